From an optimization exercise on the open Yosys and OpenROAD flow, aimed at small area and a short achievable clock period; shortcuts taken in it are not production practice. Function was checked by simulation only, so behaviour that the tests miss may differ from the original. Order is by start time. A run may have started before the one above it ended, and the first run may already hold edits. Some runs may be left out. An edit can pass the tests and still lose a function that they never use. Power is estimated from default activity; no workload was simulated.

==> flow/design.v <==
package drive_geometry_pkg;
    localparam int NUM_CHANNELS = 2;
    localparam int PAGE_POSITIONS = 1920;
    localparam int POS_WIDTH = 11;
    localparam int PAGE_WIDTH = 12;
    localparam int IMAGE_WIDTH = 3;
    localparam int PAGE_ADDR_WIDTH = 22;
    localparam int PAGE_OFFSET_WIDTH = PAGE_ADDR_WIDTH - IMAGE_WIDTH - PAGE_WIDTH;
endpackage
package drive_timing_pkg;
    typedef enum logic [1:0]
    {
        st_idle,
        st_access,
        st_shift,
        st_done
    } seq_state_t;
    localparam int SYNC_STAGES = 2;
    localparam int ACCESS_CYCLES = 8;
    localparam int BIT_CYCLES = 4;
    localparam int CYCLE_CNT_WIDTH =
        $clog2((ACCESS_CYCLES > BIT_CYCLES) ? ACCESS_CYCLES : BIT_CYCLES);
endpackage
`timescale 1ns/10ps
import drive_geometry_pkg::*;
import drive_timing_pkg::*;
module shift_sequencer
(
    input  logic                       master_clock,
    input  logic                       rst,
    input  logic                       power_good,
    input  logic                       bubble_shift_enable,
    input  logic                       replicator_enable,
    input  logic                       bootloop_enable,
    input  logic [IMAGE_WIDTH-1:0]     image_dip_switch,
    output logic [POS_WIDTH-1:0]       read_address,
    output logic                       read_strobe,
    output logic                       bit_window,
    output logic                       load_page,
    output logic                       load_bootloader,
    output logic [PAGE_ADDR_WIDTH-1:0] start_of_page_address
);
    logic [2:0]                 sync_q [0:SYNC_STAGES-1];
    logic [2:0]                 strobe_sync;
    logic [1:0]                 strobe_prev;
    logic                       shift_req;
    logic                       repl_req;
    logic                       shift_released;
    logic                       bootloop;
    drive_timing_pkg::seq_state_t state;
    logic [CYCLE_CNT_WIDTH-1:0] cycle_cnt;
    logic [PAGE_WIDTH-1:0]      page_cnt;
    logic                       last_position;
    assign strobe_sync = sync_q[SYNC_STAGES-1];
    assign shift_req      = strobe_prev[0] & ~strobe_sync[0];
    assign repl_req       = strobe_prev[1] & ~strobe_sync[1];
    assign shift_released = strobe_sync[0];
    assign bootloop       = strobe_sync[2];
    assign last_position = (read_address == POS_WIDTH'(PAGE_POSITIONS - 1));
    always_ff @(posedge master_clock)
    begin
        if (rst)
        begin
            for (int i = 0; i < SYNC_STAGES; i++)
            begin
                sync_q[i] <= 3'b011;
            end
            strobe_prev <= 2'b11;
        end
        else
        begin
            sync_q[0] <= {bootloop_enable, replicator_enable, bubble_shift_enable};
            for (int i = 1; i < SYNC_STAGES; i++)
            begin
                sync_q[i] <= sync_q[i-1];
            end
            strobe_prev <= strobe_sync[1:0];
        end
    end
    always_ff @(posedge master_clock)
    begin
        if (rst || !power_good)
        begin
            state        <= st_idle;
            cycle_cnt    <= '0;
            read_address <= '0;
            read_strobe  <= 1'b0;
            bit_window   <= 1'b0;
        end
        else
        begin
            read_strobe <= 1'b0;
            case (state)
                st_idle:
                begin
                    if (shift_req)
                    begin
                        state     <= st_access;
                        cycle_cnt <= CYCLE_CNT_WIDTH'(ACCESS_CYCLES - 1);
                    end
                end
                st_access:
                begin
                    if (shift_released)
                    begin
                        state <= st_idle;
                    end
                    else if (cycle_cnt == '0)
                    begin
                        state        <= st_shift;
                        read_address <= '0;
                        read_strobe  <= 1'b1;
                        bit_window   <= 1'b1;
                        cycle_cnt    <= CYCLE_CNT_WIDTH'(BIT_CYCLES - 1);
                    end
                    else
                    begin
                        cycle_cnt <= cycle_cnt - 1'b1;
                    end
                end
                st_shift:
                begin
                    if (shift_released)
                    begin
                        state      <= st_idle;
                        bit_window <= 1'b0;
                    end
                    else if (cycle_cnt == '0)
                    begin
                        if (last_position)
                        begin
                            state      <= st_done;
                            bit_window <= 1'b0;
                        end
                        else
                        begin
                            read_address <= read_address + 1'b1;
                            read_strobe  <= 1'b1;
                            cycle_cnt    <= CYCLE_CNT_WIDTH'(BIT_CYCLES - 1);
                        end
                    end
                    else
                    begin
                        cycle_cnt <= cycle_cnt - 1'b1;
                    end
                end
                st_done:
                begin
                    if (shift_released)
                    begin
                        state <= st_idle;
                    end
                end
            endcase
        end
    end
    always_ff @(posedge master_clock)
    begin
        if (rst || !power_good)
        begin
            page_cnt        <= '0;
            load_page       <= 1'b0;
            load_bootloader <= 1'b0;
        end
        else
        begin
            load_page       <= 1'b0;
            load_bootloader <= 1'b0;
            if (repl_req && (state == st_idle || state == st_done))
            begin
                if (bootloop)
                begin
                    page_cnt        <= '0;
                    load_bootloader <= 1'b1;
                end
                else
                begin
                    page_cnt  <= page_cnt + 1'b1;
                    load_page <= 1'b1;
                end
            end
        end
    end
    always_ff @(posedge master_clock)
    begin
        start_of_page_address <= {image_dip_switch, page_cnt, {PAGE_OFFSET_WIDTH{1'b0}}};
    end
endmodule
`timescale 1ns/10ps
import drive_geometry_pkg::*;
module channel_buffer
(
    input  logic                 master_clock,
    input  logic                 rst,
    input  logic                 write_enable,
    input  logic                 write_strobe,
    input  logic [POS_WIDTH-1:0] write_address,
    input  logic                 write_bit,
    input  logic                 read_strobe,
    input  logic [POS_WIDTH-1:0] read_address,
    output logic                 channel_bit
);
    logic page_mem [0:PAGE_POSITIONS-1];
    logic write_hit;
    assign write_hit = write_strobe && !write_enable &&
                       (write_address < POS_WIDTH'(PAGE_POSITIONS));
    always_ff @(posedge master_clock)
    begin
        if (write_hit)
        begin
            page_mem[write_address] <= write_bit;
        end
    end
    always_ff @(posedge master_clock)
    begin
        if (rst)
        begin
            channel_bit <= 1'b0;
        end
        else if (read_strobe)
        begin
            channel_bit <= page_mem[read_address];
        end
    end
endmodule
`timescale 1ns/10ps
import drive_geometry_pkg::*;
module bubble_output_stage
(
    input  logic                    master_clock,
    input  logic                    rst,
    input  logic                    bit_window,
    input  logic [NUM_CHANNELS-1:0] channel_bits,
    output logic                    bubble_out_odd,
    output logic                    bubble_out_even
);
    logic                    window_d;
    logic [NUM_CHANNELS-1:0] gated_bits;
    logic [NUM_CHANNELS-1:0] out_q;
    always_ff @(posedge master_clock)
    begin
        if (rst)
        begin
            window_d <= 1'b0;
        end
        else
        begin
            window_d <= bit_window;
        end
    end
    assign gated_bits = channel_bits & {NUM_CHANNELS{window_d}};
    always_ff @(posedge master_clock)
    begin
        if (rst)
        begin
            out_q <= '0;
        end
        else
        begin
            out_q <= gated_bits;
        end
    end
    assign bubble_out_odd  = out_q[0];
    assign bubble_out_even = out_q[1];
endmodule
`timescale 1ns/10ps
import drive_geometry_pkg::*;
module bubble_drive_top
(
    input  logic                       master_clock,
    input  logic                       rst,
    input  logic                       power_good,
    input  logic                       bubble_shift_enable,
    input  logic                       replicator_enable,
    input  logic                       bootloop_enable,
    input  logic [IMAGE_WIDTH-1:0]     image_dip_switch,
    input  logic                       bubble_buffer_write_enable,
    input  logic                       bubble_buffer_write_strobe,
    input  logic [POS_WIDTH-1:0]       bubble_buffer_write_address,
    input  logic [NUM_CHANNELS-1:0]    bubble_buffer_data_input,
    output logic                       bubble_out_odd,
    output logic                       bubble_out_even,
    output logic                       load_page,
    output logic                       load_bootloader,
    output logic [PAGE_ADDR_WIDTH-1:0] start_of_page_address
);
    logic [POS_WIDTH-1:0]    read_address;
    logic                    read_strobe;
    logic                    bit_window;
    logic [NUM_CHANNELS-1:0] channel_bits;
    shift_sequencer sequencer_i
    (
        .master_clock          (master_clock),
        .rst                   (rst),
        .power_good            (power_good),
        .bubble_shift_enable   (bubble_shift_enable),
        .replicator_enable     (replicator_enable),
        .bootloop_enable       (bootloop_enable),
        .image_dip_switch      (image_dip_switch),
        .read_address          (read_address),
        .read_strobe           (read_strobe),
        .bit_window            (bit_window),
        .load_page             (load_page),
        .load_bootloader       (load_bootloader),
        .start_of_page_address (start_of_page_address)
    );
    for (genvar ch = 0; ch < NUM_CHANNELS; ch++)
    begin : g_channel
        channel_buffer buffer_i
        (
            .master_clock  (master_clock),
            .rst           (rst),
            .write_enable  (bubble_buffer_write_enable),
            .write_strobe  (bubble_buffer_write_strobe),
            .write_address (bubble_buffer_write_address),
            .write_bit     (bubble_buffer_data_input[ch]),
            .read_strobe   (read_strobe),
            .read_address  (read_address),
            .channel_bit   (channel_bits[ch])
        );
    end
    bubble_output_stage output_stage_i
    (
        .master_clock    (master_clock),
        .rst             (rst),
        .bit_window      (bit_window),
        .channel_bits    (channel_bits),
        .bubble_out_odd  (bubble_out_odd),
        .bubble_out_even (bubble_out_even)
    );
endmodule
==> flow/run.sh <==
#!/bin/bash
# synth_recipe.tcl (not shown) runs the flow's synth.tcl, then flattens the netlist and writes it again
# the make line also repeats each setting of config.mk as NAME=value (left out here)
make -C /OpenROAD-flow-scripts/flow DESIGN_CONFIG=/design/flow/config.mk WORK_HOME=/design/flow/orfs CLKGATE_MAP_FILE= SYNTH_SCRIPT=/design/flow/synth_recipe.tcl finish
==> flow/config.mk <==
export PLATFORM = sky130hd
export DESIGN_NAME = bubble_drive_top
export DESIGN_NICKNAME = bubble_drive_top
export VERILOG_FILES = /design/flow/design.v
export SDC_FILE = /design/flow/constraint.sdc
export NUM_CORES = 4
export LEC_CHECK = 0
export CAP_MARGIN = 20
export CORE_MARGIN = 2
export CORE_UTILIZATION = 40
export SLEW_MARGIN = 20
==> flow/constraint.sdc <==
create_clock -name core_clock -period 6.0 [get_ports {master_clock}]
set_input_delay 1.2000 -clock core_clock [delete_from_list [all_inputs] [get_ports {master_clock}]]
set_output_delay 1.2000 -clock core_clock [all_outputs]
set_load 0.01 [all_outputs]
==> impl_metrics.sql, run 1 <==
INSERT INTO impl_metrics (metric_group, metric, value, unit) VALUES
('routing', 'wl', '464000', 'um'),
('worst_setup_path', 'class_of_the_most_critical_setup_path', 'register to register', ''),
('sta', 'timing.final.hold_violations', '0', ''),
('final_layout', 'final_area', '0.179', 'mm2'),
('clocking', 'clk_latency', '0.96', 'ns'),
('sta', 'timing.setup.tns', '0', 'ns'),
('clocking', 'tritoncts_clock_tree', 'built', ''),
('hold_path', 'hold_class', 'register to register', ''),
('sta', 'finalWorstPathRequiredPeriod', '5.02', 'ns'),
('synth', 'synthMostInstantiatedCell', 'sky130_fd_sc_hd__edfxtp_1', ''),
('placement', 'dp_worst_setup_slack', '1.01', 'ns'),
('synth', 'synth.yosys.warnings', '4', ''),
('worst_setup_path', 'cp_max_fo', '24', ''),
('sta', 'clock.fmax', '199', 'MHz'),
('clocking', 'hold_buffers', '0', ''),
('routing', 'detail-route-antenna-nets', '0', ''),
('grt', 'grt_pass1_wl', '655000', 'um'),
('routing', 'wl_per_cell', '32.2', 'um'),
('run_status', 'run_status', 'timing/DRC/antenna clean', ''),
('synth', 'yosys.area.top_type_share', '0.728', ''),
('synth', 'dominantRegCellSynth', 'sky130_fd_sc_hd__edfxtp_1', ''),
('floorplan', 'rows', '231', ''),
('clocking', 'cts_htree_levels', '5', ''),
('clocking', 'cts_max_path_buffers', '4', ''),
('placement', 'place_area', '0.166', 'mm2'),
('grt', 'grt_antenna_before_repair', '36', ''),
('floorplan', 'die_height', '633', 'um'),
('final_layout', 'drive_above_1_share', '0.223', ''),
('floorplan', 'core-area', '0.395', 'mm2'),
('synth', 'netlist.top_cell.by_area', 'sky130_fd_sc_hd__edfxtp_1', ''),
('pwr', 'peakVddDrop', '0.000225', 'V'),
('floorplan', 'die_x', '633', 'um'),
('routing', 'dr_vias_cell', '5.95', ''),
('run', 'max_cap_violations', '0', ''),
('sta', 'timing_worst_slew_pin_value', '1.39', 'ns'),
('final_layout', 'nets', '8842', ''),
('worst_setup_path', 'timing.critical_path.cells', 'buf_12 -> buf_4 -> mux4_2 -> mux2_2 -> a221oi_1 -> o41ai_1 -> a21oi_1 -> nor4_1 -> buf_4 -> nor4_1 -> o32ai_1', ''),
('worst_setup_path', 'arrival_time_reported_for_the_critical_path_endpoint', '5.84', 'ns'),
('placement', 'place.detailed.instances', '13600', ''),
('final_layout', 'area_delta_synth_final', '12.9', '%'),
('clocking', 'cts.repair_timing.setup_buffer_count', '0', ''),
('placement', 'dp.final_hpwl', '271000', 'um'),
('clocking', 'numCtsBuffers', '406', ''),
('floorplan', 'num_io_pins', '50', ''),
('worst_setup_path', 'critPathSlowestCell', 'sky130_fd_sc_hd__dfxtp_4', ''),
('routing', 'routed-via-count', '85600', ''),
('clocking', 'path_clk_slew', '0.06', 'ns'),
('sta', 'period_share', '0.836', ''),
('synth', 'yosysSeqAreaShare', '0.736', ''),
('grt', 'gr-usage-all-layers', '0.229', ''),
('clocking', 'clock_tree_root', 'sky130_fd_sc_hd__clkbuf_16', ''),
('grt', 'grt_max_degree', '234', ''),
('sta', 'fin_ws', '0.983', 'ns'),
('synth', 'synth.ff_latch_count', '3900', ''),
('synth', 'synthArstFlopShare', '0', ''),
('synth', 'synth_enable_flop_cells', '3840', ''),
('sta', 'hold-worst-slack', '0.371', 'ns'),
('sta', 'maxSlewViolCount', '0', ''),
('grt', 'globalRouteOverflowTotal', '0', ''),
('sta', 'skew', '0.0548', 'ns'),
('synth', 'post_synth_instance_area', '0.158', 'mm2'),
('floorplan', 'floorplan_die_area', '0.401', 'mm2'),
('placement', 'port-buffer-count', '42', ''),
('worst_setup_path', 'crit_path_end_kind', 'register', ''),
('synth', 'synth_top_cells_by_area', 'sky130_fd_sc_hd__edfxtp_1, sky130_fd_sc_hd__mux4_2, sky130_fd_sc_hd__nor2_1', ''),
('pwr', 'power_per_cell_area', '311', 'mW/mm2'),
('pwr', 'total_leakage_power', '52.1', 'nW'),
('sta', 'slew_headroom', '0.0743', ''),
('routing', 'drcViolationCount', '0', ''),
('floorplan', 'initial_utilization', '0.401', ''),
('sta', 'rsz0062_at_grt', 'false', '');
## per-stage QoR
| stage | utilization | total power [mW] |
|---|---|---|
| after detailed placement | 0.419 | 31.2 |
| after global routing | 0.452 | 56.9 |
| after floorplan | - | 30.6 |
| final | 0.452 | 55.6 |
| after global placement | 0.419 | 31.2 |
| after CTS | 0.452 | 55.9 |
## area by class of cell
class                           instances  area [um2]
Fill cell                           33300      216000
Sequential cell                      3900      117000
Multi-Input combinational cell       4112       38500
Clock buffer                          505       10700
Tap cell                             5242        6560
Timing Repair Buffer                  381        4120
Clock inverter                        231        2300
Inverter                                8        37.5
Antenna cell                           12        30.0
## worst paths after layout
path	start	end	slack, ns	cells after the start
min	sequencer_i.page_cnt[11]	sequencer_i.start_of_page_address[18]	0.37	0
max reg2reg	sequencer_i.read_address[0]	g_channel[1].buffer_i.channel_bit	0.98	11
min reg2reg	sequencer_i.page_cnt[11]	sequencer_i.start_of_page_address[18]	0.37	0
max	sequencer_i.read_address[0]	g_channel[1].buffer_i.channel_bit	0.98	11
## critical path, delay by kind of cell, from the launching register on
kind / cells / cell delay, ns
compound gates: 4 / 1.49
flops: 1 / 1.05
buf+inv: 3 / 0.84
mux: 2 / 0.83
simple gates: 2 / 0.59
## metal layers
metal | track usage | part of all wire | wire (um) | vias to the layer above
li1 | - | - | - | 34500
met1 | 0.308 | 0.38 | 176000 | 45600
met2 | 0.370 | 0.48 | 222000 | 4659
met3 | 0.0440 | 0.099 | 46100 | 807
met4 | 0.0861 | 0.042 | 19400 | 12
met5 | 0 | 0.00015 | 69 | -
## registers in the layout, indices dropped and copies added, names as in the netlist
name	count
sequencer_i.read_address	11
sequencer_i.load_page	1
sequencer_i.page_cnt	12
g_channel.buffer_i.channel_bit	2
sequencer_i.state	2
sequencer_i.sync_q	6
sequencer_i.cycle_cnt	3
output_stage_i.window_d	1
sequencer_i.bit_window	1
sequencer_i.strobe_prev	2
sequencer_i.load_bootloader	1
output_stage_i.out_q	2
sequencer_i.start_of_page_address	15
g_channel.buffer_i.page_mem	3840
sequencer_i.read_strobe	1
## logic make-up (layout without fill, tap and decap cells)
kind of cell | after synthesis | in the layout | synth area share
multiplexers | 1226 | 1226 | 0.158
flip-flops | 3900 | 3900 | 0.736
other | 1 | 19 | 0.0000237
AO/OA/AOI/OAI | 407 | 407 | 0.0184
buffers and inverters | 745 | 1125 | 0.0242
adder cells (fa/ha/maj) | 9 | 9 | 0.000711
AND/OR/NAND/NOR | 2442 | 2442 | 0.0615
XOR/XNOR | 21 | 21 | 0.00116
## where the power goes
part	total, mW	internal [mW]	switching (mW)
clock	24.9	14.3	10.7
combinational	0.746	0.112	0.634
sequential	29.9	29.9	0.00445
## cell usage in the layout (no fill, tap or decap), types with 22 or more instances in the layout
cell                              synthesis  routed
sky130_fd_sc_hd__clkinv_2                 0      74
sky130_fd_sc_hd__clkbuf_1               483      86
sky130_fd_sc_hd__nor2b_1                 28      22
sky130_fd_sc_hd__clkbuf_16                0     410
sky130_fd_sc_hd__nand2_4                  0      32
sky130_fd_sc_hd__dfxtp_1                 60      52
sky130_fd_sc_hd__clkinv_1                 0      80
sky130_fd_sc_hd__mux2i_1                193     193
sky130_fd_sc_hd__bufinv_16                0      38
sky130_fd_sc_hd__o221ai_1                52      52
sky130_fd_sc_hd__nand3_1                 48      48
sky130_fd_sc_hd__buf_4                   48     246
sky130_fd_sc_hd__mux4_2                1019    1019
sky130_fd_sc_hd__o22ai_1                 40      40
sky130_fd_sc_hd__a21oi_1                 70      70
sky130_fd_sc_hd__nor2_1                2014    2009
sky130_fd_sc_hd__a22oi_1                 77      77
sky130_fd_sc_hd__a211oi_1                23      23
sky130_fd_sc_hd__clkdlybuf4s50_1          0      40
sky130_fd_sc_hd__o21ai_0                 37      34
sky130_fd_sc_hd__buf_12                  14      89
sky130_fd_sc_hd__nand2_1                185     136
sky130_fd_sc_hd__nor3_1                  32      29
sky130_fd_sc_hd__edfxtp_1              3840    3840
sky130_fd_sc_hd__nand4_1                 23      23
==> inputs of run 2 (changes only) <==
--- a/flow/design.v
+++ b/flow/design.v
@@ -34,6 +34,7 @@
     input  logic                       bootloop_enable,
     input  logic [IMAGE_WIDTH-1:0]     image_dip_switch,
     output logic [POS_WIDTH-1:0]       read_address,
+    output logic [POS_WIDTH-1:0]       read_address_next,
     output logic                       read_strobe,
     output logic                       bit_window,
     output logic                       load_page,
@@ -77,78 +78,85 @@
             strobe_prev <= strobe_sync[1:0];
         end
     end
-    always_ff @(posedge master_clock)
+    drive_timing_pkg::seq_state_t state_next;
+    logic [CYCLE_CNT_WIDTH-1:0] cycle_cnt_next;
+    logic                       read_strobe_next;
+    logic                       bit_window_next;
+    always_comb
     begin
+        state_next        = state;
+        cycle_cnt_next    = cycle_cnt;
+        read_address_next = read_address;
+        read_strobe_next  = 1'b0;
+        bit_window_next   = bit_window;
         if (rst || !power_good)
         begin
-            state        <= st_idle;
-            cycle_cnt    <= '0;
-            read_address <= '0;
-            read_strobe  <= 1'b0;
-            bit_window   <= 1'b0;
+            state_next        = st_idle;
+            cycle_cnt_next    = '0;
+            read_address_next = '0;
+            bit_window_next   = 1'b0;
         end
         else
         begin
-            read_strobe <= 1'b0;
             case (state)
                 st_idle:
                 begin
                     if (shift_req)
                     begin
-                        state     <= st_access;
-                        cycle_cnt <= CYCLE_CNT_WIDTH'(ACCESS_CYCLES - 1);
+                        state_next     = st_access;
+                        cycle_cnt_next = CYCLE_CNT_WIDTH'(ACCESS_CYCLES - 1);
                     end
                 end
                 st_access:
                 begin
                     if (shift_released)
                     begin
-                        state <= st_idle;
+                        state_next = st_idle;
                     end
                     else if (cycle_cnt == '0)
                     begin
-                        state        <= st_shift;
-                        read_address <= '0;
-                        read_strobe  <= 1'b1;
-                        bit_window   <= 1'b1;
-                        cycle_cnt    <= CYCLE_CNT_WIDTH'(BIT_CYCLES - 1);
+                        state_next        = st_shift;
+                        read_address_next = '0;
+                        read_strobe_next  = 1'b1;
+                        bit_window_next   = 1'b1;
+                        cycle_cnt_next    = CYCLE_CNT_WIDTH'(BIT_CYCLES - 1);
                     end
                     else
                     begin
-                        cycle_cnt <= cycle_cnt - 1'b1;
+                        cycle_cnt_next = cycle_cnt - 1'b1;
                     end
                 end
                 st_shift:
                 begin
                     if (shift_released)
                     begin
-                        state      <= st_idle;
-                        bit_window <= 1'b0;
+                        state_next      = st_idle;
+                        bit_window_next = 1'b0;
                     end
                     else if (cycle_cnt == '0)
                     begin
                         if (last_position)
                         begin
-                            state      <= st_done;
-                            bit_window <= 1'b0;
+                            state_next      = st_done;
+                            bit_window_next = 1'b0;
                         end
                         else
                         begin
-                            read_address <= read_address + 1'b1;
-                            read_strobe  <= 1'b1;
-                            cycle_cnt    <= CYCLE_CNT_WIDTH'(BIT_CYCLES - 1);
+                            read_address_next = read_address + 1'b1;
+                            read_strobe_next  = 1'b1;
+                            cycle_cnt_next    = CYCLE_CNT_WIDTH'(BIT_CYCLES - 1);
                         end
                     end
                     else
                     begin
-                        cycle_cnt <= cycle_cnt - 1'b1;
+                        cycle_cnt_next = cycle_cnt - 1'b1;
                     end
                 end
                 st_done:
                 begin
                     if (shift_released)
                     begin
-                        state <= st_idle;
+                        state_next = st_idle;
                     end
                 end
             endcase
@@ -156,6 +164,14 @@
     end
     always_ff @(posedge master_clock)
     begin
+        state        <= state_next;
+        cycle_cnt    <= cycle_cnt_next;
+        read_address <= read_address_next;
+        read_strobe  <= read_strobe_next;
+        bit_window   <= bit_window_next;
+    end
+    always_ff @(posedge master_clock)
+    begin
         if (rst || !power_good)
         begin
             page_cnt        <= '0;
@@ -190,37 +206,81 @@
 import drive_geometry_pkg::*;
 module channel_buffer
 (
-    input  logic                 master_clock,
-    input  logic                 rst,
-    input  logic                 write_enable,
-    input  logic                 write_strobe,
-    input  logic [POS_WIDTH-1:0] write_address,
-    input  logic                 write_bit,
-    input  logic                 read_strobe,
-    input  logic [POS_WIDTH-1:0] read_address,
-    output logic                 channel_bit
+    input  logic                    master_clock,
+    input  logic                    rst,
+    input  logic                    write_enable,
+    input  logic                    write_strobe,
+    input  logic [POS_WIDTH-1:0]    write_address,
+    input  logic [NUM_CHANNELS-1:0] write_bits,
+    input  logic                    read_strobe,
+    input  logic [POS_WIDTH-1:0]    read_address,
+    input  logic [POS_WIDTH-1:0]    read_address_next,
+    output logic [NUM_CHANNELS-1:0] channel_bits
 );
-    logic page_mem [0:PAGE_POSITIONS-1];
-    logic write_hit;
-    assign write_hit = write_strobe && !write_enable &&
-                       (write_address < POS_WIDTH'(PAGE_POSITIONS));
+    localparam int COL_WIDTH  = 5;
+    localparam int COLS       = 1 << COL_WIDTH;
+    localparam int ROWS       = PAGE_POSITIONS / COLS;
+    localparam int ROW_WIDTH  = POS_WIDTH - COL_WIDTH;
+    localparam int GROUP_ROWS = 4;
+    localparam int GROUPS     = ROWS / GROUP_ROWS;
+    logic            write_on;
+    logic [ROWS-1:0] write_row;
+    logic [COLS-1:0] write_col;
+    logic [ROWS-1:0] read_row;
+    logic [COLS-1:0] read_col_q;
+    logic [COLS-1:0]   page_mem  [0:NUM_CHANNELS-1][0:ROWS-1];
+    logic [ROWS-1:0]   row_bits  [0:NUM_CHANNELS-1];
+    logic [GROUPS-1:0] group_bits [0:NUM_CHANNELS-1];
+    logic [GROUPS-1:0] group_q    [0:NUM_CHANNELS-1];
+    assign write_on = write_strobe && !write_enable;
+    for (genvar r = 0; r < ROWS; r++)
+    begin : g_row_sel
+        assign write_row[r] = write_on && (write_address[POS_WIDTH-1:COL_WIDTH] == ROW_WIDTH'(r));
+        assign read_row[r]  = (read_address[POS_WIDTH-1:COL_WIDTH] == ROW_WIDTH'(r));
+    end
+    for (genvar c = 0; c < COLS; c++)
+    begin : g_col_sel
+        assign write_col[c] = (write_address[COL_WIDTH-1:0] == COL_WIDTH'(c));
+    end
     always_ff @(posedge master_clock)
     begin
-        if (write_hit)
+        for (int c = 0; c < COLS; c++)
         begin
-            page_mem[write_address] <= write_bit;
+            read_col_q[c] <= (read_address_next[COL_WIDTH-1:0] == COL_WIDTH'(c));
         end
     end
-    always_ff @(posedge master_clock)
-    begin
-        if (rst)
-        begin
-            channel_bit <= 1'b0;
+    for (genvar ch = 0; ch < NUM_CHANNELS; ch++)
+    begin : g_channel
+        for (genvar r = 0; r < ROWS; r++)
+        begin : g_row
+            for (genvar c = 0; c < COLS; c++)
+            begin : g_col
+                always_ff @(posedge master_clock)
+                begin
+                    if (write_row[r] && write_col[c])
+                    begin
+                        page_mem[ch][r][c] <= write_bits[ch];
+                    end
+                end
+            end
+            assign row_bits[ch][r] = |(page_mem[ch][r] & read_col_q) && read_row[r];
         end
-        else if (read_strobe)
+        for (genvar g = 0; g < GROUPS; g++)
+        begin : g_group
+            assign group_bits[ch][g] = |row_bits[ch][g*GROUP_ROWS +: GROUP_ROWS];
+        end
+        always_ff @(posedge master_clock)
         begin
-            channel_bit <= page_mem[read_address];
+            if (rst)
+            begin
+                group_q[ch] <= '0;
+            end
+            else if (read_strobe)
+            begin
+                group_q[ch] <= group_bits[ch];
+            end
         end
+        assign channel_bits[ch] = |group_q[ch];
     end
 endmodule
 `timescale 1ns/10ps
@@ -285,6 +345,7 @@
     output logic [PAGE_ADDR_WIDTH-1:0] start_of_page_address
 );
     logic [POS_WIDTH-1:0]    read_address;
+    logic [POS_WIDTH-1:0]    read_address_next;
     logic                    read_strobe;
     logic                    bit_window;
     logic [NUM_CHANNELS-1:0] channel_bits;
@@ -298,27 +359,26 @@
         .bootloop_enable       (bootloop_enable),
         .image_dip_switch      (image_dip_switch),
         .read_address          (read_address),
+        .read_address_next     (read_address_next),
         .read_strobe           (read_strobe),
         .bit_window            (bit_window),
         .load_page             (load_page),
         .load_bootloader       (load_bootloader),
         .start_of_page_address (start_of_page_address)
     );
-    for (genvar ch = 0; ch < NUM_CHANNELS; ch++)
-    begin : g_channel
-        channel_buffer buffer_i
-        (
-            .master_clock  (master_clock),
-            .rst           (rst),
-            .write_enable  (bubble_buffer_write_enable),
-            .write_strobe  (bubble_buffer_write_strobe),
-            .write_address (bubble_buffer_write_address),
-            .write_bit     (bubble_buffer_data_input[ch]),
-            .read_strobe   (read_strobe),
-            .read_address  (read_address),
-            .channel_bit   (channel_bits[ch])
-        );
-    end
+    channel_buffer buffer_i
+    (
+        .master_clock  (master_clock),
+        .rst           (rst),
+        .write_enable  (bubble_buffer_write_enable),
+        .write_strobe  (bubble_buffer_write_strobe),
+        .write_address (bubble_buffer_write_address),
+        .write_bits    (bubble_buffer_data_input),
+        .read_strobe   (read_strobe),
+        .read_address  (read_address),
+        .read_address_next (read_address_next),
+        .channel_bits  (channel_bits)
+    );
     bubble_output_stage output_stage_i
     (
         .master_clock    (master_clock),
==> run 2 against run 1 <==
Effect of this change:
- still clean on timing, DRC and antenna
- clock skew grew 0.015 ns
- total power increased by 0.86%
- fmax rose by 45%
- critical path depth fell by 6
- critical path type is now input port to register
- critical endpoint is now buffer_i.page_mem[107][26]
- largest cell class unchanged
==> impl_metrics.sql, run 2 <==
INSERT INTO impl_metrics (metric_group, metric, value, unit) VALUES
('grt', 'globalRouteOverflowTotal', '0', ''),
('synth', 'synthMostInstantiatedCell', 'sky130_fd_sc_hd__edfxtp_1', ''),
('sta', 'hold-worst-slack', '0.369', 'ns'),
('clocking', 'path_clk_slew', '0.07', 'ns'),
('grt', 'grt_pass1_wl', '735000', 'um'),
('synth', 'synth.ff_latch_count', '3960', ''),
('final_layout', 'regMostFlops', 'buffer_i.page_mem', ''),
('sta', 'fin_ws', '2.54', 'ns'),
('synth', 'dominantRegCellSynth', 'sky130_fd_sc_hd__edfxtp_1', ''),
('clocking', 'clk_latency', '1.01', 'ns'),
('worst_setup_path', 'class_of_the_most_critical_setup_path', 'input port to register', ''),
('worst_setup_path', 'crit_path_end_kind', 'register', ''),
('placement', 'dp.final_hpwl', '284000', 'um'),
('floorplan', 'core-area', '0.373', 'mm2'),
('routing', 'dr.first_iter.drc_count', '18100', ''),
('clocking', 'clock_tree_root', 'sky130_fd_sc_hd__clkbuf_16', ''),
('floorplan', 'initial_utilization', '0.402', ''),
('sta', 'period_share', '0.576', ''),
('run', 'max_cap_violations', '0', ''),
('routing', 'drcViolationCount', '0', ''),
('synth', 'synth_enable_flop_cells', '3840', ''),
('synth', 'synth_common_cells', 'sky130_fd_sc_hd__edfxtp_1, sky130_fd_sc_hd__nor2_1, sky130_fd_sc_hd__a22oi_1, sky130_fd_sc_hd__clkbuf_1, sky130_fd_sc_hd__nand4_1', ''),
('final_layout', 'nets', '9825', ''),
('clocking', 'tritoncts_clock_tree', 'built', ''),
('placement', 'gp_congestion', '0.870', ''),
('clocking', 'cts_htree_levels', '5', ''),
('placement', 'port-buffer-count', '42', ''),
('routing', 'wl_per_cell', '35.3', 'um'),
('routing', 'dr_vias_cell', '6.48', ''),
('synth', 'synthArstFlopShare', '0', ''),
('sta', 'maxSlewViolCount', '0', ''),
('final_layout', 'layout_top_registers', 'buffer_i.page_mem (3840), buffer_i.read_col_q (32), buffer_i.group_q (30)', ''),
('final_layout', 'area_delta_synth_final', '13.4', '%'),
('grt', 'grt_antenna_before_repair', '19', ''),
('routing', 'drt_pass1_iterations', '6', ''),
('routing', 'detail-route-antenna-nets', '0', ''),
('synth', 'synth.yosys.warnings', '8', ''),
('clocking', 'cts_max_path_buffers', '4', ''),
('floorplan', 'rows', '224', ''),
('sta', 'timing.final.setup_violations', '0', ''),
('sta', 'timing_worst_slew_pin_value', '1.24', 'ns'),
('pwr', 'peakVddDrop', '0.000247', 'V'),
('final_layout', 'number_of_flip_flops_under_the_largest_register_name', '3840', ''),
('synth', 'ys_types', '73', ''),
('grt', 'grt_max_degree', '212', ''),
('sta', 'slew_headroom', '0.173', ''),
('clocking', 'postcts_resize_cnt', '0', ''),
('sta', 'timing.setup.tns', '0', 'ns'),
('synth', 'yosysSeqAreaShare', '0.785', ''),
('pwr', 'power_per_cell_area', '330', 'mW/mm2'),
('clocking', 'numCtsBuffers', '397', ''),
('sta', 'timing.final.hold_violations', '0', ''),
('final_layout', 'layout.filler_cells', '32300', ''),
('synth', 'post_synth_instance_area', '0.150', 'mm2'),
('placement', 'dp_worst_setup_slack', '1.38', 'ns'),
('floorplan', 'num_io_pins', '50', ''),
('clocking', 'sink_count', '3960', ''),
('run_status', 'run_status', 'timing/DRC/antenna clean', ''),
('clocking', 'hold_buffers', '0', ''),
('final_layout', 'drive_above_1_share', '0.101', ''),
('sta', 'rsz0062_at_grt', 'false', ''),
('final_layout', 'layout.cells.most_common_list', 'sky130_fd_sc_hd__edfxtp_1, sky130_fd_sc_hd__nor2_1, sky130_fd_sc_hd__a22oi_1', ''),
('floorplan', 'die_x', '616', 'um'),
('sta', 'skew', '0.0702', 'ns'),
('synth', 'netlist.top_cell.by_area', 'sky130_fd_sc_hd__edfxtp_1', ''),
('floorplan', 'die_height', '616', 'um'),
('sta', 'finalWorstPathRequiredPeriod', '3.46', 'ns'),
('sta', 'clock.fmax', '289', 'MHz'),
('grt', 'number_of_global_route_vias_before_repair', '94800', ''),
('floorplan', 'floorplan_die_area', '0.380', 'mm2'),
('synth', 'yosys.area.top_type_share', '0.769', ''),
('pwr', 'total_leakage_power', '49.8', 'nW'),
('routing', 'wl', '533000', 'um'),
('final_layout', 'mostFrequentLayoutCell', 'sky130_fd_sc_hd__edfxtp_1', ''),
('grt', 'gr-usage-all-layers', '0.272', ''),
('worst_setup_path', 'cp_max_fo', '32', ''),
('synth', 'synth_top_cells_by_area', 'sky130_fd_sc_hd__edfxtp_1, sky130_fd_sc_hd__a22oi_1, sky130_fd_sc_hd__nor2_1', ''),
('clocking', 'cts.repair_timing.setup_buffer_count', '0', ''),
('routing', 'routed-via-count', '97800', ''),
('hold_path', 'hold_class', 'register to register', ''),
('synth', 'post_synth_inst_count', '9870', ''),
('worst_setup_path', 'arrival_time_reported_for_the_critical_path_endpoint', '4.10', 'ns'),
('synth', 'avgSynthCellArea', '15.2', 'um2'),
('worst_setup_path', 'cp-start-kind', 'input port', ''),
('worst_setup_path', 'cp.required', '6.65', 'ns');
run 2: worst paths after layout:
path,start,endpoint,slack [ns],cells after the start
setup / recovery,bubble_buffer_write_address[6],buffer_i.page_mem[107][26],2.54,5
hold / removal,sequencer_i.page_cnt[11],sequencer_i.start_of_page_address[18],0.37,0
setup reg to reg,sequencer_i.read_address[6],buffer_i.read_col_q[16],2.60,6
hold reg to reg,sequencer_i.page_cnt[11],sequencer_i.start_of_page_address[18],0.37,0
run 2: final cells by class:
type,count,area (um2),share of cell area
flip-flops and latches,3960,118000,0.693
multi-input cells,5055,29300,0.173
clock buffers,493,10500,0.0618
well taps,4972,6220,0.0366
repair buffers,360,3730,0.0219
clock inverters,231,2300,0.0135
inverters,17,63.8,0.000375
diodes,12,30.0,0.000177
run 2: critical path, stage by stage:
cell and delay, ns:
sky130_fd_sc_hd__clkdlybuf4s50_1 0.80, sky130_fd_sc_hd__nand2_1 0.24, sky130_fd_sc_hd__nor2_1 0.79, sky130_fd_sc_hd__nand2_2 0.67, sky130_fd_sc_hd__nor2_1 0.38
run 2: routing by layer:
layer / wire length, um / part of all wire / global-route usage
met2: 247000 / 0.46 / 0.431
met5: 7 / 0.000013 / 0
met3: 65100 / 0.12 / 0.0534
met4: 26900 / 0.051 / 0.124
met1: 194000 / 0.36 / 0.364
run 2: logic make-up after synthesis:
kind of cell | synth area share
adder cells (fa/ha/maj) | 0.000834
AO/OA/AOI/OAI | 0.103
buffers and inverters | 0.0223
other | 0.0000250
multiplexers | 0.000200
AND/OR/NAND/NOR | 0.0878
XOR/XNOR | 0.000584
flip-flops | 0.785
run 2: metrics by stage:
step | area (um2) | power [mW] | utilization | std cells
global route | 170000 | 57.1 | 0.456 | 15100
global placement | 157000 | 31.7 | 0.421 | 14400
floorplan | 150000 | 31.0 | - | 9876
CTS | 170000 | 56.1 | 0.456 | 15100
finish | 170000 | 56.1 | 0.456 | 15100
detailed placement | 157000 | 31.8 | 0.422 | 14400
run 2: power breakdown:
group	total [mW]	switching (mW)	internal, mW
Sequential	30.3	0.00914	30.3
Combinational	0.902	0.785	0.117
Clock	24.9	10.8	14.1
==> inputs of run 3 (changes only) <==
--- a/flow/design.v
+++ b/flow/design.v
@@ -35,6 +35,8 @@
     input  logic [IMAGE_WIDTH-1:0]     image_dip_switch,
     output logic [POS_WIDTH-1:0]       read_address,
     output logic [POS_WIDTH-1:0]       read_address_next,
+    output logic                       read_start_next,
+    output logic                       read_step_next,
     output logic                       read_strobe,
     output logic                       bit_window,
     output logic                       load_page,
@@ -89,12 +91,15 @@
         read_address_next = read_address;
         read_strobe_next  = 1'b0;
         bit_window_next   = bit_window;
+        read_start_next   = 1'b0;
+        read_step_next    = 1'b0;
         if (rst || !power_good)
         begin
             state_next        = st_idle;
             cycle_cnt_next    = '0;
             read_address_next = '0;
             bit_window_next   = 1'b0;
+            read_start_next   = 1'b1;
         end
         else
         begin
@@ -117,6 +122,7 @@
                     begin
                         state_next        = st_shift;
                         read_address_next = '0;
+                        read_start_next   = 1'b1;
                         read_strobe_next  = 1'b1;
                         bit_window_next   = 1'b1;
                         cycle_cnt_next    = CYCLE_CNT_WIDTH'(BIT_CYCLES - 1);
@@ -143,6 +149,7 @@
                         else
                         begin
                             read_address_next = read_address + 1'b1;
+                            read_step_next    = 1'b1;
                             read_strobe_next  = 1'b1;
                             cycle_cnt_next    = CYCLE_CNT_WIDTH'(BIT_CYCLES - 1);
                         end
@@ -215,6 +222,8 @@
     input  logic                    read_strobe,
     input  logic [POS_WIDTH-1:0]    read_address,
     input  logic [POS_WIDTH-1:0]    read_address_next,
+    input  logic                    read_start_next,
+    input  logic                    read_step_next,
     output logic [NUM_CHANNELS-1:0] channel_bits
 );
     localparam int COL_WIDTH  = 5;
@@ -223,30 +232,46 @@
     localparam int ROW_WIDTH  = POS_WIDTH - COL_WIDTH;
     localparam int GROUP_ROWS = 4;
     localparam int GROUPS     = ROWS / GROUP_ROWS;
-    logic            write_on;
-    logic [ROWS-1:0] write_row;
-    logic [COLS-1:0] write_col;
-    logic [ROWS-1:0] read_row;
-    logic [COLS-1:0] read_col_q;
-    logic [COLS-1:0]   page_mem  [0:NUM_CHANNELS-1][0:ROWS-1];
-    logic [ROWS-1:0]   row_bits  [0:NUM_CHANNELS-1];
+    logic                    write_on;
+    logic [ROWS-1:0]         write_row_nq;
+    logic [COLS-1:0]         write_col_nq;
+    logic [NUM_CHANNELS-1:0] write_bits_nq;
+    logic                    bypass_hit_q;
+    logic [ROWS-1:0]         read_row;
+    logic [COLS-1:0]         read_col_nq;
+    logic [COLS-1:0]   page_mem_n [0:NUM_CHANNELS-1][0:ROWS-1];
+    logic [ROWS-1:0]   row_bits   [0:NUM_CHANNELS-1];
     logic [GROUPS-1:0] group_bits [0:NUM_CHANNELS-1];
     logic [GROUPS-1:0] group_q    [0:NUM_CHANNELS-1];
+    logic                    held_bypass;
+    logic [NUM_CHANNELS-1:0] held_bypass_bits;
     assign write_on = write_strobe && !write_enable;
+    always_ff @(posedge master_clock)
+    begin
+        for (int r = 0; r < ROWS; r++)
+        begin
+            write_row_nq[r] <= !(write_on && (write_address[POS_WIDTH-1:COL_WIDTH] == ROW_WIDTH'(r)));
+        end
+        for (int c = 0; c < COLS; c++)
+        begin
+            write_col_nq[c] <= (write_address[COL_WIDTH-1:0] != COL_WIDTH'(c));
+        end
+        write_bits_nq <= ~write_bits;
+        bypass_hit_q <= write_on && (write_address == read_address_next);
+    end
     for (genvar r = 0; r < ROWS; r++)
     begin : g_row_sel
-        assign write_row[r] = write_on && (write_address[POS_WIDTH-1:COL_WIDTH] == ROW_WIDTH'(r));
-        assign read_row[r]  = (read_address[POS_WIDTH-1:COL_WIDTH] == ROW_WIDTH'(r));
-    end
-    for (genvar c = 0; c < COLS; c++)
-    begin : g_col_sel
-        assign write_col[c] = (write_address[COL_WIDTH-1:0] == COL_WIDTH'(c));
+        assign read_row[r] = (read_address[POS_WIDTH-1:COL_WIDTH] == ROW_WIDTH'(r));
     end
     always_ff @(posedge master_clock)
     begin
-        for (int c = 0; c < COLS; c++)
+        if (read_start_next)
         begin
-            read_col_q[c] <= (read_address_next[COL_WIDTH-1:0] == COL_WIDTH'(c));
+            read_col_nq <= {{(COLS-1){1'b1}}, 1'b0};
+        end
+        else if (read_step_next)
+        begin
+            read_col_nq <= {read_col_nq[COLS-2:0], read_col_nq[COLS-1]};
         end
     end
     for (genvar ch = 0; ch < NUM_CHANNELS; ch++)
@@ -257,13 +282,13 @@
             begin : g_col
                 always_ff @(posedge master_clock)
                 begin
-                    if (write_row[r] && write_col[c])
+                    if (!write_row_nq[r] && !write_col_nq[c])
                     begin
-                        page_mem[ch][r][c] <= write_bits[ch];
+                        page_mem_n[ch][r][c] <= write_bits_nq[ch];
                     end
                 end
             end
-            assign row_bits[ch][r] = |(page_mem[ch][r] & read_col_q) && read_row[r];
+            assign row_bits[ch][r] = |(~(page_mem_n[ch][r] | read_col_nq)) && read_row[r];
         end
         for (genvar g = 0; g < GROUPS; g++)
         begin : g_group
@@ -280,7 +305,20 @@
                 group_q[ch] <= group_bits[ch];
             end
         end
-        assign channel_bits[ch] = |group_q[ch];
+        assign channel_bits[ch] = held_bypass ? held_bypass_bits[ch] : |group_q[ch];
+    end
+    always_ff @(posedge master_clock)
+    begin
+        if (rst)
+        begin
+            held_bypass      <= 1'b0;
+            held_bypass_bits <= '0;
+        end
+        else if (read_strobe)
+        begin
+            held_bypass      <= bypass_hit_q;
+            held_bypass_bits <= ~write_bits_nq;
+        end
     end
 endmodule
 `timescale 1ns/10ps
@@ -346,6 +384,8 @@
 );
     logic [POS_WIDTH-1:0]    read_address;
     logic [POS_WIDTH-1:0]    read_address_next;
+    logic                    read_start_next;
+    logic                    read_step_next;
     logic                    read_strobe;
     logic                    bit_window;
     logic [NUM_CHANNELS-1:0] channel_bits;
@@ -360,6 +400,8 @@
         .image_dip_switch      (image_dip_switch),
         .read_address          (read_address),
         .read_address_next     (read_address_next),
+        .read_start_next       (read_start_next),
+        .read_step_next        (read_step_next),
         .read_strobe           (read_strobe),
         .bit_window            (bit_window),
         .load_page             (load_page),
@@ -377,6 +419,8 @@
         .read_strobe   (read_strobe),
         .read_address  (read_address),
         .read_address_next (read_address_next),
+        .read_start_next   (read_start_next),
+        .read_step_next    (read_step_next),
         .channel_bits  (channel_bits)
     );
     bubble_output_stage output_stage_i
--- a/flow/config.mk
+++ b/flow/config.mk
@@ -7,5 +7,7 @@
 export LEC_CHECK = 0
 export CAP_MARGIN = 20
 export CORE_MARGIN = 2
-export CORE_UTILIZATION = 40
+export CORE_UTILIZATION = 55
+export PLACE_DENSITY = 0.7
+export SETUP_SLACK_MARGIN = 3.0
 export SLEW_MARGIN = 20
==> run 3 against run 2 <==
Effect of this change:
- still clean on timing, DRC and antenna
- sequential cell count is 98 higher
- fmax is 6.6% higher
- combinational power is 22% lower
- cell area is 0.29% higher
- via count is 7.1% higher
- count of clock-buffer cells in the layout is 6 lower
- worst hold slack worse by 0.013 ns
- utilization is 17 points higher
- clock power is 2% lower
- critical path depth is 2 higher
- area after synthesis is 0.59% higher
- first-iteration DRC count is 23% higher
- critical endpoint is now buffer_i.group_q[1][3]
- highest routed layer unchanged
==> impl_metrics.sql, run 3 <==
INSERT INTO impl_metrics (metric_group, metric, value, unit) VALUES
('run_status', 'run_status', 'timing/DRC/antenna clean', ''),
('final_layout', 'stdcell_count', '14300', ''),
('floorplan', 'die_height', '528', 'um'),
('routing', 'routed-via-count', '105000', ''),
('worst_setup_path', 'critical_path.top_delay_family', 'simple AND/OR/NAND/NOR gates', ''),
('routing', 'drt_pass1_iterations', '6', ''),
('final_layout', 'mostFrequentLayoutCell', 'sky130_fd_sc_hd__edfxtp_1', ''),
('worst_setup_path', 'critical-path-max-stage-delay', '0.70', 'ns'),
('floorplan', 'num_io_pins', '50', ''),
('sta', 'finalWorstPathRequiredPeriod', '3.24', 'ns'),
('routing', 'dr.first_iter.drc_count', '22200', ''),
('routing', 'dr_vias_cell', '7.31', ''),
('worst_setup_path', 'class_of_the_most_critical_setup_path', 'register to register', ''),
('routing', 'drcViolationCount', '0', ''),
('sta', 'rsz0062_at_grt', 'true', ''),
('routing', 'top_signal_layer_used', 'met5', ''),
('grt', 'number_of_global_route_vias_before_repair', '98200', ''),
('synth', 'yosys.area.top_type_share', '0.764', ''),
('clocking', 'path_clk_slew', '0.07', 'ns'),
('synth', 'synth.yosys.warnings', '8', ''),
('sta', 'period_share', '0.540', ''),
('routing', 'detail-route-antenna-nets', '0', ''),
('synth', 'post_synth_inst_count', '10400', ''),
('synth', 'yosysSeqAreaShare', '0.793', ''),
('grt', 'grt_antenna_before_repair', '33', ''),
('pwr', 'total_leakage_power', '51.9', 'nW'),
('floorplan', 'floorplan_die_area', '0.278', 'mm2'),
('routing', 'detail_route.wirelength.met1', '171000', 'um'),
('placement', 'place.detailed.instances', '13400', ''),
('sta', 'clock.fmax', '308', 'MHz'),
('synth', 'netlist.top_cell.by_area', 'sky130_fd_sc_hd__edfxtp_1', ''),
('worst_setup_path', 'crit_path_end_kind', 'register', ''),
('floorplan', 'die_x', '528', 'um'),
('sta', 'timing.final.hold_violations', '0', ''),
('clocking', 'tritoncts_clock_tree', 'built', ''),
('pwr', 'share_clk_of_total_power', '0.433', ''),
('hold_path', 'hold_path_startpoint', 'sequencer_i.page_cnt[10]', ''),
('clocking', 'cts_max_path_buffers', '4', ''),
('pwr', 'sw_frac_of_total', '0.204', ''),
('synth', 'synth_top_cells_by_area', 'sky130_fd_sc_hd__edfxtp_1, sky130_fd_sc_hd__o22ai_1, sky130_fd_sc_hd__nor2_1', ''),
('synth', 'post_synth_instance_area', '0.151', 'mm2'),
('routing', 'wl_per_cell', '37.9', 'um'),
('sta', 'timing_worst_slew_pin_value', '1.32', 'ns'),
('grt', 'gr-usage-all-layers', '0.379', ''),
('synth', 'dominantRegCellSynth', 'sky130_fd_sc_hd__edfxtp_1', ''),
('floorplan', 'rows', '192', ''),
('pwr', 'p_seq_frac', '0.554', ''),
('worst_setup_path', 'cp.required', '6.79', 'ns'),
('worst_setup_path', 'cp_max_fo', '16', ''),
('worst_setup_path', 'worst-path-stages', '7', ''),
('grt', 'globalRouteOverflowTotal', '0', ''),
('pwr', 'p_switching', '11.4', 'mW'),
('clocking', 'hold_buffers', '0', ''),
('final_layout', 'layout_top_registers', 'buffer_i.page_mem_n (3840), buffer_i.write_row_nq (60)', ''),
('final_layout', 'nets', '10400', ''),
('worst_setup_path', 'cp-start-kind', 'register', ''),
('pwr', 'combPwrFrac', '0.013', ''),
('worst_setup_path', 'cp.buffers_inverters', '1', ''),
('worst_setup_path', 'arrival_time_reported_for_the_critical_path_endpoint', '4.03', 'ns'),
('worst_setup_path', 'timing.rr.start', 'buffer_i.read_col_nq[3]', ''),
('pwr', 'power_per_cell_area', '329', 'mW/mm2'),
('floorplan', 'core-area', '0.273', 'mm2'),
('final_layout', 'regMostFlops', 'buffer_i.page_mem_n', ''),
('final_layout', 'area_delta_synth_final', '13.0', '%'),
('final_layout', 'drive_above_1_share', '0.111', ''),
('synth', 'synthMostInstantiatedCell', 'sky130_fd_sc_hd__edfxtp_1', ''),
('clocking', 'numCtsBuffers', '389', ''),
('placement', 'gp_congestion', '0.943', ''),
('grt', 'grt_pass1_wl', '741000', 'um'),
('clocking', 'clk_latency', '0.95', 'ns'),
('sta', 'maxSlewViolCount', '0', ''),
('routing', 'met3WireLength', '99600', 'um'),
('pwr', 'peakVddDrop', '0.000407', 'V'),
('grt', 'grt_max_degree', '227', ''),
('sta', 'skew', '0.0597', 'ns'),
('synth', 'avgSynthCellArea', '14.6', 'um2'),
('clocking', 'clock_tree_root', 'sky130_fd_sc_hd__clkbuf_16', ''),
('hold_path', 'hold_class', 'register to register', ''),
('sta', 'slew_headroom', '0.120', ''),
('final_layout', 'number_of_flip_flops_under_the_largest_register_name', '3840', ''),
('synth', 'synth_enable_flop_cells', '3840', ''),
('clocking', 'cts_htree_levels', '5', ''),
('sta', 'timing.setup.tns', '0', 'ns'),
('placement', 'dp.final_hpwl', '283000', 'um'),
('worst_setup_path', 'worst_setup_path_startpoint', 'buffer_i.read_col_nq[3]', ''),
('clocking', 'sink_count', '4058', ''),
('hold_path', 'worstHoldPathCells', '0', ''),
('placement', 'port-buffer-count', '42', ''),
('sta', 'timing.final.setup_violations', '0', ''),
('synth', 'synth.ff_latch_count', '4058', ''),
('routing', 'wl_met2', '233000', 'um'),
('worst_setup_path', 'critPathSlowestCell', 'sky130_fd_sc_hd__dfxtp_4', ''),
('worst_setup_path', 'timing.critical_path.cells', 'buf_4 -> o22ai_1 -> nor4_1 -> nand4_1 -> nand2_1 -> a41o_1 -> a21oi_1', ''),
('floorplan', 'initial_utilization', '0.552', ''),
('synth', 'synth_common_cells', 'sky130_fd_sc_hd__edfxtp_1, sky130_fd_sc_hd__nor2_1, sky130_fd_sc_hd__o22ai_1, sky130_fd_sc_hd__clkbuf_1, sky130_fd_sc_hd__nor4_1', ''),
('synth', 'ys_types', '69', ''),
('worst_setup_path', 'reg2reg_depth', '7', ''),
('synth', 'synthArstFlopShare', '0', ''),
('final_layout', 'layout.cells.most_common_list', 'sky130_fd_sc_hd__edfxtp_1, sky130_fd_sc_hd__nor2_1, sky130_fd_sc_hd__o22ai_1', ''),
('pwr', 'internal-power', '44.6', 'mW'),
('run', 'max_cap_violations', '0', ''),
('routing', 'wl', '543000', 'um');
-- run 3: changes by cell type after synthesis, moves of 35 or more --
cell / change
sky130_fd_sc_hd__clkbuf_1: +83
sky130_fd_sc_hd__a21oi_1: +35
sky130_fd_sc_hd__o221ai_1: +42
sky130_fd_sc_hd__nand3_1: +183
sky130_fd_sc_hd__dfxtp_1: +98
sky130_fd_sc_hd__buf_1: -50
sky130_fd_sc_hd__nand4_1: -435
sky130_fd_sc_hd__a22oi_1: -1922
sky130_fd_sc_hd__o21ai_0: +64
sky130_fd_sc_hd__nor2_1: +288
sky130_fd_sc_hd__o22ai_1: +1829
sky130_fd_sc_hd__o22a_1: +40
sky130_fd_sc_hd__nor4_1: +190
-- run 3: layout make-up --
type | instances | area (um2)
diodes | 38 | 95.1
well taps | 3589 | 4490
inverters | 21 | 78.8
clock inverters | 214 | 1950
fillers | 19100 | 103000
clock buffers | 487 | 10400
multi-input cells | 5394 | 27800
flip-flops and latches | 4058 | 120000
repair buffers | 540 | 5730
-- run 3: cells by family after synthesis --
kind of cell	Yosys count	share of synthesized area
XOR/XNOR	10	0.000581
flip-flops	4058	0.793
multiplexers	9	0.000763
AO/OA/AOI/OAI	2153	0.0911
AND/OR/NAND/NOR	3203	0.0896
adder cells (fa/ha/maj)	11	0.000912
other	1	0.0000249
buffers and inverters	919	0.0236
-- run 3: through the flow --
| stage | utilization | total power [mW] | hold slack [ns] | instance area [um2] | worst slack, ns |
|---|---|---|---|---|---|
| 6_report | 0.624 | 56.0 | 0.356 | 171000 | 2.76 |
| 3_5_place_dp | 0.570 | 32.3 | 0.350 | 156000 | 1.88 |
| 2_1_floorplan | - | 32.1 | 0.331 | 151000 | -2.97 |
| 5_1_grt | 0.624 | 56.9 | 0.363 | 170000 | 2.96 |
| 3_3_place_gp | 0.569 | 32.3 | 0.342 | 155000 | 1.93 |
| 4_1_cts | 0.620 | 55.8 | 0.360 | 169000 | 2.91 |
-- run 3: path summary, 6_finish.rpt --
path | endpoint | slack, ns
setup / recovery | buffer_i.group_q[1][3] | 2.76
hold / removal | sequencer_i.start_of_page_address[17] | 0.36
setup reg to reg | buffer_i.group_q[1][3] | 2.76
hold reg to reg | sequencer_i.start_of_page_address[17] | 0.36
-- run 3: metal layers --
metal  GRT usage  vias to the layer above
met1       0.493                    51400
met5     0.00277                        -
met2       0.553                    10900
met4       0.228                       31
li1            -                    40200
met3       0.132                     2305
-- run 3: timing repair --
action,CTS,global route
endpoints found under the setup margin,55,50
gates resized for setup,58,26
setup buffers,104,78
cloned,1,2
pin swaps,2,4
endpoints found under the hold margin,0,0
-- run 3: power by group through the flow --
stage                     logic, mW  registers, mW  clock network (mW)
after CTS                     0.663           31.1                24.1
after global placement        0.640           31.7                   0
after global routing          0.714           31.0                25.2
final                         0.702           31.1                24.3
after floorplan               0.135           32.0                   0
after detailed placement      0.660           31.7                   0
==> inputs of run 4 (changes only) <==
--- a/flow/config.mk
+++ b/flow/config.mk
@@ -8,6 +8,8 @@
 export CAP_MARGIN = 20
 export CORE_MARGIN = 2
 export CORE_UTILIZATION = 55
+export CTS_BUF_LIST = sky130_fd_sc_hd__clkbuf_4 sky130_fd_sc_hd__clkbuf_8
+export CTS_CLUSTER_SIZE = 30
 export PLACE_DENSITY = 0.7
 export SETUP_SLACK_MARGIN = 3.0
 export SLEW_MARGIN = 20
==> run 4 against run 3 <==
Effect of this change:
- final cell count grew 2.7%
- clock power shrank 6%
- die area is the same
- global-route usage is essentially flat
- largest cell class unchanged
- largest power group unchanged
- highest routed layer unchanged
- sequential cell count is the same
==> impl_metrics.sql, run 4 <==
INSERT INTO impl_metrics (metric_group, metric, value, unit) VALUES
('run_status', 'run_status', 'timing/DRC/antenna clean', ''),
('final_layout', 'layout.cells.most_common_list', 'sky130_fd_sc_hd__edfxtp_1, sky130_fd_sc_hd__nor2_1, sky130_fd_sc_hd__o22ai_1', ''),
('worst_setup_path', 'arrival_time_reported_for_the_critical_path_endpoint', '4.34', 'ns'),
('placement', 'port-buffer-count', '42', ''),
('sta', 'timing_worst_slew_pin_value', '1.37', 'ns'),
('grt', 'number_of_global_route_vias_before_repair', '99400', ''),
('synth', 'synthXorXnorAreaFrac', '0.000581', ''),
('worst_setup_path', 'class_of_the_most_critical_setup_path', 'register to register', ''),
('sta', 'period_share', '0.555', ''),
('clocking', 'cts_max_path_buffers', '4', ''),
('hold_path', 'hold_class', 'register to register', ''),
('grt', 'gr-usage-all-layers', '0.379', ''),
('routing', 'wl', '542000', 'um'),
('routing', 'routed-via-count', '105000', ''),
('pwr', 'internal-power', '42.9', 'mW'),
('clocking', 'tritoncts_clock_tree', 'built', ''),
('grt', 'grt_max_degree', '227', ''),
('synth', 'avgSynthCellArea', '14.6', 'um2'),
('sta', 'maxSlewViolCount', '0', ''),
('grt', 'globalRouteOverflowTotal', '0', ''),
('worst_setup_path', 'cp-start-kind', 'register', ''),
('sta', 'slew_headroom', '0.0855', ''),
('run', 'max_cap_violations', '0', ''),
('worst_setup_path', 'crit_path_end_kind', 'register', ''),
('placement', 'gp_congestion', '0.943', ''),
('pwr', 'total_leakage_power', '52.2', 'nW'),
('synth', 'synth.ff_latch_count', '4058', ''),
('floorplan', 'floorplan_die_area', '0.278', 'mm2'),
('sta', 'clock.fmax', '300', 'MHz'),
('sta', 'timing.setup.tns', '0', 'ns'),
('final_layout', 'nets', '10700', ''),
('worst_setup_path', 'cp_max_fo', '17', ''),
('synth', 'synth_enable_flop_cells', '3840', ''),
('synth', 'synth_top_cells_by_area', 'sky130_fd_sc_hd__edfxtp_1, sky130_fd_sc_hd__o22ai_1, sky130_fd_sc_hd__nor2_1', ''),
('routing', 'drcViolationCount', '0', ''),
('pwr', 'sw_frac_of_total', '0.213', ''),
('floorplan', 'die_x', '528', 'um'),
('synth', 'synthArstFlopShare', '0', ''),
('floorplan', 'rows', '192', ''),
('sta', 'hold-worst-slack', '0.355', 'ns'),
('floorplan', 'num_io_pins', '50', ''),
('pwr', 'p_seq_frac', '0.569', ''),
('clocking', 'clk_latency', '1.14', 'ns'),
('final_layout', 'area_delta_synth_final', '12.8', '%'),
('floorplan', 'die_height', '528', 'um'),
('routing', 'dr.first_iter.drc_count', '22200', ''),
('synth', 'synth_comb_area_leader', 'compound AO/OA/AOI/OAI gates', ''),
('synth', 'muxShareOfSynthArea', '0.000763', ''),
('synth', 'dominantRegCellSynth', 'sky130_fd_sc_hd__edfxtp_1', ''),
('sta', 'finalWorstPathRequiredPeriod', '3.33', 'ns'),
('synth', 'yosys.area.top_type_share', '0.764', ''),
('placement', 'place_area', '0.156', 'mm2'),
('synth', 'synth.yosys.warnings', '8', ''),
('worst_setup_path', 'cp.required', '7.01', 'ns'),
('clocking', 'clock_tree_root', 'sky130_fd_sc_hd__clkbuf_8', ''),
('sta', 'rsz0062_at_grt', 'false', ''),
('pwr', 'share_clk_of_total_power', '0.418', ''),
('floorplan', 'core-area', '0.273', 'mm2'),
('final_layout', 'mostFrequentLayoutCell', 'sky130_fd_sc_hd__edfxtp_1', ''),
('synth', 'synth_adder_area_share', '0.000912', ''),
('synth', 'post_synth_inst_count', '10400', ''),
('final_layout', 'number_of_flip_flops_under_the_largest_register_name', '3840', ''),
('routing', 'wl_per_cell', '36.8', 'um'),
('final_layout', 'layout_top_registers', 'buffer_i.page_mem_n (3840), buffer_i.write_row_nq (60)', ''),
('final_layout', 'final_area', '0.170', 'mm2'),
('grt', 'grt_pass1_wl', '741000', 'um'),
('synth', 'compound_gate_fraction_of_synth_area', '0.0911', ''),
('sta', 'timing.final.setup_violations', '0', ''),
('synth', 'yosysSeqAreaShare', '0.793', ''),
('routing', 'dr_vias_cell', '7.15', ''),
('synth', 'synthMostInstantiatedCell', 'sky130_fd_sc_hd__edfxtp_1', ''),
('final_layout', 'drive_above_1_share', '0.146', ''),
('pwr', 'p_switching', '11.6', 'mW'),
('clocking', 'numCtsBuffers', '621', ''),
('grt', 'grt_antenna_before_repair', '33', ''),
('synth', 'synth_common_cells', 'sky130_fd_sc_hd__edfxtp_1, sky130_fd_sc_hd__nor2_1, sky130_fd_sc_hd__o22ai_1, sky130_fd_sc_hd__clkbuf_1, sky130_fd_sc_hd__nor4_1', ''),
('clocking', 'sink_count', '4058', ''),
('worst_setup_path', 'r2r_setup_slack', '2.67', 'ns'),
('pwr', 'peakVddDrop', '0.000259', 'V'),
('pwr', 'combPwrFrac', '0.013', ''),
('synth', 'simple_gate_share_of_the_synthesized_area', '0.0896', ''),
('final_layout', 'regMostFlops', 'buffer_i.page_mem_n', ''),
('final_layout', 'finalCoreUtilization', '0.623', ''),
('pwr', 'power_per_cell_area', '321', 'mW/mm2'),
('placement', 'dp.final_hpwl', '283000', 'um'),
('synth', 'post_synth_instance_area', '0.151', 'mm2'),
('sta', 'skew', '0.0918', 'ns'),
('routing', 'drt_pass1_iterations', '8', ''),
('routing', 'detail-route-antenna-nets', '0', ''),
('clocking', 'cts_htree_levels', '6', ''),
('floorplan', 'initial_utilization', '0.552', ''),
('synth', 'ys_types', '69', ''),
('clocking', 'path_clk_slew', '0.07', 'ns'),
('synth', 'netlist.top_cell.by_area', 'sky130_fd_sc_hd__edfxtp_1', ''),
('sta', 'timing.final.hold_violations', '0', '');
[run 4: cell types whose count changed in the layout (fill, tap and decap cells not counted), sizes merged]
cell | previous run | this run
bufinv | 30 | 7
clkinvlp | 9 | 18
diode | 38 | 44
inv | 31 | 39
buf | 497 | 490
clkdlybuf4s50 | 37 | 22
dlygate4sd2 | 4 | 19
clkbuf | 488 | 886
[run 4: what timing repair did]
item | 4_1_cts | 5_1_grt
resized for setup | 70 | 27
hold buffers | 0 | 0
endpoints found under the setup margin | 70 | 50
setup buffers | 93 | 82
pin swaps | 3 | 4
cloned | 1 | 1
[run 4: power by group through the flow]
stage               Clock [mW]  Combinational (mW)  Sequential, mW
floorplan                    0               0.135            32.0
global placement             0               0.640            31.7
detailed placement           0               0.660            31.7
CTS                       22.6               0.660            31.1
global route              23.9               0.713            31.0
finish                    22.8               0.699            31.1
[run 4: final cells by class]
| class | instances | area, um2 |
|---|---|---|
| well taps | 3589 | 4490 |
| clock inverters | 208 | 1270 |
| repair buffers | 532 | 5620 |
| multi-input cells | 5394 | 27800 |
| flip-flops and latches | 4058 | 120000 |
| fillers | 19400 | 103000 |
| inverters | 21 | 78.8 |
| diodes | 44 | 110 |
| clock buffers | 886 | 10800 |
[run 4: final timing paths]
check / from / end / depth (start not counted)
worst max-delay path: sequencer_i.read_address[8] / buffer_i.group_q[1][10] / 6
worst min-delay path: sequencer_i.page_cnt[10] / sequencer_i.start_of_page_address[17] / 0
worst min register to register: sequencer_i.page_cnt[10] / sequencer_i.start_of_page_address[17] / 0
worst max register to register: sequencer_i.read_address[8] / buffer_i.group_q[1][10] / 6
[run 4: through the flow]
stage / worst slack (ns) / power, mW / instances
2_1_floorplan: -2.97 / 32.1 / 10400
3_3_place_gp: 1.93 / 32.3 / 13400
3_5_place_dp: 1.88 / 32.3 / 13400
4_1_cts: 2.83 / 54.3 / 14600
5_1_grt: 2.84 / 55.6 / 14700
6_report: 2.67 / 54.6 / 14700
[run 4: cell families after synthesis]
family | Yosys count
xor+xnor | 10
buf+inv | 919
simple gates | 3203
mux | 9
flops | 4058
compound gates | 2153
fa+ha+maj | 11
other cells | 1
[run 4: worst max-delay path: stages, from the launching register on]
cell and delay [ns]:
sky130_fd_sc_hd__dfxtp_1 0.86, sky130_fd_sc_hd__nand2_1 0.40, sky130_fd_sc_hd__nor2_2 0.87, sky130_fd_sc_hd__o21ai_1 0.53, sky130_fd_sc_hd__a41oi_1 0.37, sky130_fd_sc_hd__a21oi_1 0.08
sky130_fd_sc_hd__nor2_1 0.12
[run 4: per-layer routing]
layer | track usage | part of all wire | wire length (um) | up-vias
met5 | 0 | 0.00039 | 210 | -
met4 | 0.213 | 0.070 | 38200 | 26
met3 | 0.134 | 0.18 | 99200 | 2223
met2 | 0.557 | 0.43 | 233000 | 10800
met1 | 0.492 | 0.32 | 171000 | 51500
li1 | - | - | - | 40800
==> inputs of run 5 (changes only) <==
--- a/flow/design.v
+++ b/flow/design.v
@@ -233,8 +233,12 @@
     localparam int GROUP_ROWS = 4;
     localparam int GROUPS     = ROWS / GROUP_ROWS;
     logic                    write_on;
-    logic [ROWS-1:0]         write_row_nq;
-    logic [COLS-1:0]         write_col_nq;
+    logic [7:0]              write_row_hi_q;
+    logic [7:0]              write_row_lo_q;
+    logic [7:0]              write_col_hi_q;
+    logic [3:0]              write_col_lo_q;
+    logic [ROWS-1:0]         write_row_n;
+    logic [COLS-1:0]         write_col_n;
     logic [NUM_CHANNELS-1:0] write_bits_nq;
     logic                    bypass_hit_q;
     logic [ROWS-1:0]         read_row;
@@ -248,20 +252,27 @@
     assign write_on = write_strobe && !write_enable;
     always_ff @(posedge master_clock)
     begin
-        for (int r = 0; r < ROWS; r++)
+        for (int i = 0; i < 8; i++)
         begin
-            write_row_nq[r] <= !(write_on && (write_address[POS_WIDTH-1:COL_WIDTH] == ROW_WIDTH'(r)));
+            write_row_hi_q[i] <= write_on && (write_address[10:8] == 3'(i));
+            write_row_lo_q[i] <= (write_address[7:5] == 3'(i));
+            write_col_hi_q[i] <= (write_address[4:2] == 3'(i));
         end
-        for (int c = 0; c < COLS; c++)
+        for (int i = 0; i < 4; i++)
         begin
-            write_col_nq[c] <= (write_address[COL_WIDTH-1:0] != COL_WIDTH'(c));
+            write_col_lo_q[i] <= (write_address[1:0] == 2'(i));
         end
         write_bits_nq <= ~write_bits;
         bypass_hit_q <= write_on && (write_address == read_address_next);
     end
     for (genvar r = 0; r < ROWS; r++)
     begin : g_row_sel
-        assign read_row[r] = (read_address[POS_WIDTH-1:COL_WIDTH] == ROW_WIDTH'(r));
+        assign write_row_n[r] = !(write_row_hi_q[r / 8] && write_row_lo_q[r % 8]);
+        assign read_row[r]    = (read_address[POS_WIDTH-1:COL_WIDTH] == ROW_WIDTH'(r));
+    end
+    for (genvar c = 0; c < COLS; c++)
+    begin : g_col_sel
+        assign write_col_n[c] = !(write_col_hi_q[c / 4] && write_col_lo_q[c % 4]);
     end
     always_ff @(posedge master_clock)
     begin
@@ -282,7 +293,7 @@
             begin : g_col
                 always_ff @(posedge master_clock)
                 begin
-                    if (!write_row_nq[r] && !write_col_nq[c])
+                    if (!write_row_n[r] && !write_col_n[c])
                     begin
                         page_mem_n[ch][r][c] <= write_bits_nq[ch];
                     end
--- a/flow/config.mk
+++ b/flow/config.mk
@@ -8,8 +8,8 @@
 export CAP_MARGIN = 20
 export CORE_MARGIN = 2
 export CORE_UTILIZATION = 55
-export CTS_BUF_LIST = sky130_fd_sc_hd__clkbuf_4 sky130_fd_sc_hd__clkbuf_8
-export CTS_CLUSTER_SIZE = 30
+export CTS_CLUSTER_DIAMETER = 80
+export CTS_CLUSTER_SIZE = 25
 export PLACE_DENSITY = 0.7
 export SETUP_SLACK_MARGIN = 3.0
 export SLEW_MARGIN = 20
==> run 5 against run 4 <==
Effect of this change:
- non-clock buffer count down 88
- critical path depth is 1 higher
- area after synthesis shrank 1.0%
- clock power down 36%
- sequential cell count decreased by 64
- utilization shrank 2.6 points
- still clean
- sequential power shrank 2%
- setup slack better by 0.067 ns
- die area down 1.0%
- combinational power increased by 13%
==> impl_metrics.sql, run 5 <==
INSERT INTO impl_metrics (metric_group, metric, value, unit) VALUES
('final_layout', 'nets', '10000', ''),
('synth', 'synth_common_cells', 'sky130_fd_sc_hd__edfxtp_1, sky130_fd_sc_hd__nor2_1, sky130_fd_sc_hd__o22ai_1, sky130_fd_sc_hd__clkbuf_1, sky130_fd_sc_hd__nor4_1', ''),
('floorplan', 'num_io_pins', '50', ''),
('synth', 'avgSynthCellArea', '14.6', 'um2'),
('pwr', 'p_total', '45.9', 'mW'),
('sta', 'fin_ws', '2.74', 'ns'),
('worst_setup_path', 'cp-start-kind', 'register', ''),
('grt', 'grt_max_degree', '251', ''),
('clocking', 'tritoncts_clock_tree', 'built', ''),
('synth', 'yosysSeqAreaShare', '0.793', ''),
('sta', 'timing.final.setup_violations', '0', ''),
('synth', 'post_synth_instance_area', '0.149', 'mm2'),
('routing', 'dr.first_iter.drc_count', '21800', ''),
('clocking', 'cts_htree_levels', '4', ''),
('placement', 'place_area', '0.154', 'mm2'),
('routing', 'wl_per_cell', '38.9', 'um'),
('floorplan', 'core-area', '0.271', 'mm2'),
('routing', 'dr_vias_cell', '7.38', ''),
('sta', 'hold-worst-slack', '0.369', 'ns'),
('final_layout', 'finalCoreUtilization', '0.596', ''),
('sta', 'timing_worst_slew_pin_value', '1.27', 'ns'),
('synth', 'synth_enable_flop_cells', '3840', ''),
('final_layout', 'stdcell_count', '13700', ''),
('synth', 'synth.yosys.warnings', '8', ''),
('worst_setup_path', 'crit_path_end_kind', 'register', ''),
('synth', 'ys_types', '68', ''),
('clocking', 'hold_buffers', '0', ''),
('hold_path', 'hold_path_startpoint', 'sequencer_i.page_cnt[10]', ''),
('final_layout', 'layout_top_registers', 'buffer_i.page_mem_n (3840), buffer_i.read_col_nq (32), buffer_i.group_q (30)', ''),
('clocking', 'path_clk_slew', '0.10', 'ns'),
('grt', 'gr-usage-all-layers', '0.377', ''),
('final_layout', 'drive_above_1_share', '0.0801', ''),
('sta', 'maxSlewViolCount', '0', ''),
('worst_setup_path', 'critical-path-max-stage-delay', '0.70', 'ns'),
('run', 'max_cap_violations', '0', ''),
('run_status', 'run_status', 'timing/DRC/antenna clean', ''),
('floorplan', 'die_x', '525', 'um'),
('worst_setup_path', 'r2r_setup_slack', '2.74', 'ns'),
('clocking', 'clk_latency', '0.92', 'ns'),
('hold_path', 'hold_class', 'register to register', ''),
('pwr', 'total_leakage_power', '47.9', 'nW'),
('grt', 'number_of_global_route_vias_before_repair', '95300', ''),
('sta', 'slew_headroom', '0.150', ''),
('synth', 'post_synth_inst_count', '10200', ''),
('routing', 'wl', '531000', 'um'),
('final_layout', 'mostFrequentLayoutCell', 'sky130_fd_sc_hd__edfxtp_1', ''),
('worst_setup_path', 'critPathSlowestCell', 'sky130_fd_sc_hd__dfxtp_4', ''),
('worst_setup_path', 'timing.critical_path.cells', 'buf_12 -> o22ai_1 -> nor4_1 -> nand4_1 -> nand2_2 -> a41oi_1 -> o21ba_2', ''),
('sta', 'period_share', '0.544', ''),
('synth', 'synthArstFlopShare', '0', ''),
('synth', 'synth.ff_latch_count', '3994', ''),
('synth', 'netlist.top_cell.by_area', 'sky130_fd_sc_hd__edfxtp_1', ''),
('grt', 'globalRouteOverflowTotal', '0', ''),
('placement', 'gp_congestion', '0.934', ''),
('sta', 'clock.fmax', '306', 'MHz'),
('worst_setup_path', 'critical_path.top_delay_family', 'simple AND/OR/NAND/NOR gates', ''),
('worst_setup_path', 'worst_setup_path_startpoint', 'buffer_i.read_col_nq[13]', ''),
('placement', 'dp.final_hpwl', '278000', 'um'),
('clocking', 'numCtsBuffers', '182', ''),
('final_layout', 'regMostFlops', 'buffer_i.page_mem_n', ''),
('pwr', 'peakVddDrop', '0.000245', 'V'),
('final_layout', 'layout.filler_cells', '20000', ''),
('floorplan', 'die_height', '525', 'um'),
('sta', 'timing.final.hold_violations', '0', ''),
('routing', 'routed-via-count', '101000', ''),
('final_layout', 'area_delta_synth_final', '8.06', '%'),
('clocking', 'clock_tree_root', 'sky130_fd_sc_hd__clkbuf_16', ''),
('placement', 'place.detailed.instances', '13300', ''),
('pwr', 'power_per_cell_area', '284', 'mW/mm2'),
('clocking', 'cts_max_path_buffers', '3', ''),
('sta', 'timing.setup.tns', '0', 'ns'),
('floorplan', 'rows', '191', ''),
('grt', 'grt_antenna_before_repair', '26', ''),
('sta', 'skew', '0.0543', 'ns'),
('synth', 'synthMostInstantiatedCell', 'sky130_fd_sc_hd__edfxtp_1', ''),
('worst_setup_path', 'cp.required', '6.80', 'ns'),
('worst_setup_path', 'cp.buffers_inverters', '1', ''),
('sta', 'finalWorstPathRequiredPeriod', '3.26', 'ns'),
('worst_setup_path', 'cp_max_fo', '40', ''),
('worst_setup_path', 'class_of_the_most_critical_setup_path', 'register to register', ''),
('clocking', 'sink_count', '3994', ''),
('final_layout', 'number_of_flip_flops_under_the_largest_register_name', '3840', ''),
('sta', 'rsz0062_at_grt', 'true', ''),
('routing', 'drt_pass1_iterations', '7', ''),
('synth', 'synth_top_cells_by_area', 'sky130_fd_sc_hd__edfxtp_1, sky130_fd_sc_hd__o22ai_1, sky130_fd_sc_hd__nor2_1', ''),
('final_layout', 'layout.cells.most_common_list', 'sky130_fd_sc_hd__edfxtp_1, sky130_fd_sc_hd__nor2_1, sky130_fd_sc_hd__o22ai_1', ''),
('grt', 'grt_pass1_wl', '729000', 'um'),
('placement', 'port-buffer-count', '42', ''),
('synth', 'dominantRegCellSynth', 'sky130_fd_sc_hd__edfxtp_1', ''),
('routing', 'detail-route-antenna-nets', '0', ''),
('floorplan', 'initial_utilization', '0.552', ''),
('routing', 'drcViolationCount', '0', ''),
('synth', 'yosys.area.top_type_share', '0.772', ''),
('final_layout', 'final_area', '0.161', 'mm2'),
('worst_setup_path', 'arrival_time_reported_for_the_critical_path_endpoint', '4.06', 'ns'),
('worst_setup_path', 'timing.rr.start', 'buffer_i.read_col_nq[13]', ''),
('floorplan', 'floorplan_die_area', '0.276', 'mm2'),
('placement', 'dp_worst_setup_slack', '2.23', 'ns');
[run 5: worst reg2reg max path: stages (launching register included)]
cell	delay (ns)
sky130_fd_sc_hd__dfxtp_4	0.70
sky130_fd_sc_hd__buf_12	0.39
sky130_fd_sc_hd__o22ai_1	0.26
sky130_fd_sc_hd__nor4_1	0.47
sky130_fd_sc_hd__nand4_1	0.55
sky130_fd_sc_hd__nand2_2	0.42
sky130_fd_sc_hd__a41oi_1	0.15
sky130_fd_sc_hd__o21ba_2	0.22
[run 5: cell families (layout without fill, tap and decap cells)]
logic type / Yosys count / after routing / share of synthesized area
adder cells (fa/ha/maj): 11 / 11 / 0.000922
other: 1 / 21 / 0.0000251
flip-flops: 3994 / 3994 / 0.793
buffers and inverters: 903 / 729 / 0.0235
multiplexers: 5 / 5 / 0.000344
XOR/XNOR: 10 / 10 / 0.000586
AND/OR/NAND/NOR: 3187 / 3188 / 0.0903
AO/OA/AOI/OAI: 2136 / 2136 / 0.0915
[run 5: where the power goes]
part	internal [mW]	leakage (nW)	total (mW)	switching [mW]
registers	30.5	35.7	30.6	0.0639
clock network	5.99	2.55	14.5	8.54
logic	0.0874	9.58	0.789	0.701
[run 5: final cells by class]
cell class                      instances  area (um2)  area share
Sequential cell                      3994      119000       0.735
Multi-Input combinational cell       5357       28100       0.174
Timing Repair Buffer                  444        4950      0.0307
Clock buffer                          242        4860      0.0301
Tap cell                             3570        4470      0.0277
Clock inverter                         27         402     0.00249
Inverter                               16        60.1    0.000372
Antenna cell                           14        35.0    0.000217
[run 5: worst paths after layout]
kind	end	cells past startpoint
setup / recovery	buffer_i.group_q[1][1]	7
hold / removal	sequencer_i.start_of_page_address[17]	0
setup reg to reg	buffer_i.group_q[1][1]	7
hold reg to reg	sequencer_i.start_of_page_address[17]	0
[run 5: layer usage]
metal / track usage / wire, um / up-vias
li1: - / - / 39000
met2: 0.550 / 228000 / 9901
met4: 0.254 / 45800 / 20
met5: 0 / 141 / -
met1: 0.490 / 165000 / 49700
met3: 0.114 / 93100 / 2200
[run 5: what timing repair did]
action / CTS / global route
pin swaps: 1 / 2
gates cloned: 1 / 1
setup buffers: 81 / 47
endpoints found under the setup margin: 382 / 671
resized for setup: 54 / 56
endpoints found under the hold margin: 0 / 0

separate check: timing with driven ports:
The flow's constraints put no driver on any port. The routed layouts listed below were extracted and timed again, unchanged, in two steps. Step 1: set_driving_cell puts a clkbuf_16 on master_clock and a buf_2 on each other input, an assumption about the parent block. Step 2 adds t to the input delays and takes it off the output delays; t is the mean of the earliest and latest rising clock arrival at the registers after step 1. Input paths then give back, and output paths get back, about the clock's delay inside the block. Slacks: ideal / step 1 / step 2; pairs: ideal / step 1.
run | shift t [ns] | slack for setup (ns) | hold WS [ns] | worst slew at a driven data input, ns
run 1 | 1.066 | 0.983 / 0.983 / 0.983 | 0.371 / 0.371 / 0.371 | 0.30
run 2 | 1.075 | 2.543 / 2.593 / 1.518 | 0.369 / 0.369 / 0.369 | 0.17
run 3 | 1.040 | 2.758 / 2.758 / 2.143 | 0.356 / 0.356 / 0.356 | 0.07
run 4 | 1.203 | 2.670 / 2.670 / 2.129 | 0.355 / 0.355 / 0.355 | 0.07
run 5 | 0.991 | 2.737 / 2.737 / 2.168 | 0.369 / 0.369 / 0.369 | 0.05
After both steps setup and hold are still met in every run listed. For run 2, which loses most, drivers alone change the setup slack by +0.050 ns; drivers and shift together by -1.025 ns.
